Context: an optimization exercise on an open-source flow, tuned for small area, a short achievable clock period and few clock cycles. The choices shown serve that exercise and are no tape-out recipe.
Function was checked by simulation only, so behaviour that the tests miss may differ from the original.
Runs are listed by start time; runs that overlapped did not see each other's results, and the first one shown may already differ from the original design.
Some runs may be left out. An edit can pass the tests and still lose a function that they never use.
Power and IR drop assume default switching activity.

--- flow/run.sh ---
#!/bin/bash
# synth_recipe.tcl (not shown) runs the flow's synth.tcl, then flattens the netlist and writes it again
# the make line also repeats each setting of config.mk as NAME=value (left out here)
make -C /OpenROAD-flow-scripts/flow DESIGN_CONFIG=/design/flow/config.mk WORK_HOME=/design/flow/orfs CLKGATE_MAP_FILE= SYNTH_SCRIPT=/design/flow/synth_recipe.tcl finish
--- flow/config.mk ---
export PLATFORM = sky130hd
export DESIGN_NAME = cpu_multiciclo
export DESIGN_NICKNAME = cpu_multiciclo
export VERILOG_FILES = /design/flow/design.v
export SDC_FILE = /design/flow/constraint.sdc
export NUM_CORES = 4
export LEC_CHECK = 0
export CAP_MARGIN = 30
export CORE_MARGIN = 2
export CORE_UTILIZATION = 30
export SLEW_MARGIN = 30
--- flow/constraint.sdc ---
create_clock -name core_clock -period 10.0 [get_ports {clock}]
set_input_delay 2.0000 -clock core_clock [delete_from_list [all_inputs] [get_ports {clock}]]
set_output_delay 2.0000 -clock core_clock [all_outputs]
set_load 0.01 [all_outputs]
--- flow/design.v ---
module cpu_multiciclo #(
  parameter int DATA_W = 32,
  parameter int ADDR_W = 8
) (
  input  logic              clock,
  input  logic              reset,
  output logic              mem_en,
  output logic              mem_we,
  output logic [ADDR_W-1:0] mem_addr,
  output logic [DATA_W-1:0] mem_wdata,
  input  logic [DATA_W-1:0] mem_rdata,
  input  logic              mem_ready,
  output logic              halted,
  output logic [ADDR_W-1:0] pc_out,
  output logic [31:0]       instret,
  input  logic [3:0]        dbg_raddr,
  output logic [DATA_W-1:0] dbg_rdata
);
  localparam int SH_W = $clog2(DATA_W);
  localparam logic [3:0] OP_ADD  = 4'h0;
  localparam logic [3:0] OP_SUB  = 4'h1;
  localparam logic [3:0] OP_AND  = 4'h2;
  localparam logic [3:0] OP_OR   = 4'h3;
  localparam logic [3:0] OP_XOR  = 4'h4;
  localparam logic [3:0] OP_NOT  = 4'h5;
  localparam logic [3:0] OP_SHL  = 4'h6;
  localparam logic [3:0] OP_SHR  = 4'h7;
  localparam logic [3:0] OP_SAR  = 4'h8;
  localparam logic [3:0] OP_MUL  = 4'h9;
  localparam logic [3:0] OP_ADDI = 4'hA;
  localparam logic [3:0] OP_LW   = 4'hB;
  localparam logic [3:0] OP_SW   = 4'hC;
  localparam logic [3:0] OP_BEQ  = 4'hD;
  localparam logic [3:0] OP_JMP  = 4'hE;
  localparam logic [3:0] OP_HALT = 4'hF;
  typedef enum logic [2:0] {
    S_FETCH     = 3'd0,
    S_DECODE    = 3'd1,
    S_EXECUTE   = 3'd2,
    S_MEM       = 3'd3,
    S_WRITEBACK = 3'd4,
    S_HALT      = 3'd5
  } state_t;
  state_t              state_r;
  logic [ADDR_W-1:0]   pc_r;
  logic [ADDR_W-1:0]   pc_next_r;
  logic [31:0]         ir_r;
  logic [DATA_W-1:0]   a_r;
  logic [DATA_W-1:0]   b_r;
  logic [DATA_W-1:0]   alu_r;
  logic [DATA_W-1:0]   mdr_r;
  logic [DATA_W-1:0]   regs_r [16];
  logic [3:0]          opcode_s;
  logic [3:0]          rd_s;
  logic [3:0]          rs1_s;
  logic [3:0]          rs2_s;
  logic [DATA_W-1:0]   imm_s;
  logic [SH_W-1:0]     shamt_s;
  logic [DATA_W-1:0]   alu_s;
  logic [ADDR_W-1:0]   next_pc_s;
  logic                is_mem_s;
  assign opcode_s = ir_r[31:28];
  assign rd_s     = ir_r[27:24];
  assign rs1_s    = ir_r[23:20];
  assign rs2_s    = ir_r[19:16];
  assign imm_s    = {{(DATA_W-16){ir_r[15]}}, ir_r[15:0]};
  assign shamt_s  = b_r[SH_W-1:0];
  assign is_mem_s = (opcode_s == OP_LW) || (opcode_s == OP_SW);
  assign pc_out   = pc_r;
  assign dbg_rdata = (dbg_raddr == 4'd0) ? {DATA_W{1'b0}} : regs_r[dbg_raddr];
  always_comb begin
    alu_s = {DATA_W{1'b0}};
    case (opcode_s)
      OP_ADD:  alu_s = a_r + b_r;
      OP_SUB:  alu_s = a_r - b_r;
      OP_AND:  alu_s = a_r & b_r;
      OP_OR:   alu_s = a_r | b_r;
      OP_XOR:  alu_s = a_r ^ b_r;
      OP_NOT:  alu_s = ~a_r;
      OP_SHL:  alu_s = a_r << shamt_s;
      OP_SHR:  alu_s = a_r >> shamt_s;
      OP_SAR:  alu_s = $unsigned($signed(a_r) >>> shamt_s);
      OP_MUL:  alu_s = a_r * b_r;
      OP_ADDI: alu_s = a_r + imm_s;
      OP_LW:   alu_s = a_r + imm_s;
      OP_SW:   alu_s = a_r + imm_s;
      default: alu_s = {DATA_W{1'b0}};
    endcase
  end
  always_comb begin
    next_pc_s = pc_r + ADDR_W'(1'b1);
    case (opcode_s)
      OP_BEQ: begin
        if (a_r == b_r) begin
          next_pc_s = pc_r + ADDR_W'(1'b1) + imm_s[ADDR_W-1:0];
        end else begin
          next_pc_s = pc_r + ADDR_W'(1'b1);
        end
      end
      OP_JMP:  next_pc_s = ADDR_W'(ir_r[15:0]);
      OP_HALT: next_pc_s = pc_r;
      default: next_pc_s = pc_r + ADDR_W'(1'b1);
    endcase
  end
  always_ff @(posedge clock or posedge reset) begin
    if (reset) begin
      state_r   <= S_FETCH;
      pc_r      <= {ADDR_W{1'b0}};
      pc_next_r <= {ADDR_W{1'b0}};
      ir_r      <= 32'd0;
      a_r       <= {DATA_W{1'b0}};
      b_r       <= {DATA_W{1'b0}};
      alu_r     <= {DATA_W{1'b0}};
      mdr_r     <= {DATA_W{1'b0}};
      mem_en    <= 1'b0;
      mem_we    <= 1'b0;
      mem_addr  <= {ADDR_W{1'b0}};
      mem_wdata <= {DATA_W{1'b0}};
      halted    <= 1'b0;
      instret   <= 32'd0;
      for (int i = 0; i < 16; i++) begin
        regs_r[i] <= {DATA_W{1'b0}};
      end
    end else begin
      case (state_r)
        S_FETCH: begin
          if (!mem_en) begin
            mem_en   <= 1'b1;
            mem_we   <= 1'b0;
            mem_addr <= pc_r;
          end else if (mem_ready) begin
            ir_r    <= mem_rdata[31:0];
            mem_en  <= 1'b0;
            state_r <= S_DECODE;
          end
        end
        S_DECODE: begin
          a_r     <= regs_r[rs1_s];
          b_r     <= regs_r[rs2_s];
          state_r <= S_EXECUTE;
        end
        S_EXECUTE: begin
          alu_r     <= alu_s;
          pc_next_r <= next_pc_s;
          if (is_mem_s) begin
            mem_en   <= 1'b1;
            mem_we   <= (opcode_s == OP_SW);
            mem_addr <= alu_s[ADDR_W-1:0];
            if (opcode_s == OP_SW) begin
              mem_wdata <= b_r;
            end
            state_r  <= S_MEM;
          end else begin
            state_r  <= S_WRITEBACK;
          end
        end
        S_MEM: begin
          if (mem_ready) begin
            if (opcode_s == OP_LW) begin
              mdr_r <= mem_rdata;
            end
            mem_en  <= 1'b0;
            mem_we  <= 1'b0;
            state_r <= S_WRITEBACK;
          end
        end
        S_WRITEBACK: begin
          if ((opcode_s <= OP_LW) && (rd_s != 4'd0)) begin
            regs_r[rd_s] <= (opcode_s == OP_LW) ? mdr_r : alu_r;
          end
          pc_r    <= pc_next_r;
          instret <= instret + 32'd1;
          if (opcode_s == OP_HALT) begin
            halted  <= 1'b1;
            state_r <= S_HALT;
          end else begin
            mem_en   <= 1'b1;
            mem_we   <= 1'b0;
            mem_addr <= pc_next_r;
            state_r  <= S_FETCH;
          end
        end
        S_HALT: begin
          state_r <= S_HALT;
        end
        default: begin
          state_r <= S_FETCH;
        end
      endcase
    end
  end
endmodule
==> impl_metrics.py, run 1 <==
metrics = {
    "drt": {
        "initialDrtViolationCount": 10159,
        "route.detailed.drc": 0,
        "via_per_inst": 6.19,
        "wl_per_cell_um": 31.0,
        "num_vias": 59131,
        "drt_pass1_iterations": 11,
        "wl_um": 297000,
        "drtAntennaViolNets": 0,
    },
    "synth": {
        "ys_types": 102,
        "yosys-top-cells-area": "dfrtp_1, fa_1, a22oi_1",
        "yosysSeqAreaShare_pct": 31.4,
        "ys.flop_type": "dfrtp_1",
        "yosys.area.top_type": "dfrtp_1",
        "syn_inst": 6912,
        "netlist_area_um2": 61000,
        "async_flop_share_pct": 100,
        "ys_ff_latch": 766,
        "avgSynthCellArea_um2": 8.82,
        "syn_nets": 7621,
        "synth_top_area_share_pct": 31.4,
        "synth.most_common_cell": "nor2_1",
        "synth_edf_count": 0,
        "yosys-top-cells-count": "nor2_1, dfrtp_1, nand2_1",
        "yosysWarningCount": 2,
    },
    "sta": {
        "clock_skew_ps": 69.9,
        "min_period_over_period_pct": 83.7,
        "relSlewSlack_pct": 25.1,
        "fin_tns_setup_ps": 0,
        "hold_viol_final": 0,
        "slew_violations": 0,
        "timing.fmax_mhz": 120,
        "rsz0062_at_grt": "false",
        "period_needed_ps": 8370,
        "setup_viol": 0,
        "worst_pin_slew_ps": 1090,
    },
    "cells_and_area": {
        "area_delta_synth_final_pct": 13.5,
        "multi_input_area_um2": 38400,
        "nNetsFinal": 7519,
        "nFillCells": 20634,
        "seqCellArea_um2": 19200,
        "layout-drive-gt1-share_pct": 9.41,
        "utilization_pct": 34.3,
    },
    "setup_path": {
        "crit_arrival_ps": 8980,
        "rr_endpoint": "alu_r[31]$_DFFE_PP0P_",
        "crit_fanout": 23,
        "cp-start-kind": "flop",
        "path_cells": "inv_1, nor2_1, fa_1, fa_1, fa_1, inv_1, fa_1, inv_1, fa_1, inv_1, fa_1, inv_1, fa_1, fa_1, ha_1, a21o_1, a311o_1, nand2b_1, or4_4, a311oi_4, o211ai_1, a21oi_1, nand3b_1, a31oi_1",
        "endpoint": "alu_r[31]$_DFFE_PP0P_",
        "timing.rr.start": "b_r[5]$_DFFE_PP0P_",
        "crit_start": "b_r[5]$_DFFE_PP0P_",
        "endpoint_kind": "flop",
        "cp_num_buf_inv": 5,
        "critical_path_class": "reg -> reg",
        "r2r_setup_slack_ps": 1630,
        "crit_required_ps": 10610,
        "cp_num_cells": 24,
        "path_common_cell": "fa_1",
        "slowest_stage": "inv_1",
        "critPathTopFamily": "adder cells",
        "reg2regPathDepth": 24,
        "cpPeakStageDelay_ps": 760,
    },
    "global_routing": {
        "grt_antenna_before_repair": 23,
        "grt_max_degree": 162,
        "grt_use_total_pct": 28.0,
        "grt_pass1_wl_um": 422000,
        "grt_overflow": 0,
        "grt_pass1_vias": 57578,
    },
    "die": {
        "ios": 154,
        "chipHeight_um": 455,
        "dieArea_um2": 207000,
        "rows": 165,
        "die_x_um": 455,
        "start_util_pct": 30.2,
        "placeableCoreArea_um2": 202000,
    },
    "clocking": {
        "cts.sinks": 766,
        "htree_num_levels": 3,
        "clockRootBuffer": "clkbuf_16",
        "clk_path_buf_depth": 3,
        "cts_buffers": 92,
        "clk_latency_ps": 770,
        "cts_tree": "built",
        "clk_pin_slew_ps": 80,
        "hold_buffers": 0,
        "cts.repair.resized": 0,
        "cts_setup_buffers": 0,
    },
    "power_and_ir_drop": {
        "p_leak_nw": 29.5,
        "powerDensity_nw_per_um2": 290,
        "vdd_drop_max_uv": 188,
    },
    "outcome": {
        "status": "no timing/DRC/antenna violations",
    },
    "flow_run": {
        "drv_cap": 0,
    },
    "placed_design": {
        "dp_hpwl_um": 194000,
        "globalplace.congestion": 1.00,
        "io_buffers": 153,
    },
    "hold_path": {
        "worstHoldPathType": "reg -> reg",
    },
}
==> area by class of cell <==
type,count,area share (%)
multi-input cells,5117,55.4
flip-flops and latches,766,27.7
repair buffers,374,4.84
well taps,2672,4.83
clock buffers,118,3.68
inverters,459,2.49
clock inverters,49,1.02
diodes,3,0.0108
==> report_power, final <==
part	internal [mW]	total, mW	switching (mW)
sequential	3.93	5.20	1.27
clock	2.13	3.70	1.56
combinational	3.54	11.2	7.66
total	9.60	20.1	10.5
==> cell families after synthesis <==
| family | synth area share (%) |
|---|---|
| buf+inv | 6.44 |
| xor+xnor | 2.36 |
| fa+ha+maj | 18.8 |
| compound gates | 21.4 |
| flops | 31.4 |
| simple gates | 14.4 |
| mux | 5.10 |
==> stage by stage <==
stage	worst slack (ps)	power (mW)	instance area (µm²)	hold WS [ps]	cells
final	1630	20.1	69200	407	9558
after floorplan	-2510	11.1	61000	444	6912
after global routing	1360	20.9	69200	418	9555
after global placement	1810	15.7	65800	389	9381
after CTS	1670	19.6	69100	405	9549
after detailed placement	1720	15.8	65800	390	9382
==> how the worst min path moves through the flow <==
stage	start	endpoint	slack, ps	cells past startpoint
final	regs_r[0][8]$_DFFE_PP0P_	regs_r[0][8]$_DFFE_PP0P_	410	0
after global routing	regs_r[0][28]$_DFFE_PP0P_	regs_r[0][28]$_DFFE_PP0P_	420	0
after CTS	regs_r[0][10]$_DFFE_PP0P_	regs_r[0][10]$_DFFE_PP0P_	400	0
after detailed placement	regs_r[0][10]$_DFFE_PP0P_	regs_r[0][10]$_DFFE_PP0P_	390	0
after global placement	regs_r[0][23]$_DFFE_PP0P_	regs_r[0][23]$_DFFE_PP0P_	390	0
after floorplan	pc_next_r[1]$_DFFE_PP0P_	pc_next_r[1]$_DFFE_PP0P_	440	1
==> sequential cells by signal, summed over array words and instances (netlist names), 32 cells and up <==
name and count:
alu_r 32, a_r 32, mem_wdata 32, b_r 32, ir_r 32, mdr_r 32, instret 32, regs_r 512
==> cells in the final DEF, fill, tap and decap left out, drive strengths merged, types with 93 or more instances in the layout <==
master	synthesis	layout
a21oi	535	535
a221oi	93	93
a22oi	465	465
buf	75	222
clkbuf	495	118
clkdlybuf4s50	0	152
dfrtp	766	766
fa	411	411
ha	259	259
inv	447	454
mux2	95	95
nand2	706	706
nand3	94	94
nand4	101	101
nor2	867	867
o21ai	437	437
xnor2	117	117
==> worst register-to-register path: stages, from the launching register on <==
cell and delay (ps):
dfrtp_1 520, inv_1 760, nor2_1 170, fa_1 600
fa_1 440, fa_1 510, inv_1 50, fa_1 470
inv_1 50, fa_1 500, inv_1 60, fa_1 570
inv_1 80, fa_1 500, fa_1 430, ha_1 360
a21o_1 210, a311o_1 370, nand2b_1 140, or4_4 490
a311oi_4 330, o211ai_1 200, a21oi_1 150, nand3b_1 140
a31oi_1 100
==> metal layers <==
metal | share of wire [%] | up-vias | global-route usage [%]
met5 | 0.076 | - | 0.0689
met4 | 6.7 | 30 | 15.4
met3 | 14 | 1337 | 10.7
met2 | 42 | 4755 | 41.0
met1 | 37 | 28890 | 35.4
li1 | - | 24119 | -
Testbench counts, summed over its fixed seeds: cycles 54,931.
## Run 2: large edit since run 1, in outline
flow/design.v: 192 -> 1665 lines; modules unchanged: 0
  cpu_multiciclo: edited, 192 -> 198 lines
  cpu_mul_csa: new, 1467 lines, shown in part
==> module cpu_multiciclo as of run 2 <==
module cpu_multiciclo #(
  parameter int DATA_W = 32,
  parameter int ADDR_W = 8
) (
  input  logic              clock,
  input  logic              reset,
  output logic              mem_en,
  output logic              mem_we,
  output logic [ADDR_W-1:0] mem_addr,
  output logic [DATA_W-1:0] mem_wdata,
  input  logic [DATA_W-1:0] mem_rdata,
  input  logic              mem_ready,
  output logic              halted,
  output logic [ADDR_W-1:0] pc_out,
  output logic [31:0]       instret,
  input  logic [3:0]        dbg_raddr,
  output logic [DATA_W-1:0] dbg_rdata
);
  localparam logic [3:0] OP_ADD  = 4'h0;
  localparam logic [3:0] OP_SUB  = 4'h1;
  localparam logic [3:0] OP_AND  = 4'h2;
  localparam logic [3:0] OP_OR   = 4'h3;
  localparam logic [3:0] OP_XOR  = 4'h4;
  localparam logic [3:0] OP_NOT  = 4'h5;
  localparam logic [3:0] OP_SHL  = 4'h6;
  localparam logic [3:0] OP_SHR  = 4'h7;
  localparam logic [3:0] OP_SAR  = 4'h8;
  localparam logic [3:0] OP_MUL  = 4'h9;
  localparam logic [3:0] OP_ADDI = 4'hA;
  localparam logic [3:0] OP_LW   = 4'hB;
  localparam logic [3:0] OP_SW   = 4'hC;
  localparam logic [3:0] OP_BEQ  = 4'hD;
  localparam logic [3:0] OP_JMP  = 4'hE;
  localparam logic [3:0] OP_HALT = 4'hF;
  logic [31:0] ir_r;       
  logic        irv_r;      
  logic [7:0]  pc_r;       
  logic        mst_r;      
  logic [31:0] ms_r;       
  logic [31:0] mc_r;       
  logic [31:0] regs_r [1:15];
  logic [15:1] rv_r;       
  logic [3:0]  op;
  logic [3:0]  rd;
  logic [3:0]  ra;
  logic [3:0]  rb;
  assign op = ir_r[31:28];
  assign rd = ir_r[27:24];
  assign rb = ir_r[19:16];
  assign ra = halted ? dbg_raddr : ir_r[23:20];
  logic [31:0] a_s, b_s;
  always_comb begin
    a_s = 32'd0;
    b_s = 32'd0;
    for (int i = 1; i < 16; i++) begin
      a_s = a_s | ({32{(ra == 4'(i)) && rv_r[i]}} & regs_r[i]);
      b_s = b_s | ({32{(rb == 4'(i)) && rv_r[i]}} & regs_r[i]);
    end
  end
  assign dbg_rdata = a_s;
  logic [31:0] simm;
  logic        sub;
  logic [31:0] opb;
  logic [32:0] sum_x;
  logic [31:0] sum;
  assign simm  = {{16{ir_r[15]}}, ir_r[15:0]};
  assign sub   = (op == OP_SUB);
  assign opb   = (op == OP_ADDI) ? simm : (sub ? ~b_s : b_s);
  assign sum_x = {a_s, 1'b1} + {opb, sub};
  assign sum   = sum_x[32:1];
  logic        left;
  logic [31:0] sh_in, sh_out, shl_out;
  logic        fill;
  logic [32:0] sh_x;
  assign left = (op == OP_SHL);
  always_comb begin
    for (int i = 0; i < 32; i++) begin
      sh_in[i] = left ? a_s[31-i] : a_s[i];
    end
  end
  assign fill  = (op == OP_SAR) && a_s[31];
  assign sh_x  = $signed({fill, sh_in}) >>> b_s[4:0];
  assign sh_out = sh_x[31:0];
  always_comb begin
    for (int i = 0; i < 32; i++) begin
      shl_out[i] = sh_out[31-i];
    end
  end
  logic [31:0] csa_s, csa_c, mul_p;
  cpu_mul_csa u_mul (.a(a_s), .b(b_s), .s(csa_s), .c(csa_c));
  assign mul_p = ms_r + mc_r;
  logic [31:0] res;
  always_comb begin
    case (op)
      OP_ADD, OP_SUB, OP_ADDI: res = sum;
      OP_AND:  res = a_s & b_s;
      OP_OR:   res = a_s | b_s;
      OP_XOR:  res = a_s ^ b_s;
      OP_NOT:  res = ~a_s;
      OP_SHL:  res = shl_out;
      OP_SHR, OP_SAR: res = sh_out;
      default: res = mul_p;
    endcase
  end
  logic [7:0] pc1, pct, npc, ea;
  logic       is_mem, is_exec, taken;
  assign pc1    = pc_r + 8'd1;
  assign pct    = pc1 + ir_r[7:0];
  assign taken  = (op == OP_BEQ) && (a_s == b_s);
  assign npc    = (op == OP_JMP) ? ir_r[7:0] : (taken ? pct : pc1);
  assign ea     = a_s[7:0] + ir_r[7:0];
  assign is_mem = (op == OP_LW) || (op == OP_SW);
  assign is_exec = !is_mem && (op != OP_HALT) && !((op == OP_MUL) && !mst_r);
  always_comb begin
    mem_en   = 1'b0;
    mem_we   = 1'b0;
    mem_addr = pc_r;
    if (!halted) begin
      if (!irv_r) begin
        mem_en = 1'b1;
      end else if (is_mem) begin
        mem_en   = 1'b1;
        mem_we   = (op == OP_SW);
        mem_addr = ea;
      end else if (is_exec) begin
        mem_en   = 1'b1;
        mem_addr = npc;
      end
    end
  end
  assign mem_wdata = b_s;
  assign pc_out    = pc_r;
  logic        wen;
  logic [31:0] wd;
  assign wen = !halted && irv_r && (op <= OP_LW) && (rd != 4'd0) &&
               ((op == OP_LW) ? mem_ready : is_exec);
  assign wd  = (op == OP_LW) ? mem_rdata : res;
  always_ff @(posedge clock) begin
    for (int i = 1; i < 16; i++) begin
      if (wen && (rd == 4'(i))) begin
        regs_r[i] <= wd;
      end
    end
  end
  always_ff @(posedge clock or posedge reset) begin
    if (reset) begin
      rv_r <= '0;
    end else begin
      for (int i = 1; i < 16; i++) begin
        if (wen && (rd == 4'(i))) begin
          rv_r[i] <= 1'b1;
        end
      end
    end
  end
  always_ff @(posedge clock) begin
    if (irv_r && (op == OP_MUL) && !mst_r) begin
      ms_r <= csa_s;
      mc_r <= csa_c;
    end
  end
  always_ff @(posedge clock or posedge reset) begin
    if (reset) begin
      ir_r    <= 32'd0;
      irv_r   <= 1'b0;
      pc_r    <= 8'd0;
      mst_r   <= 1'b0;
      halted  <= 1'b0;
      instret <= 32'd0;
    end else if (!halted) begin
      if (!irv_r) begin
        if (mem_ready) begin
          ir_r  <= mem_rdata;
          irv_r <= 1'b1;
        end
      end else if (is_mem) begin
        if (mem_ready) begin
          pc_r    <= pc1;
          irv_r   <= 1'b0;
          instret <= instret + 32'd1;
        end
      end else if (op == OP_HALT) begin
        halted  <= 1'b1;
        instret <= instret + 32'd1;
      end else if (!is_exec) begin
        mst_r <= 1'b1;
      end else begin
        mst_r   <= 1'b0;
        pc_r    <= npc;
        instret <= instret + 32'd1;
        irv_r   <= mem_ready;
        if (mem_ready) begin
          ir_r <= mem_rdata;
        end
      end
    end
  end
endmodule
==> module cpu_mul_csa as of run 2, first 61 of 1467 lines <==
module cpu_mul_csa (
  input  logic [31:0] a,
  input  logic [31:0] b,
  output logic [31:0] s,
  output logic [31:0] c
);
  wire pp_0_0 = a[0] & b[0];
  wire pp_0_1 = a[1] & b[0];
  wire pp_0_2 = a[2] & b[0];
  wire pp_0_3 = a[3] & b[0];
  wire pp_0_4 = a[4] & b[0];
  wire pp_0_5 = a[5] & b[0];
  wire pp_0_6 = a[6] & b[0];
  wire pp_0_7 = a[7] & b[0];
  wire pp_0_8 = a[8] & b[0];
  wire pp_0_9 = a[9] & b[0];
  wire pp_0_10 = a[10] & b[0];
  wire pp_0_11 = a[11] & b[0];
  wire pp_0_12 = a[12] & b[0];
  wire pp_0_13 = a[13] & b[0];
  wire pp_0_14 = a[14] & b[0];
  wire pp_0_15 = a[15] & b[0];
  wire pp_0_16 = a[16] & b[0];
  wire pp_0_17 = a[17] & b[0];
  wire pp_0_18 = a[18] & b[0];
  wire pp_0_19 = a[19] & b[0];
  wire pp_0_20 = a[20] & b[0];
  wire pp_0_21 = a[21] & b[0];
  wire pp_0_22 = a[22] & b[0];
  wire pp_0_23 = a[23] & b[0];
  wire pp_0_24 = a[24] & b[0];
  wire pp_0_25 = a[25] & b[0];
  wire pp_0_26 = a[26] & b[0];
  wire pp_0_27 = a[27] & b[0];
  wire pp_0_28 = a[28] & b[0];
  wire pp_0_29 = a[29] & b[0];
  wire pp_0_30 = a[30] & b[0];
  wire pp_0_31 = a[31] & b[0];
  wire pp_1_0 = a[0] & b[1];
  wire pp_1_1 = a[1] & b[1];
  wire pp_1_2 = a[2] & b[1];
  wire pp_1_3 = a[3] & b[1];
  wire pp_1_4 = a[4] & b[1];
  wire pp_1_5 = a[5] & b[1];
  wire pp_1_6 = a[6] & b[1];
  wire pp_1_7 = a[7] & b[1];
  wire pp_1_8 = a[8] & b[1];
  wire pp_1_9 = a[9] & b[1];
  wire pp_1_10 = a[10] & b[1];
  wire pp_1_11 = a[11] & b[1];
  wire pp_1_12 = a[12] & b[1];
  wire pp_1_13 = a[13] & b[1];
  wire pp_1_14 = a[14] & b[1];
  wire pp_1_15 = a[15] & b[1];
  wire pp_1_16 = a[16] & b[1];
  wire pp_1_17 = a[17] & b[1];
  wire pp_1_18 = a[18] & b[1];
  wire pp_1_19 = a[19] & b[1];
  wire pp_1_20 = a[20] & b[1];
  wire pp_1_21 = a[21] & b[1];
  wire pp_1_22 = a[22] & b[1];
==> impl_metrics.py, run 2 <==
metrics = {
    "sta": {
        "setup_viol": 0,
        "worst_pin_slew_ps": 1050,
        "relSlewSlack_pct": 30.3,
        "min_period_over_period_pct": 97.5,
        "clock_skew_ps": 91.9,
        "hold_viol_final": 0,
        "rsz0062_at_grt": "false",
        "period_needed_ps": 9750,
        "slew_violations": 0,
        "timing.fmax_mhz": 103,
    },
    "setup_path": {
        "reg2regPathDepth": 29,
        "crit_fanout": 13,
        "cp-start-kind": "input pin",
        "r2r_setup_slack_ps": 1520,
        "rr_endpoint": "mc_r[31]$_DFFE_PP_",
        "crit_arrival_ps": 7750,
        "critical_path_class": "in -> out",
        "crit_required_ps": 8000,
        "timing.rr.start": "halted$_DFF_PP0_",
        "endpoint_kind": "output pin",
    },
    "placed_design": {
        "io_buffers": 153,
        "placed_cell_area_um2": 55400,
        "globalplace.congestion": 1.03,
        "dp_hpwl_um": 174000,
    },
    "cells_and_area": {
        "utilization_pct": 35.2,
        "nNetsFinal": 5686,
        "regMostFlops": "regs_r",
        "stdcell_area_um2": 58100,
        "area_delta_synth_final_pct": 16.8,
        "layout_commonest_cell": "edfxtp_1",
        "layout_common_cells": "edfxtp_1, inv_1, nand2_1",
        "largest_reg_flops": 480,
        "layout-drive-gt1-share_pct": 11.5,
    },
    "synth": {
        "avgSynthCellArea_um2": 10.3,
        "ys.flop_type": "edfxtp_1",
        "yosysSeqAreaShare_pct": 37.3,
        "synth_edf_count": 543,
        "yosysWarningCount": 2,
        "yosys-top-cells-area": "edfxtp_1, fa_1, dfrtp_1",
        "yosys-top-cells-count": "edfxtp_1, inv_1, nand2_1",
        "syn_inst": 4836,
        "synth_top_area_share_pct": 32.8,
        "ys_ff_latch": 633,
        "ys_types": 99,
        "netlist_area_um2": 49700,
        "async_flop_share_pct": 14.2,
        "syn_nets": 5455,
        "synth.most_common_cell": "edfxtp_1",
        "yosys.area.top_type": "edfxtp_1",
    },
    "die": {
        "rows": 149,
        "dieArea_um2": 169000,
        "ios": 154,
        "placeableCoreArea_um2": 165000,
        "chipHeight_um": 411,
        "die_x_um": 411,
        "start_util_pct": 30.2,
    },
    "drt": {
        "route.detailed.drc": 0,
        "met3_wirelength_um": 32400,
        "initialDrtViolationCount": 8039,
        "maxUsedRoutingLayer": "met5",
        "wl_per_cell_um": 33.1,
        "num_vias": 45126,
        "drt_pass1_iterations": 9,
        "via_per_inst": 6.16,
        "drt-met1-wl_um": 89400,
        "wl_met2_um": 101000,
        "drtAntennaViolNets": 0,
        "wl_um": 242000,
    },
    "hold_path": {
        "min-delay-start": "instret[31]$_DFFE_PP0P_",
        "min_to": "instret[31]$_DFFE_PP0P_",
        "min_path_cells": 1,
        "worstHoldPathType": "reg -> reg",
    },
    "global_routing": {
        "grt_pass1_wl_um": 338000,
        "grt_pass1_vias": 43982,
        "grt_max_degree": 64,
        "grt_antenna_before_repair": 15,
        "grt_overflow": 0,
        "grt_use_total_pct": 28.1,
    },
    "clocking": {
        "clk_latency_ps": 730,
        "htree_num_levels": 3,
        "clk_pin_slew_ps": 60,
        "cts_buffers": 71,
        "cts.sinks": 633,
        "clk_path_buf_depth": 3,
        "clockRootBuffer": "clkbuf_16",
        "cts_tree": "built",
    },
    "flow_run": {
        "drv_cap": 0,
    },
    "outcome": {
        "status": "no timing/DRC/antenna violations",
    },
}
run 2: changes by cell type after synthesis, sizes merged, moves of 44 or more:
| cell | delta |
|---|---|
| dfrtp | -676 |
| edfxtp | +543 |
| nor2 | -444 |
| a21oi | -381 |
| clkbuf | -289 |
| nand2 | -275 |
| a22oi | -270 |
| o21ai | -146 |
| ha | -89 |
| o22ai | -57 |
| mux4 | -56 |
| mux2 | -50 |
| a221oi | -47 |
| a32oi | +44 |
run 2: cell type report:
type,instances,area [µm²]
fillers,16581,107000
multi-input cells,3391,28300
flip-flops and latches,633,18600
repair buffers,465,3970
well taps,2189,2740
inverters,505,1900
clock buffers,84,1900
clock inverters,47,687
diodes,11,27.5
run 2: kinds of logic after synthesis:
kind of cell,count (synthesis),share of synthesized area (%)
AOI/OAI and AO/OA,1224,17.4
xor gates and xnor gates,190,3.35
DFF,633,37.3
adders and majority gates,580,20.8
muxes,123,2.59
and+or+nand+nor,1274,12.0
buffers and inverters,812,6.46
run 2: worst max path at each step:
stage	startpoint	to	cells past startpoint
after floorplan	dbg_raddr[1]	mc_r[31]$_DFFE_PP_	28
after global placement	dbg_raddr[2]	mem_addr[2]	19
after detailed placement	dbg_raddr[2]	mem_addr[5]	22
after CTS	dbg_raddr[2]	mem_addr[5]	20
after global routing	dbg_raddr[1]	mem_addr[5]	23
final	dbg_raddr[1]	mem_addr[3]	21
run 2: repair_timing:
| item | CTS | global route |
|---|---|---|
| setup buffers | 0 | 2 |
| resized for setup | 1 | 8 |
| pin swaps | 0 | 2 |
| gates cloned | 0 | 0 |
| hold buffers | 0 | 0 |
| setup endpoints to repair | 6 | 8 |
run 2: per-layer routing:
metal,vias to the layer above,GRT usage [%]
met4,12,18.4
met1,22267,36.1
met3,1017,8.05
li1,17841,-
met5,-,0
met2,3989,41.2
run 2: metrics by stage:
| stage | instances | hold WS, ps | setup TNS [ps] | worst slack, ps |
|---|---|---|---|---|
| global route | 7314 | 506 | 0 | 15.0 |
| finish | 7325 | 489 | 0 | 253 |
| floorplan | 4836 | 460 | 0 | 1270 |
| detailed placement | 7181 | 483 | -182 | -60.5 |
| CTS | 7312 | 490 | 0 | 47.2 |
| global placement | 7181 | 461 | 0 | 49.7 |
run 2: critical path, stage by stage:
cell             delay, ps
clkdlybuf4s50_1        570
buf_4                  240
and4_1                 220
or2_1                  400
buf_4                  280
and2_4                 230
a222oi_1               490
nand4_2                350
buf_4                  290
ha_1                   320
nor4_2                 370
nand3_1                220
nor3_2                 240
buf_4                  220
o21ai_0                100
nand2_1                 70
o21ai_0                 70
o21ai_0                260
a21oi_1                 70
o21ai_0                170
clkdlybuf4s50_1        560
Testbench counts for the RTL of run 2, summed over its fixed seeds: cycles 16,593.
Power of run 2 is not shown: the default activity estimate is doubtful for this run.
==> inputs of run 3 (changes only) <==
--- a/flow/design.v
+++ b/flow/design.v
@@ -34,3 +34,7 @@
   localparam logic [3:0] OP_HALT = 4'hF;
-  logic [31:0] ir_r;       
+  logic [3:0]  op;
+  logic [3:0]  rd;
+  logic [15:0] imm;
+  logic [31:0] a_r;        
+  logic [31:0] b_r;        
   logic        irv_r;      
@@ -42,20 +46,2 @@
   logic [15:1] rv_r;       
-  logic [3:0]  op;
-  logic [3:0]  rd;
-  logic [3:0]  ra;
-  logic [3:0]  rb;
-  assign op = ir_r[31:28];
-  assign rd = ir_r[27:24];
-  assign rb = ir_r[19:16];
-  assign ra = halted ? dbg_raddr : ir_r[23:20];
-  logic [31:0] a_s, b_s;
-  always_comb begin
-    a_s = 32'd0;
-    b_s = 32'd0;
-    for (int i = 1; i < 16; i++) begin
-      a_s = a_s | ({32{(ra == 4'(i)) && rv_r[i]}} & regs_r[i]);
-      b_s = b_s | ({32{(rb == 4'(i)) && rv_r[i]}} & regs_r[i]);
-    end
-  end
-  assign dbg_rdata = a_s;
   logic [31:0] simm;
@@ -65,6 +51,6 @@
   logic [31:0] sum;
-  assign simm  = {{16{ir_r[15]}}, ir_r[15:0]};
+  assign simm  = {{16{imm[15]}}, imm};
   assign sub   = (op == OP_SUB);
-  assign opb   = (op == OP_ADDI) ? simm : (sub ? ~b_s : b_s);
-  assign sum_x = {a_s, 1'b1} + {opb, sub};
+  assign opb   = (op == OP_ADDI) ? simm : (sub ? ~b_r : b_r);
+  assign sum_x = {a_r, 1'b1} + {opb, sub};
   assign sum   = sum_x[32:1];
@@ -77,7 +63,7 @@
     for (int i = 0; i < 32; i++) begin
-      sh_in[i] = left ? a_s[31-i] : a_s[i];
+      sh_in[i] = left ? a_r[31-i] : a_r[i];
     end
   end
-  assign fill  = (op == OP_SAR) && a_s[31];
-  assign sh_x  = $signed({fill, sh_in}) >>> b_s[4:0];
+  assign fill   = (op == OP_SAR) && a_r[31];
+  assign sh_x   = $signed({fill, sh_in}) >>> b_r[4:0];
   assign sh_out = sh_x[31:0];
@@ -89,3 +75,3 @@
   logic [31:0] csa_s, csa_c, mul_p;
-  cpu_mul_csa u_mul (.a(a_s), .b(b_s), .s(csa_s), .c(csa_c));
+  cpu_mul_csa u_mul (.a(a_r), .b(b_r), .s(csa_s), .c(csa_c));
   assign mul_p = ms_r + mc_r;
@@ -95,6 +81,6 @@
       OP_ADD, OP_SUB, OP_ADDI: res = sum;
-      OP_AND:  res = a_s & b_s;
-      OP_OR:   res = a_s | b_s;
-      OP_XOR:  res = a_s ^ b_s;
-      OP_NOT:  res = ~a_s;
+      OP_AND:  res = a_r & b_r;
+      OP_OR:   res = a_r | b_r;
+      OP_XOR:  res = a_r ^ b_r;
+      OP_NOT:  res = ~a_r;
       OP_SHL:  res = shl_out;
@@ -106,9 +92,11 @@
   logic       is_mem, is_exec, taken;
-  assign pc1    = pc_r + 8'd1;
-  assign pct    = pc1 + ir_r[7:0];
-  assign taken  = (op == OP_BEQ) && (a_s == b_s);
-  assign npc    = (op == OP_JMP) ? ir_r[7:0] : (taken ? pct : pc1);
-  assign ea     = a_s[7:0] + ir_r[7:0];
-  assign is_mem = (op == OP_LW) || (op == OP_SW);
+  assign pc1     = pc_r + 8'd1;
+  assign pct     = pc1 + imm[7:0];
+  assign taken   = (op == OP_BEQ) && (a_r == b_r);
+  assign npc     = (op == OP_JMP) ? imm[7:0] : (taken ? pct : pc1);
+  assign ea      = a_r[7:0] + imm[7:0];
+  assign is_mem  = (op == OP_LW) || (op == OP_SW);
   assign is_exec = !is_mem && (op != OP_HALT) && !((op == OP_MUL) && !mst_r);
+  logic fetching;
+  assign fetching = !halted && (!irv_r || is_exec);
   always_comb begin
@@ -130,9 +118,25 @@
   end
-  assign mem_wdata = b_s;
+  assign mem_wdata = b_r;
   assign pc_out    = pc_r;
+  logic        wex;
   logic        wen;
   logic [31:0] wd;
-  assign wen = !halted && irv_r && (op <= OP_LW) && (rd != 4'd0) &&
-               ((op == OP_LW) ? mem_ready : is_exec);
+  assign wex = !halted && irv_r && (op <= OP_MUL || op == OP_ADDI) && (rd != 4'd0) && is_exec;
+  assign wen = wex || (!halted && irv_r && (op == OP_LW) && (rd != 4'd0) && mem_ready);
   assign wd  = (op == OP_LW) ? mem_rdata : res;
+  logic [3:0]  fa, fb;
+  logic [31:0] ra_s, rb_s, d_s;
+  assign fa = mem_rdata[23:20];
+  assign fb = mem_rdata[19:16];
+  always_comb begin
+    ra_s = 32'd0;
+    rb_s = 32'd0;
+    d_s  = 32'd0;
+    for (int i = 1; i < 16; i++) begin
+      ra_s = ra_s | ({32{(fa == 4'(i)) && rv_r[i]}} & regs_r[i]);
+      rb_s = rb_s | ({32{(fb == 4'(i)) && rv_r[i]}} & regs_r[i]);
+      d_s  = d_s  | ({32{(dbg_raddr == 4'(i)) && rv_r[i]}} & regs_r[i]);
+    end
+  end
+  assign dbg_rdata = d_s;
   always_ff @(posedge clock) begin
@@ -156,10 +160,16 @@
   always_ff @(posedge clock) begin
-    if (irv_r && (op == OP_MUL) && !mst_r) begin
-      ms_r <= csa_s;
-      mc_r <= csa_c;
+    if (fetching && mem_ready) begin
+      op  <= mem_rdata[31:28];
+      rd  <= mem_rdata[27:24];
+      imm <= mem_rdata[15:0];
+      a_r <= (wex && (rd == fa)) ? res : ra_s;
+      b_r <= (wex && (rd == fb)) ? res : rb_s;
     end
   end
+  always_ff @(posedge clock) begin
+    ms_r <= csa_s;
+    mc_r <= csa_c;
+  end
   always_ff @(posedge clock or posedge reset) begin
     if (reset) begin
-      ir_r    <= 32'd0;
       irv_r   <= 1'b0;
@@ -171,6 +181,3 @@
       if (!irv_r) begin
-        if (mem_ready) begin
-          ir_r  <= mem_rdata;
-          irv_r <= 1'b1;
-        end
+        irv_r <= mem_ready;
       end else if (is_mem) begin
@@ -191,5 +198,2 @@
         irv_r   <= mem_ready;
-        if (mem_ready) begin
-          ir_r <= mem_rdata;
-        end
       end
--- a/flow/config.mk
+++ b/flow/config.mk
@@ -10,2 +10,4 @@
 export CORE_UTILIZATION = 30
+export SETUP_SLACK_MARGIN = 4.5
 export SLEW_MARGIN = 30
+export TNS_END_PERCENT = 100
==> impl_metrics.py, run 3 <==
metrics = {
    "outcome": {
        "status": "no timing/DRC/antenna violations",
    },
    "setup_path": {
        "cp-start-kind": "flop",
        "endpoint_kind": "flop",
        "path_common_cell": "buf_6",
        "crit_arrival_ps": 6710,
        "slowest_stage": "edfxtp_1",
        "cpPeakStageDelay_ps": 380,
        "crit_fanout": 2,
        "crit_required_ps": 10640,
        "critical_path_class": "reg -> reg",
    },
    "drt": {
        "route.detailed.drc": 0,
        "wl_per_cell_um": 35.2,
        "num_vias": 50399,
        "drt_pass1_iterations": 17,
        "via_per_inst": 6.41,
        "drtAntennaViolNets": 0,
        "wl_um": 276000,
        "initialDrtViolationCount": 11219,
    },
    "clocking": {
        "cts_buffers": 78,
        "clockRootBuffer": "clkbuf_16",
        "htree_num_levels": 3,
        "clk_latency_ps": 710,
        "cts_tree": "built",
        "clk_pin_slew_ps": 60,
        "hold_buffers": 0,
        "cts.sinks": 689,
        "clk_path_buf_depth": 3,
    },
    "die": {
        "die_x_um": 423,
        "start_util_pct": 30.3,
        "ios": 154,
        "placeableCoreArea_um2": 174000,
        "dieArea_um2": 179000,
        "chipHeight_um": 423,
        "rows": 153,
    },
    "cells_and_area": {
        "regMostFlops": "regs_r",
        "layout-drive-gt1-share_pct": 17.6,
        "stdcell_area_um2": 64900,
        "layout_commonest_cell": "edfxtp_1",
        "area_delta_synth_final_pct": 23.1,
        "largest_reg_flops": 480,
        "nNetsFinal": 6085,
        "nFillCells": 17009,
        "layout_common_cells": "edfxtp_1, inv_1, nor2_1",
    },
    "power_and_ir_drop": {
        "p_leak_nw": 24.7,
        "powerDensity_nw_per_um2": 362,
        "internal_power_mw": 11.9,
        "clock_power_share_pct": 13.2,
        "share_comb_of_total_power_pct": 67.8,
        "switching_share_pct": 49.2,
        "power.total_mw": 23.5,
        "seqPwrFrac_pct": 19.0,
        "vdd_drop_max_uv": 579,
        "p_sw_mw": 11.6,
    },
    "sta": {
        "clock_skew_ps": 34.4,
        "fin_tns_setup_ps": 0,
        "timing.fmax_mhz": 165,
        "min_period_over_period_pct": 60.8,
        "setup_viol": 0,
        "rsz0062_at_grt": "true",
        "whs_ps": 476,
        "period_needed_ps": 6080,
        "worst_pin_slew_ps": 1130,
        "relSlewSlack_pct": 24.9,
        "hold_viol_final": 0,
        "slew_violations": 0,
        "fin_ws_ps": 3920,
    },
    "synth": {
        "ys_types": 93,
        "avgSynthCellArea_um2": 10.3,
        "ys.flop_type": "edfxtp_1",
        "syn_nets": 5760,
        "synth.most_common_cell": "edfxtp_1",
        "yosys-top-cells-area": "edfxtp_1, fa_1, a22oi_1",
        "yosys-top-cells-count": "edfxtp_1, inv_1, nor2_1",
        "yosys.area.top_type": "edfxtp_1",
        "yosysWarningCount": 2,
        "async_flop_share_pct": 8.42,
        "yosysSeqAreaShare_pct": 37.5,
        "synth_edf_count": 568,
        "synth_top_area_share_pct": 32.3,
        "netlist_area_um2": 52700,
        "syn_inst": 5141,
        "ys_ff_latch": 689,
    },
    "global_routing": {
        "grt_pass1_vias": 48923,
        "grt_antenna_before_repair": 14,
        "grt_max_degree": 76,
        "grt_overflow": 0,
        "grt_use_total_pct": 29.9,
        "grt_pass1_wl_um": 381000,
    },
    "placed_design": {
        "dp_hpwl_um": 163000,
        "place_ws_ps": 2970,
        "io_buffers": 153,
        "globalplace.congestion": 1.02,
        "placed_cell_area_um2": 57200,
    },
    "hold_path": {
        "worstHoldPathType": "reg -> reg",
    },
    "flow_run": {
        "drv_cap": 0,
    },
}
run 3: cell count changes after synthesis, sizes merged, moves of 51 or more:
cell    previous run  this run
a22oi            195       395
o21ai            291       115
clkbuf           206       320
a221oi            46       119
dfxtp              0        63
nand3             73       126
a222oi            47        98
run 3: through the flow:
step	cells	util, %
floorplan	5141	-
global placement	7396	32.8
detailed placement	7398	32.8
CTS	7812	36.7
global route	7857	37.3
finish	7863	37.3
run 3: cells by family (layout without fill, tap and decap cells):
| logic type | count (synthesis) | in the layout | synth area share [%] |
|---|---|---|---|
| other cells | 0 | 7 | 0 |
| buf+inv | 901 | 1282 | 6.53 |
| compound gates | 1281 | 1282 | 18.1 |
| flops | 689 | 689 | 37.5 |
| simple gates | 1384 | 1392 | 12.1 |
| mux | 112 | 112 | 2.99 |
| fa+ha+maj | 580 | 580 | 19.6 |
| xor+xnor | 194 | 194 | 3.22 |
run 3: worst max-delay path, delay by kind of cell, from the launching register on:
family | cells | cell delay, ps
AO/OA/AOI/OAI | 4 | 620
flip-flops | 1 | 380
AND/OR/NAND/NOR | 3 | 920
buffers and inverters | 32 | 3700
multiplexers | 1 | 60
adder cells (fa/ha/maj) | 1 | 290
run 3: routing by layer:
layer	part of all wire (%)	routed length (µm)	global-route usage, %
met4	9.9	27300	21.6
met1	34	92900	35.2
met5	0.14	396	0.914
met2	41	114000	43.8
met3	15	41300	12.4
run 3: cell type report:
cell class / instances / area, µm² / share of cell area, %
Multi-Input combinational cell: 3560 / 30700 / 47.2
Sequential cell: 689 / 19800 / 30.5
Timing Repair Buffer: 632 / 6790 / 10.5
Tap cell: 2325 / 2910 / 4.48
Inverter: 505 / 2080 / 3.21
Clock buffer: 94 / 2040 / 3.14
Clock inverter: 51 / 659 / 1.02
Antenna cell: 7 / 17.5 / 0.0270
run 3: timing repair:
action                                  in CTS  in global routing
resized for setup                          538                105
endpoints found under the setup margin     159                289
cloned                                      28                  1
pin swaps                                  106                 99
endpoints found under the hold margin        0                  0
setup buffers                              241                 42
run 3: final timing paths:
kind,start,cells after the start,slack (ps),endpoint
min reg2reg,instret[31]$_DFFE_PP0P_,1,480,instret[31]$_DFFE_PP0P_
max,b_r[11]$_DFFE_PP_,41,3920,pc_r[1]$_DFFE_PP0P_
max reg2reg,b_r[11]$_DFFE_PP_,41,3920,pc_r[1]$_DFFE_PP0P_
min,instret[31]$_DFFE_PP0P_,1,480,instret[31]$_DFFE_PP0P_
max in group asynchronous,reset,3,7600,pc_r[1]$_DFFE_PP0P_
min in group asynchronous,reset,3,1840,instret[6]$_DFFE_PP0P_
run 3: power by group through the flow:
stage                     Combinational (mW)  Sequential [mW]  Clock, mW
after floorplan                         8.64             4.41          0
after global placement                  13.9             4.49          0
after detailed placement                14.1             4.49          0
after CTS                               15.3             4.44       3.12
after global routing                    17.4             4.47       3.24
final                                   15.9             4.46       3.10
Testbench counts for the RTL of run 3, summed over its fixed seeds: cycles 16,593.
==> inputs of run 4 (changes only) <==
--- a/flow/config.mk
+++ b/flow/config.mk
@@ -10,3 +10,3 @@
 export CORE_UTILIZATION = 30
-export SETUP_SLACK_MARGIN = 4.5
+export SETUP_SLACK_MARGIN = 3
 export SLEW_MARGIN = 30
==> impl_metrics.py, run 4 <==
metrics = {
    "drt": {
        "wl_met2_um": 107000,
        "route.detailed.drc": 0,
        "num_vias": 47584,
        "maxUsedRoutingLayer": "met5",
        "via_per_inst": 6.31,
        "initialDrtViolationCount": 9586,
        "drtAntennaViolNets": 0,
        "drt-met1-wl_um": 87400,
        "wl_per_cell_um": 33.3,
        "met3_wirelength_um": 37000,
        "wl_um": 251000,
        "drt_pass1_iterations": 15,
    },
    "synth": {
        "synth.most_common_cell": "edfxtp_1",
        "synth-simple-area-share_pct": 12.1,
        "async_flop_share_pct": 8.42,
        "yosys-top-cells-area": "edfxtp_1, fa_1, a22oi_1",
        "avgSynthCellArea_um2": 10.3,
        "synth_compound_area_share_pct": 18.1,
        "syn_nets": 5760,
        "ys.flop_type": "edfxtp_1",
        "syn_inst": 5141,
        "synth_xor_area_share_pct": 3.22,
        "netlist_area_um2": 52700,
        "ys_ff_latch": 689,
        "ys_types": 93,
        "yosys.area.top_type": "edfxtp_1",
        "yosysWarningCount": 2,
        "synth_comb_area_leader": "adder cells",
        "synth_edf_count": 568,
        "yosysSeqAreaShare_pct": 37.5,
        "synth_top_area_share_pct": 32.3,
        "synthMuxAreaShare_pct": 2.99,
        "yosys-top-cells-count": "edfxtp_1, inv_1, nor2_1",
        "synth-adder-area-share_pct": 19.6,
    },
    "power_and_ir_drop": {
        "clock_power_share_pct": 13.3,
        "seqPwrFrac_pct": 20.6,
        "p_leak_nw": 22.2,
        "p_sw_mw": 10.6,
        "internal_power_mw": 10.9,
        "vdd_drop_max_uv": 645,
        "share_comb_of_total_power_pct": 66.1,
        "switching_share_pct": 49.1,
        "power.total_mw": 21.5,
        "powerDensity_nw_per_um2": 359,
    },
    "clocking": {
        "clk_path_buf_depth": 3,
        "clockRootBuffer": "clkbuf_16",
        "cts_tree": "built",
        "clk_pin_slew_ps": 60,
        "cts_buffers": 77,
        "clk_latency_ps": 720,
        "cts.sinks": 689,
        "htree_num_levels": 3,
        "hold_buffers": 0,
    },
    "sta": {
        "fin_ws_ps": 2960,
        "clock_skew_ps": 45.9,
        "worst_pin_slew_ps": 1210,
        "hold_viol_final": 0,
        "fin_tns_setup_ps": 0,
        "timing.fmax_mhz": 142,
        "min_period_over_period_pct": 70.4,
        "whs_ps": 485,
        "slew_violations": 0,
        "rsz0062_at_grt": "true",
        "setup_viol": 0,
        "period_needed_ps": 7040,
        "relSlewSlack_pct": 18.9,
    },
    "setup_path": {
        "crit_arrival_ps": 5040,
        "critical_path_class": "in -> out",
        "crit_start": "dbg_raddr[1]",
        "crit_required_ps": 8000,
        "timing.rr.start": "b_r[0]$_DFFE_PP_",
        "endpoint_kind": "output pin",
        "crit_fanout": 19,
        "cp-start-kind": "input pin",
    },
    "cells_and_area": {
        "layout_common_cells": "edfxtp_1, inv_1, nor2_1",
        "nNetsFinal": 5769,
        "largest_reg_flops": 480,
        "regMostFlops": "regs_r",
        "layout_commonest_cell": "edfxtp_1",
        "area_delta_synth_final_pct": 13.4,
        "layout-drive-gt1-share_pct": 9.39,
        "stdcell_count": 7541,
    },
    "placed_design": {
        "place_ws_ps": 2860,
        "io_buffers": 153,
        "globalplace.congestion": 1.02,
        "dp_hpwl_um": 160000,
        "post-place-cells": 7392,
    },
    "global_routing": {
        "grt_use_total_pct": 27.3,
        "grt_max_degree": 67,
        "grt_pass1_wl_um": 352000,
        "grt_antenna_before_repair": 12,
        "grt_pass1_vias": 47027,
        "grt_overflow": 0,
    },
    "hold_path": {
        "min-delay-start": "instret[31]$_DFFE_PP0P_",
        "worstHoldPathType": "reg -> reg",
    },
    "die": {
        "rows": 153,
        "placeableCoreArea_um2": 174000,
        "ios": 154,
        "dieArea_um2": 179000,
        "start_util_pct": 30.3,
        "chipHeight_um": 423,
        "die_x_um": 423,
    },
    "outcome": {
        "status": "no timing/DRC/antenna violations",
    },
    "flow_run": {
        "drv_cap": 0,
    },
}
run 4: cell counts after synthesis:
No cell type changed its count.
run 4: critical path, stage by stage:
cell	delay, ps
clkdlybuf4s50_1	530
nor2b_1	330
and3_4	490
buf_4	450
a22oi_1	150
and3_1	240
nand4_1	220
clkdlybuf4s50_1	600
run 4: logic make-up after synthesis:
family	Yosys count
compound gates	1281
flops	689
xor+xnor	194
buf+inv	901
mux	112
fa+ha+maj	580
simple gates	1384
run 4: worst paths after layout:
path | depth (start not counted) | endpoint | slack, ps
min reg2reg | 1 | instret[31]$_DFFE_PP0P_ | 480
min | 1 | instret[31]$_DFFE_PP0P_ | 480
min in group asynchronous | 3 | instret[3]$_DFFE_PP0P_ | 1860
max reg2reg | 15 | mc_r[28]$_DFF_P_ | 3810
max | 8 | dbg_rdata[28] | 2960
max in group asynchronous | 3 | rv_r[9]$_DFFE_PP0P_ | 7610
run 4: area by class of cell:
class,instances,area (µm²)
Antenna cell,7,17.5
Sequential cell,689,19800
Inverter,505,1910
Clock buffer,90,2020
Timing Repair Buffer,326,2850
Fill cell,17528,114000
Multi-Input combinational cell,3551,29900
Tap cell,2325,2910
Clock inverter,48,462
run 4: what timing repair did:
action | CTS | global route
setup endpoints to repair | 13 | 10
pin swaps | 2 | 0
resized for setup | 12 | 6
setup buffers | 3 | 0
run 4: routing by layer:
metal  vias to the layer above  GRT usage [%]
li1                      18740              -
met1                     23291           32.6
met2                      4297           40.9
met3                      1246           10.8
met4                        10           17.0
met5                         -          0.672
run 4: metrics by stage:
step                      instance area [µm²]  utilization [%]
after floorplan                         52700                -
after global placement                  57100             32.8
after detailed placement                57200             32.8
after CTS                               59700             34.3
after global routing                    59800             34.3
final                                   59800             34.3
run 4: power groups by stage:
stage / clock [mW] / combinational [mW] / sequential [mW]
after floorplan: 0 / 8.63 / 4.41
after global placement: 0 / 13.7 / 4.47
after detailed placement: 0 / 13.8 / 4.46
after CTS: 2.90 / 14.0 / 4.41
after global routing: 3.01 / 15.7 / 4.45
final: 2.87 / 14.2 / 4.42
==> inputs of run 5 (changes only) <==
--- a/flow/design.v
+++ b/flow/design.v
@@ -42,4 +42,3 @@
   logic        mst_r;      
-  logic [31:0] ms_r;       
-  logic [31:0] mc_r;       
+  logic [95:0] mr_r;       
   logic [31:0] regs_r [1:15];
@@ -74,5 +73,9 @@
   end
-  logic [31:0] csa_s, csa_c, mul_p;
-  cpu_mul_csa u_mul (.a(a_r), .b(b_r), .s(csa_s), .c(csa_c));
-  assign mul_p = ms_r + mc_r;
+  logic [95:0] csa_r;
+  logic [31:0] m3_s, m3_c, mul_p;
+  cpu_mul_csa u_mul (.a(a_r), .b(b_r), .r(csa_r));
+  assign m3_s  = mr_r[31:0] ^ mr_r[63:32] ^ mr_r[95:64];
+  assign m3_c  = {(mr_r[30:0] & mr_r[62:32]) | (mr_r[30:0] & mr_r[94:64]) |
+                  (mr_r[62:32] & mr_r[94:64]), 1'b0};
+  assign mul_p = m3_s + m3_c;
   logic [31:0] res;
@@ -169,4 +172,3 @@
   always_ff @(posedge clock) begin
-    ms_r <= csa_s;
-    mc_r <= csa_c;
+    mr_r <= csa_r;
   end
@@ -205,4 +207,3 @@
   input  logic [31:0] b,
-  output logic [31:0] s,
-  output logic [31:0] c
+  output logic [95:0] r
 );
@@ -1606,64 +1607,5 @@
   wire fc434 = (fc402 & fc403) | (fc402 & fs404) | (fc403 & fs404);
-  wire hs435 = pp_0_2 ^ pp_1_1;
-  wire hc435 = pp_0_2 & pp_1_1;
-  wire fs436 = hs406 ^ pp_2_1 ^ pp_3_0;
-  wire fc436 = (hs406 & pp_2_1) | (hs406 & pp_3_0) | (pp_2_1 & pp_3_0);
-  wire fs437 = hc406 ^ fs407 ^ pp_4_0;
-  wire fc437 = (hc406 & fs407) | (hc406 & pp_4_0) | (fs407 & pp_4_0);
-  wire fs438 = fc407 ^ fs408 ^ pp_5_0;
-  wire fc438 = (fc407 & fs408) | (fc407 & pp_5_0) | (fs408 & pp_5_0);
-  wire fs439 = fc408 ^ fs409 ^ fs355;
-  wire fc439 = (fc408 & fs409) | (fc408 & fs355) | (fs409 & fs355);
-  wire fs440 = fc409 ^ fs410 ^ fs357;
-  wire fc440 = (fc409 & fs410) | (fc409 & fs357) | (fs410 & fs357);
-  wire fs441 = fc410 ^ fs411 ^ fs359;
-  wire fc441 = (fc410 & fs411) | (fc410 & fs359) | (fs411 & fs359);
-  wire fs442 = fc411 ^ fs412 ^ fs361;
-  wire fc442 = (fc411 & fs412) | (fc411 & fs361) | (fs412 & fs361);
-  wire fs443 = fc412 ^ fs413 ^ fs363;
-  wire fc443 = (fc412 & fs413) | (fc412 & fs363) | (fs413 & fs363);
-  wire fs444 = fc413 ^ fs414 ^ fs365;
-  wire fc444 = (fc413 & fs414) | (fc413 & fs365) | (fs414 & fs365);
-  wire fs445 = fc414 ^ fs415 ^ fs367;
-  wire fc445 = (fc414 & fs415) | (fc414 & fs367) | (fs415 & fs367);
-  wire fs446 = fc415 ^ fs416 ^ fs369;
-  wire fc446 = (fc415 & fs416) | (fc415 & fs369) | (fs416 & fs369);
-  wire fs447 = fc416 ^ fs417 ^ fs371;
-  wire fc447 = (fc416 & fs417) | (fc416 & fs371) | (fs417 & fs371);
-  wire fs448 = fc417 ^ fs418 ^ fs373;
-  wire fc448 = (fc417 & fs418) | (fc417 & fs373) | (fs418 & fs373);
-  wire fs449 = fc418 ^ fs419 ^ fs375;
-  wire fc449 = (fc418 & fs419) | (fc418 & fs375) | (fs419 & fs375);
-  wire fs450 = fc419 ^ fs420 ^ fs377;
-  wire fc450 = (fc419 & fs420) | (fc419 & fs377) | (fs420 & fs377);
-  wire fs451 = fc420 ^ fs421 ^ fs379;
-  wire fc451 = (fc420 & fs421) | (fc420 & fs379) | (fs421 & fs379);
-  wire fs452 = fc421 ^ fs422 ^ fs381;
-  wire fc452 = (fc421 & fs422) | (fc421 & fs381) | (fs422 & fs381);
-  wire fs453 = fc422 ^ fs423 ^ fs383;
-  wire fc453 = (fc422 & fs423) | (fc422 & fs383) | (fs423 & fs383);
-  wire fs454 = fc423 ^ fs424 ^ fs385;
-  wire fc454 = (fc423 & fs424) | (fc423 & fs385) | (fs424 & fs385);
-  wire fs455 = fc424 ^ fs425 ^ fs387;
-  wire fc455 = (fc424 & fs425) | (fc424 & fs387) | (fs425 & fs387);
-  wire fs456 = fc425 ^ fs426 ^ fs389;
-  wire fc456 = (fc425 & fs426) | (fc425 & fs389) | (fs426 & fs389);
-  wire fs457 = fc426 ^ fs427 ^ fs391;
-  wire fc457 = (fc426 & fs427) | (fc426 & fs391) | (fs427 & fs391);
-  wire fs458 = fc427 ^ fs428 ^ fs393;
-  wire fc458 = (fc427 & fs428) | (fc427 & fs393) | (fs428 & fs393);
-  wire fs459 = fc428 ^ fs429 ^ fs395;
-  wire fc459 = (fc428 & fs429) | (fc428 & fs395) | (fs429 & fs395);
-  wire fs460 = fc429 ^ fs430 ^ fs397;
-  wire fc460 = (fc429 & fs430) | (fc429 & fs397) | (fs430 & fs397);
-  wire fs461 = fc430 ^ fs431 ^ fs399;
-  wire fc461 = (fc430 & fs431) | (fc430 & fs399) | (fs431 & fs399);
-  wire fs462 = fc431 ^ fs432 ^ fs401;
-  wire fc462 = (fc431 & fs432) | (fc431 & fs401) | (fs432 & fs401);
-  wire fs463 = fc432 ^ fs433 ^ fs403;
-  wire fc463 = (fc432 & fs433) | (fc432 & fs403) | (fs433 & fs403);
-  wire fs464 = fc433 ^ fs434 ^ fs405;
-  wire fc464 = (fc433 & fs434) | (fc433 & fs405) | (fs434 & fs405);
-  assign s = {fc463, fc462, fc461, fc460, fc459, fc458, fc457, fc456, fc455, fc454, fc453, fc452, fc451, fc450, fc449, fc448, fc447, fc446, fc445, fc444, fc443, fc442, fc441, fc440, fc439, fc438, fc437, fc436, hc435, hs435, pp_0_1, pp_0_0};
-  assign c = {fs464, fs463, fs462, fs461, fs460, fs459, fs458, fs457, fs456, fs455, fs454, fs453, fs452, fs451, fs450, fs449, fs448, fs447, fs446, fs445, fs444, fs443, fs442, fs441, fs440, fs439, fs438, fs437, fs436, pp_2_0, pp_1_0, 1'b0};
+  assign r[31:0] = {fc433, fc432, fc431, fc430, fc429, fc428, fc427, fc426, fc425, fc424, fc423, fc422, fc421, fc420, fc419, fc418, fc417, fc416, fc415, fc414, fc413, fc412, fc411, fc410, fc409, fc408, fc407, hc406, hs406, pp_0_2, pp_0_1, pp_0_0};
+  assign r[63:32] = {fs434, fs433, fs432, fs431, fs430, fs429, fs428, fs427, fs426, fs425, fs424, fs423, fs422, fs421, fs420, fs419, fs418, fs417, fs416, fs415, fs414, fs413, fs412, fs411, fs410, fs409, fs408, fs407, pp_2_1, pp_1_1, pp_1_0, 1'b0};
+  assign r[95:64] = {fs405, fs403, fs401, fs399, fs397, fs395, fs393, fs391, fs389, fs387, fs385, fs383, fs381, fs379, fs377, fs375, fs373, fs371, fs369, fs367, fs365, fs363, fs361, fs359, fs357, fs355, pp_5_0, pp_4_0, pp_3_0, pp_2_0, 1'b0, 1'b0};
 endmodule
--- a/flow/config.mk
+++ b/flow/config.mk
@@ -9,4 +9,4 @@
 export CORE_MARGIN = 2
-export CORE_UTILIZATION = 30
-export SETUP_SLACK_MARGIN = 3
+export CORE_UTILIZATION = 45
+export SETUP_SLACK_MARGIN = 4
 export SLEW_MARGIN = 30
==> impl_metrics.py, run 5 <==
metrics = {
    "outcome": {
        "status": "no timing/DRC/antenna violations",
    },
    "synth": {
        "synth.most_common_cell": "edfxtp_1",
        "yosysSeqAreaShare_pct": 38.4,
        "ys.flop_type": "edfxtp_1",
        "netlist_area_um2": 53100,
        "synth-simple-area-share_pct": 11.6,
        "yosys-top-cells-count": "edfxtp_1, nor2_1, inv_1",
        "synth_compound_area_share_pct": 17.7,
        "synthMuxAreaShare_pct": 3.12,
        "yosysWarningCount": 2,
        "avgSynthCellArea_um2": 10.4,
        "syn_inst": 5111,
        "synth_comb_area_leader": "adder cells",
        "synth_edf_count": 568,
        "synth-adder-area-share_pct": 19.5,
        "yosys-top-cells-area": "edfxtp_1, fa_1, a22oi_1",
        "ys_types": 79,
        "syn_nets": 5731,
        "async_flop_share_pct": 8.07,
        "ys_ff_latch": 719,
        "synth_xor_area_share_pct": 3.30,
        "synth_top_area_share_pct": 32.2,
        "yosys.area.top_type": "edfxtp_1",
    },
    "hold_path": {
        "min-delay-start": "instret[31]$_DFFE_PP0P_",
        "worstHoldPathType": "reg -> reg",
        "min_to": "instret[31]$_DFFE_PP0P_",
        "min_path_cells": 1,
    },
    "placed_design": {
        "post-place-cells": 6561,
        "globalplace.congestion": 1.05,
        "dp_hpwl_um": 150000,
        "io_buffers": 153,
        "place_ws_ps": 2870,
        "placed_cell_area_um2": 56500,
    },
    "power_and_ir_drop": {
        "power.total_mw": 20.4,
        "vdd_drop_max_uv": 318,
        "p_leak_nw": 23.7,
        "powerDensity_nw_per_um2": 332,
    },
    "clocking": {
        "cts_buffers": 80,
        "cts.sinks": 719,
        "cts_tree": "built",
        "htree_num_levels": 3,
        "hold_buffers": 0,
        "clockRootBuffer": "clkbuf_16",
        "clk_path_buf_depth": 3,
        "clk_latency_ps": 710,
        "clk_pin_slew_ps": 60,
    },
    "global_routing": {
        "grt_antenna_before_repair": 7,
        "grt_pass1_wl_um": 344000,
        "grt_use_total_pct": 39.8,
        "gr-usage-met2_pct": 57.9,
        "grt_util_met3_pct": 15.0,
        "grt_pass1_vias": 46774,
        "globalRoute.busiestLayer": "met2",
        "grt_overflow": 0,
        "gr-usage-met1_pct": 49.0,
        "grt_max_degree": 69,
    },
    "setup_path": {
        "timing.rr.start": "op[1]$_DFFE_PP_",
        "slowest_stage": "a222oi_1",
        "path_cells": "buf_12, nor2b_4, buf_12, and3_4, buf_12, a222oi_1, and3_1, nand4_1, buf_2",
        "endpoint_kind": "output pin",
        "critical_path_class": "in -> out",
        "crit_required_ps": 8000,
        "rr_endpoint": "regs_r[3][29]$_DFFE_PP_",
        "r2r_setup_slack_ps": 4230,
        "path_common_cell": "buf_12",
        "cp-start-kind": "input pin",
        "reg2regPathDepth": 14,
        "cpPeakStageDelay_ps": 380,
        "crit_arrival_ps": 4060,
        "crit_fanout": 7,
    },
    "cells_and_area": {
        "nFillCells": 10220,
        "seqCellArea_um2": 20400,
        "area_delta_synth_final_pct": 15.4,
        "regMostFlops": "regs_r",
        "stdcell_area_um2": 61200,
        "layout-drive-gt1-share_pct": 12.4,
        "largest_reg_flops": 480,
        "nNetsFinal": 5844,
        "layout_commonest_cell": "edfxtp_1",
        "layout_common_cells": "edfxtp_1, nor2_1, inv_1",
        "largest_registers": "regs_r: 480 flops, mr_r: 93 flops",
        "stdcell_count": 6823,
        "multi_input_area_um2": 29800,
    },
    "sta": {
        "slew_violations": 0,
        "min_period_over_period_pct": 60.6,
        "hold_viol_final": 0,
        "clock_skew_ps": 57.0,
        "relSlewSlack_pct": 25.2,
        "worst_pin_slew_ps": 1110,
        "fin_ws_ps": 3940,
        "timing.fmax_mhz": 165,
        "setup_viol": 0,
        "fin_tns_setup_ps": 0,
        "rsz0062_at_grt": "true",
        "period_needed_ps": 6060,
    },
    "drt": {
        "drt_pass1_iterations": 15,
        "via_per_inst": 7.03,
        "drtAntennaViolNets": 0,
        "wl_um": 245000,
        "initialDrtViolationCount": 10185,
        "wl_per_cell_um": 36.0,
        "route.detailed.drc": 0,
        "num_vias": 47982,
    },
    "die": {
        "dieArea_um2": 121000,
        "ios": 154,
        "die_x_um": 347,
        "placeableCoreArea_um2": 117000,
        "rows": 125,
        "chipHeight_um": 347,
        "start_util_pct": 45.5,
    },
    "flow_run": {
        "drv_cap": 0,
    },
}
==> run 5: worst max path at each step <==
stage | startpoint | end | slack (ps)
floorplan | b_r[0]$_DFFE_PP_ | mem_addr[4] | 4080
global placement | dbg_raddr[3] | dbg_rdata[14] | 2930
detailed placement | a_r[9]$_DFFE_PP_ | mem_addr[4] | 2870
CTS | b_r[14]$_DFFE_PP_ | mem_addr[4] | 3870
global route | dbg_raddr[1] | dbg_rdata[2] | 3950
finish | dbg_raddr[3] | dbg_rdata[14] | 3940
==> run 5: layout make-up <==
cell class / count / share of cell area [%]
Antenna cell: 8 / 0.0327
Clock buffer: 96 / 3.53
Clock inverter: 53 / 1.21
Inverter: 500 / 3.37
Multi-Input combinational cell: 3502 / 48.7
Sequential cell: 719 / 33.3
Tap cell: 1524 / 3.11
Timing Repair Buffer: 421 / 6.74
==> run 5: cell families after synthesis <==
family | after synthesis
buffers and inverters | 898
XOR/XNOR | 200
adder cells (fa/ha/maj) | 581
flip-flops | 719
AO/OA/AOI/OAI | 1266
AND/OR/NAND/NOR | 1345
multiplexers | 102
==> run 5: what timing repair did <==
action	CTS	global route
gates resized for setup	223	50
setup endpoints to repair	70	179
pin swaps	19	10
endpoints found under the hold margin	0	0
setup buffers	71	19
cloned	11	4
==> run 5: routing by layer <==
metal	wire length [µm]	share of wire, %	up-vias
met3	37400	15	1456
met4	23200	9.4	6
met5	155	0.063	-
met2	102000	41	4583
met1	83100	34	23082
li1	-	-	18855
==> run 5: stage by stage <==
step / hold slack [ps] / util (%)
after floorplan: 460 / -
final: 484 / 52.6
after CTS: 489 / 52.2
after global placement: 464 / 48.4
after global routing: 503 / 52.5
after detailed placement: 481 / 48.5
==> run 5: worst max-delay path: cells and delay by family <==
| family | cells | cell delay [ps] |
|---|---|---|
| compound gates | 1 | 380 |
| buf+inv | 4 | 710 |
| simple gates | 4 | 970 |
==> run 5: where the power goes <==
| part | leakage [nW] | switching, mW | internal (mW) | total [mW] |
|---|---|---|---|---|
| Clock | 1.41 | 1.34 | 1.91 | 3.24 |
| Combinational | 15.6 | 8.04 | 4.36 | 12.4 |
| Sequential | 6.69 | 0.301 | 4.41 | 4.71 |
Testbench counts for the RTL of run 5, summed over its fixed seeds: cycles 16,593.
==> inputs of run 6 (changes only) <==
==> flow/flow/run.sh (new file) <==
#!/bin/bash
# Standard synthesis, then the standard layout with the ports buffered by
# buf_4 cells (the default port buffer is a slow delay cell).
set -euo pipefail
bash standard.sh synth > synth.log 2>&1
bash standard.sh "BUFFER_PORTS_ARGS=-buffer_cell sky130_fd_sc_hd__buf_4" finish > layout.log 2>&1
==> flow/standard.sh (new file) <==
#!/bin/bash
# synth_recipe.tcl (not shown) runs the flow's synth.tcl, then flattens the netlist and writes it again
# the make line also repeats each setting of config.mk as NAME=value (left out here)
make -C /OpenROAD-flow-scripts/flow DESIGN_CONFIG=/design/flow/config.mk WORK_HOME=/design/flow/orfs CLKGATE_MAP_FILE= SYNTH_SCRIPT=/design/flow/synth_recipe.tcl "${@:-finish}"
removed: flow/run.sh
==> impl_metrics.py, run 6 <==
metrics = {
    "clocking": {
        "clk_path_buf_depth": 3,
        "clk_latency_ps": 740,
        "clockRootBuffer": "clkbuf_16",
        "cts.sinks": 719,
        "cts_buffers": 83,
        "clk_pin_slew_ps": 60,
        "htree_num_levels": 3,
        "cts_tree": "built",
    },
    "synth": {
        "syn_inst": 5111,
        "yosys-top-cells-area": "edfxtp_1, fa_1, a22oi_1",
        "synth_compound_area_share_pct": 17.7,
        "synth_top_area_share_pct": 32.2,
        "yosysSeqAreaShare_pct": 38.4,
        "synth.most_common_cell": "edfxtp_1",
        "synth-adder-area-share_pct": 19.5,
        "synthMuxAreaShare_pct": 3.12,
        "netlist_area_um2": 53100,
        "yosys.area.top_type": "edfxtp_1",
        "synth_xor_area_share_pct": 3.30,
        "ys.flop_type": "edfxtp_1",
        "yosys-top-cells-count": "edfxtp_1, nor2_1, inv_1",
        "async_flop_share_pct": 8.07,
        "synth_comb_area_leader": "adder cells",
        "synth-simple-area-share_pct": 11.6,
        "ys_types": 79,
        "avgSynthCellArea_um2": 10.4,
        "ys_ff_latch": 719,
        "yosysWarningCount": 2,
        "syn_nets": 5731,
        "synth_edf_count": 568,
    },
    "sta": {
        "setup_viol": 0,
        "slew_violations": 0,
        "timing.fmax_mhz": 163,
        "rsz0062_at_grt": "true",
        "relSlewSlack_pct": 26.4,
        "fin_ws_ps": 3870,
        "period_needed_ps": 6130,
        "clock_skew_ps": 63.2,
        "whs_ps": 478,
        "fin_tns_setup_ps": 0,
        "worst_pin_slew_ps": 1100,
        "hold_viol_final": 0,
        "min_period_over_period_pct": 61.3,
    },
    "die": {
        "chipHeight_um": 347,
        "placeableCoreArea_um2": 117000,
        "die_x_um": 347,
        "rows": 125,
        "ios": 154,
        "dieArea_um2": 121000,
        "start_util_pct": 45.5,
    },
    "setup_path": {
        "slowest_stage": "buf_6",
        "rr_endpoint": "regs_r[14][21]$_DFFE_PP_",
        "reg2regPathDepth": 14,
        "crit_arrival_ps": 4130,
        "cpPeakStageDelay_ps": 480,
        "r2r_setup_slack_ps": 4250,
        "critical_path_class": "in -> out",
        "crit_fanout": 32,
        "path_common_cell": "buf_4",
        "crit_required_ps": 8000,
        "cp-start-kind": "input pin",
        "endpoint_kind": "output pin",
        "path_cells": "buf_4, nor2_2, and3_2, buf_6, a22oi_1, and3_1, nand4_1, buf_4",
        "timing.rr.start": "op[2]$_DFFE_PP_",
    },
    "cells_and_area": {
        "layout-drive-gt1-share_pct": 14.0,
        "area_delta_synth_final_pct": 12.9,
        "nFillCells": 10341,
        "regMostFlops": "regs_r",
        "utilization_pct": 51.4,
        "layout_common_cells": "edfxtp_1, nor2_1, inv_1",
        "largest_reg_flops": 480,
        "largest_registers": "regs_r: 480 flops, mr_r: 93 flops",
        "nNetsFinal": 5800,
        "layout_commonest_cell": "edfxtp_1",
    },
    "drt": {
        "wl_per_cell_um": 35.6,
        "wl_um": 241000,
        "route.detailed.drc": 0,
        "drt_pass1_iterations": 14,
        "drtAntennaViolNets": 0,
        "num_vias": 47190,
        "via_per_inst": 6.97,
        "initialDrtViolationCount": 10051,
    },
    "hold_path": {
        "worstHoldPathType": "reg -> reg",
        "min-delay-start": "instret[31]$_DFFE_PP0P_",
        "min_to": "instret[31]$_DFFE_PP0P_",
        "min_path_cells": 1,
    },
    "global_routing": {
        "grt_overflow": 0,
        "grt_pass1_vias": 46726,
        "grt_use_total_pct": 39.2,
        "grt_antenna_before_repair": 9,
        "grt_pass1_wl_um": 339000,
        "grt_max_degree": 66,
    },
    "placed_design": {
        "place_ws_ps": 3300,
        "globalplace.congestion": 1.04,
        "io_buffers": 153,
        "dp_hpwl_um": 150000,
    },
    "flow_run": {
        "drv_cap": 0,
    },
    "power_and_ir_drop": {
        "vdd_drop_max_uv": 280,
        "powerDensity_nw_per_um2": 336,
        "p_leak_nw": 23.3,
    },
    "outcome": {
        "status": "no timing/DRC/antenna violations",
    },
}
## run 6: cell counts after synthesis
No cell type changed its count.
## run 6: repair_timing
action	CTS	global route
setup buffers	23	30
hold buffers	0	0
endpoints found under the hold margin	0	0
setup endpoints to repair	67	50
cloned	2	2
pin swaps	5	20
resized for setup	49	75
## run 6: where the power goes
| group | leakage, nW | internal, mW | switching [mW] |
|---|---|---|---|
| sequential | 6.69 | 4.41 | 0.273 |
| clock | 1.38 | 1.85 | 1.37 |
| combinational | 15.2 | 4.28 | 7.91 |
| total | 23.3 | 10.5 | 9.55 |
## run 6: cell families after synthesis
kind of cell / after synthesis
AND/OR/NAND/NOR: 1345
AO/OA/AOI/OAI: 1266
buffers and inverters: 898
flip-flops: 719
adder cells (fa/ha/maj): 581
XOR/XNOR: 200
multiplexers: 102
## run 6: critical path, delay by kind of cell
family	cells	cell delay (ps)
buffers and inverters	3	810
AOI/OAI and AO/OA	1	200
and+or+nand+nor	4	1100
## run 6: through the flow
stage               cells  total power [mW]  cell area, µm²
floorplan            5111              12.0           53100
global placement     6561              16.3           56100
detailed placement   6562              16.4           56100
CTS                  6737              19.7           59300
global route         6769              21.4           59900
finish               6772              20.1           59900
## run 6: how the worst max path moves through the flow
stage	start	endpoint	slack [ps]	cells past startpoint
3_3_place_gp	op[3]$_DFFE_PP_	regs_r[14][21]$_DFFE_PP_	3400	13
3_5_place_dp	a_r[11]$_DFFE_PP_	mem_addr[4]	3300	11
6_report	dbg_raddr[1]	dbg_rdata[25]	3870	8
4_1_cts	b_r[16]$_DFFE_PP_	mem_addr[4]	3920	13
2_1_floorplan	b_r[0]$_DFFE_PP_	mem_addr[4]	4080	17
5_1_grt	dbg_raddr[0]	dbg_rdata[25]	3930	8
## run 6: metal layers
metal	global-route usage (%)	vias to the layer above	routed length, µm
li1	-	18729	-
met1	48.0	22717	82500
met2	57.6	4395	101000
met3	15.8	1343	37400
met4	24.9	6	20600
met5	0.320	-	36
## run 6: cell type report
class                           count  area [µm²]  area share (%)
Inverter                          500        1990            3.32
Clock inverter                     49         654            1.09
Tap cell                         1524        1910            3.18
Multi-Input combinational cell   3497       29700            49.6
Timing Repair Buffer              379        3040            5.08
Antenna cell                        3        7.51          0.0125
Sequential cell                   719       20400            34.0
Clock buffer                      101        2200            3.68
==> inputs of run 7 (changes only) <==
--- a/flow/design.v
+++ b/flow/design.v
@@ -34,3 +34,22 @@
   localparam logic [3:0] OP_HALT = 4'hF;
-  logic [3:0]  op;
+  logic        c_sub;      
+  logic        c_imm;      
+  logic        c_left;     
+  logic        c_sar;      
+  logic        r_sum;      
+  logic        r_and;      
+  logic        r_or;       
+  logic        r_xor;      
+  logic        r_not;      
+  logic        r_shl;      
+  logic        r_shr;      
+  logic        c_mul;      
+  logic        c_lw;       
+  logic        c_sw;       
+  logic        c_beq;      
+  logic        c_jmp;      
+  logic        c_halt;     
+  logic        c_one;      
+  logic        c_wr;       
+  logic        c_lwr;      
   logic [3:0]  rd;
@@ -51,4 +70,4 @@
   assign simm  = {{16{imm[15]}}, imm};
-  assign sub   = (op == OP_SUB);
-  assign opb   = (op == OP_ADDI) ? simm : (sub ? ~b_r : b_r);
+  assign sub   = c_sub;
+  assign opb   = c_imm ? simm : (sub ? ~b_r : b_r);
   assign sum_x = {a_r, 1'b1} + {opb, sub};
@@ -59,3 +78,3 @@
   logic [32:0] sh_x;
-  assign left = (op == OP_SHL);
+  assign left = c_left;
   always_comb begin
@@ -65,3 +84,3 @@
   end
-  assign fill   = (op == OP_SAR) && a_r[31];
+  assign fill   = c_sar && a_r[31];
   assign sh_x   = $signed({fill, sh_in}) >>> b_r[4:0];
@@ -81,14 +100,10 @@
   logic [31:0] res;
-  always_comb begin
-    case (op)
-      OP_ADD, OP_SUB, OP_ADDI: res = sum;
-      OP_AND:  res = a_r & b_r;
-      OP_OR:   res = a_r | b_r;
-      OP_XOR:  res = a_r ^ b_r;
-      OP_NOT:  res = ~a_r;
-      OP_SHL:  res = shl_out;
-      OP_SHR, OP_SAR: res = sh_out;
-      default: res = mul_p;
-    endcase
-  end
+  assign res = ({32{r_sum}} & sum) |
+               ({32{r_and}} & (a_r & b_r)) |
+               ({32{r_or}}  & (a_r | b_r)) |
+               ({32{r_xor}} & (a_r ^ b_r)) |
+               ({32{r_not}} & ~a_r) |
+               ({32{r_shl}} & shl_out) |
+               ({32{r_shr}} & sh_out) |
+               ({32{c_mul}} & mul_p);
   logic [7:0] pc1, pct, npc, ea;
@@ -97,7 +112,7 @@
   assign pct     = pc1 + imm[7:0];
-  assign taken   = (op == OP_BEQ) && (a_r == b_r);
-  assign npc     = (op == OP_JMP) ? imm[7:0] : (taken ? pct : pc1);
+  assign taken   = c_beq && (a_r == b_r);
+  assign npc     = c_jmp ? imm[7:0] : (taken ? pct : pc1);
   assign ea      = a_r[7:0] + imm[7:0];
-  assign is_mem  = (op == OP_LW) || (op == OP_SW);
-  assign is_exec = !is_mem && (op != OP_HALT) && !((op == OP_MUL) && !mst_r);
+  assign is_mem  = c_lw || c_sw;
+  assign is_exec = c_one || (c_mul && mst_r);
   logic fetching;
@@ -113,3 +128,3 @@
         mem_en   = 1'b1;
-        mem_we   = (op == OP_SW);
+        mem_we   = c_sw;
         mem_addr = ea;
@@ -126,6 +141,7 @@
   logic [31:0] wd;
-  assign wex = !halted && irv_r && (op <= OP_MUL || op == OP_ADDI) && (rd != 4'd0) && is_exec;
-  assign wen = wex || (!halted && irv_r && (op == OP_LW) && (rd != 4'd0) && mem_ready);
-  assign wd  = (op == OP_LW) ? mem_rdata : res;
-  logic [3:0]  fa, fb;
+  assign wex = !halted && irv_r && c_wr && is_exec;
+  assign wen = wex || (!halted && irv_r && c_lwr && mem_ready);
+  assign wd  = c_lw ? mem_rdata : res;
+  logic [3:0]  f_op, fa, fb;
+  assign f_op = mem_rdata[31:28];
   logic [31:0] ra_s, rb_s, d_s;
@@ -164,4 +180,23 @@
     if (fetching && mem_ready) begin
-      op  <= mem_rdata[31:28];
-      rd  <= mem_rdata[27:24];
+      c_sub  <= (f_op == OP_SUB);
+      c_imm  <= (f_op == OP_ADDI);
+      c_left <= (f_op == OP_SHL);
+      c_sar  <= (f_op == OP_SAR);
+      r_sum  <= (f_op == OP_ADD) || (f_op == OP_SUB) || (f_op == OP_ADDI);
+      r_and  <= (f_op == OP_AND);
+      r_or   <= (f_op == OP_OR);
+      r_xor  <= (f_op == OP_XOR);
+      r_not  <= (f_op == OP_NOT);
+      r_shl  <= (f_op == OP_SHL);
+      r_shr  <= (f_op == OP_SHR) || (f_op == OP_SAR);
+      c_mul  <= (f_op == OP_MUL);
+      c_lw   <= (f_op == OP_LW);
+      c_sw   <= (f_op == OP_SW);
+      c_beq  <= (f_op == OP_BEQ);
+      c_jmp  <= (f_op == OP_JMP);
+      c_halt <= (f_op == OP_HALT);
+      c_one  <= (f_op != OP_LW) && (f_op != OP_SW) && (f_op != OP_MUL) && (f_op != OP_HALT);
+      c_wr   <= ((f_op <= OP_MUL) || (f_op == OP_ADDI)) && (mem_rdata[27:24] != 4'd0);
+      c_lwr  <= (f_op == OP_LW) && (mem_rdata[27:24] != 4'd0);
+      rd     <= mem_rdata[27:24];
       imm <= mem_rdata[15:0];
@@ -190,3 +225,3 @@
         end
-      end else if (op == OP_HALT) begin
+      end else if (c_halt) begin
         halted  <= 1'b1;
==> impl_metrics.py, run 7 <==
metrics = {
    "outcome": {
        "status": "no timing/DRC/antenna violations",
    },
    "die": {
        "start_util_pct": 45.5,
        "ios": 154,
        "chipHeight_um": 353,
        "placeableCoreArea_um2": 120000,
        "dieArea_um2": 124000,
        "rows": 127,
        "die_x_um": 353,
    },
    "sta": {
        "timing.fmax_mhz": 164,
        "whs_ps": 474,
        "fin_tns_setup_ps": 0,
        "period_needed_ps": 6090,
        "hold_viol_final": 0,
        "setup_viol": 0,
        "worst_pin_slew_ps": 1160,
        "rsz0062_at_grt": "false",
        "clock_skew_ps": 52.6,
        "slew_violations": 0,
        "min_period_over_period_pct": 60.9,
        "relSlewSlack_pct": 22.2,
    },
    "global_routing": {
        "grt_use_total_pct": 39.7,
        "grt_max_degree": 71,
        "grt_overflow": 0,
        "grt_antenna_before_repair": 11,
        "grt_pass1_wl_um": 355000,
        "grt_pass1_vias": 48451,
    },
    "synth": {
        "synth.most_common_cell": "edfxtp_1",
        "ys_types": 87,
        "ys.flop_type": "edfxtp_1",
        "avgSynthCellArea_um2": 10.3,
        "synthMuxAreaShare_pct": 3.28,
        "netlist_area_um2": 54700,
        "synth_compound_area_share_pct": 17.6,
        "synth_edf_count": 583,
        "ys_ff_latch": 734,
        "synth_xor_area_share_pct": 2.87,
        "yosys-top-cells-count": "edfxtp_1, nor2_1, a22oi_1",
        "synth-adder-area-share_pct": 18.9,
        "yosysSeqAreaShare_pct": 38.1,
        "yosys-top-cells-area": "edfxtp_1, fa_1, a22oi_1",
        "synth_top_area_share_pct": 32.0,
        "async_flop_share_pct": 7.90,
        "yosys.area.top_type": "edfxtp_1",
        "yosysWarningCount": 2,
        "syn_inst": 5304,
        "synth_comb_area_leader": "adder cells",
        "synth-simple-area-share_pct": 13.3,
        "syn_nets": 5924,
    },
    "cells_and_area": {
        "layout_common_cells": "edfxtp_1, nor2_1, a22oi_1",
        "nNetsFinal": 5991,
        "stdcell_area_um2": 61400,
        "nFillCells": 10946,
        "largest_registers": "regs_r: 480 flops, mr_r: 93 flops",
        "area_delta_synth_final_pct": 12.3,
        "layout-drive-gt1-share_pct": 13.1,
        "seqCellArea_um2": 20800,
        "layout_commonest_cell": "edfxtp_1",
        "largest_reg_flops": 480,
        "regMostFlops": "regs_r",
        "multi_input_area_um2": 31000,
    },
    "drt": {
        "via_per_inst": 7.02,
        "route.detailed.drc": 0,
        "num_vias": 49583,
        "drtAntennaViolNets": 0,
        "wl_per_cell_um": 36.3,
        "drt_pass1_iterations": 17,
        "initialDrtViolationCount": 9769,
        "wl_um": 256000,
    },
    "setup_path": {
        "cp_num_buf_inv": 2,
        "crit_start": "dbg_raddr[1]",
        "crit_fanout": 16,
        "timing.rr.start": "c_imm$_DFFE_PP_",
        "crit_required_ps": 8000,
        "critPathTopFamily": "simple AND/OR/NAND/NOR gates",
        "cpPeakStageDelay_ps": 640,
        "cp_num_cells": 7,
        "path_common_cell": "buf_4",
        "slowest_stage": "and3_4",
        "endpoint_kind": "output pin",
        "cp-start-kind": "input pin",
        "reg2regPathDepth": 13,
        "crit_arrival_ps": 4090,
        "path_cells": "buf_4, nor2_1, and3_4, a222oi_1, and3_1, nand4_1, buf_4",
        "critical_path_class": "in -> out",
    },
    "clocking": {
        "cts_buffers": 84,
        "clk_path_buf_depth": 3,
        "clk_latency_ps": 720,
        "cts.sinks": 734,
        "htree_num_levels": 3,
        "clk_pin_slew_ps": 60,
        "clockRootBuffer": "clkbuf_16",
        "cts_tree": "built",
    },
    "power_and_ir_drop": {
        "p_leak_nw": 23.5,
        "vdd_drop_max_uv": 325,
        "power.total_mw": 11.3,
        "powerDensity_nw_per_um2": 183,
    },
    "flow_run": {
        "drv_cap": 0,
    },
    "placed_design": {
        "io_buffers": 153,
        "globalplace.congestion": 1.03,
        "dp_hpwl_um": 163000,
        "placed_cell_area_um2": 57800,
    },
    "hold_path": {
        "min-delay-start": "instret[31]$_DFFE_PP0P_",
        "worstHoldPathType": "reg -> reg",
        "min_path_cells": 1,
    },
}
## run 7: cell families after synthesis
kind of cell	Yosys count
compound gates	1282
xor+xnor	179
fa+ha+maj	581
buf+inv	845
flops	734
mux	105
simple gates	1578
## run 7: timing repair
item / 4_1_cts / 5_1_grt
setup buffers: 24 / 28
setup endpoints to repair: 8 / 20
hold buffers: 0 / 0
cloned: 2 / 7
pin swaps: 0 / 13
gates resized for setup: 24 / 53
## run 7: power by group
part,leakage (nW),internal [mW],switching (mW)
logic,15.4,1.40,2.95
registers,6.71,3.53,0.165
clock network,1.37,1.81,1.40
total,23.5,6.73,4.52
## run 7: per-layer routing
layer | track usage [%] | vias to the layer above | share of wire, %
met1 | 48.4 | 24043 | 34
li1 | - | 19604 | -
met2 | 57.8 | 4616 | 41
met4 | 28.0 | 6 | 9.1
met5 | 0.923 | - | 0.080
met3 | 14.8 | 1314 | 15
## run 7: worst paths after layout
| path | endpoint | slack (ps) |
|---|---|---|
| worst max-delay path | dbg_rdata[27] | 3910 |
| worst min-delay path | instret[31]$_DFFE_PP0P_ | 470 |
| worst max register to register | regs_r[7][25]$_DFFE_PP_ | 4460 |
| worst min register to register | instret[31]$_DFFE_PP0P_ | 470 |
| max in group asynchronous | pc_r[1]$_DFFE_PP0P_ | 7860 |
| min in group asynchronous | rv_r[14]$_DFFE_PP0P_ | 1530 |
## run 7: layout make-up
cell class	count	area share [%]
multi-input cells	3730	50.5
clock inverters	45	0.811
well taps	1612	3.29
repair buffers	359	4.66
clock buffers	111	3.82
inverters	460	2.91
flip-flops and latches	734	33.9
diodes	9	0.0367
repair inverters	2	0.0163
## run 7: metrics by stage
stage | std cells | worst slack, ps | util (%)
3_5_place_dp | 6835 | 3960 | 48.1
4_1_cts | 7017 | 4000 | 50.7
6_report | 7062 | 3910 | 51.1
5_1_grt | 7053 | 4000 | 51.1
2_1_floorplan | 5304 | 4030 | -
3_3_place_gp | 6835 | 3800 | 48.0
Testbench counts for the RTL of run 7, summed over its fixed seeds: cycles 16,593.
==> inputs of run 8 (changes only) <==
--- a/flow/design.v
+++ b/flow/design.v
@@ -48,4 +48,2 @@
   logic        c_sw;       
-  logic        c_beq;      
-  logic        c_jmp;      
   logic        c_halt;     
@@ -60,2 +58,6 @@
   logic [7:0]  pc_r;       
+  logic [7:0]  pc1_r;      
+  logic [7:0]  pct_r;      
+  logic        tk_r;       
+  logic [7:0]  ea_r;       
   logic        mst_r;      
@@ -108,9 +110,5 @@
                ({32{c_mul}} & mul_p);
-  logic [7:0] pc1, pct, npc, ea;
-  logic       is_mem, is_exec, taken;
-  assign pc1     = pc_r + 8'd1;
-  assign pct     = pc1 + imm[7:0];
-  assign taken   = c_beq && (a_r == b_r);
-  assign npc     = c_jmp ? imm[7:0] : (taken ? pct : pc1);
-  assign ea      = a_r[7:0] + imm[7:0];
+  logic [7:0] npc;
+  logic       is_mem, is_exec;
+  assign npc     = tk_r ? pct_r : pc1_r;
   assign is_mem  = c_lw || c_sw;
@@ -129,3 +127,3 @@
         mem_we   = c_sw;
-        mem_addr = ea;
+        mem_addr = ea_r;
       end else if (is_exec) begin
@@ -146,3 +144,3 @@
   assign f_op = mem_rdata[31:28];
-  logic [31:0] ra_s, rb_s, d_s;
+  logic [31:0] ra_s, rb_s;
   assign fa = mem_rdata[23:20];
@@ -152,3 +150,2 @@
     rb_s = 32'd0;
-    d_s  = 32'd0;
     for (int i = 1; i < 16; i++) begin
@@ -156,6 +153,18 @@
       rb_s = rb_s | ({32{(fb == 4'(i)) && rv_r[i]}} & regs_r[i]);
-      d_s  = d_s  | ({32{(dbg_raddr == 4'(i)) && rv_r[i]}} & regs_r[i]);
     end
   end
-  assign dbg_rdata = d_s;
+  logic [31:0] dg [4];
+  logic [15:0] rv16;
+  assign rv16 = {rv_r, 1'b0};
+  always_comb begin
+    for (int k = 0; k < 4; k++) begin
+      case (dbg_raddr[1:0])
+        2'd0:    dg[k] = (k == 0) ? 32'd0 : regs_r[4*k];
+        2'd1:    dg[k] = regs_r[4*k+1];
+        2'd2:    dg[k] = regs_r[4*k+2];
+        default: dg[k] = regs_r[4*k+3];
+      endcase
+    end
+  end
+  assign dbg_rdata = dg[dbg_raddr[3:2]] & {32{rv16[dbg_raddr]}};
   always_ff @(posedge clock) begin
@@ -178,4 +187,21 @@
   end
+  logic [31:0] fwa, fwb;
+  logic        fwd_a, fwd_b, f_eq;
+  assign fwd_a = wex && (rd == fa);
+  assign fwd_b = wex && (rd == fb);
+  assign fwa   = fwd_a ? res : ra_s;
+  assign fwb   = fwd_b ? res : rb_s;
+  always_comb begin
+    case ({fwd_a, fwd_b})
+      2'b00:   f_eq = (ra_s == rb_s);
+      2'b01:   f_eq = (ra_s == res);
+      2'b10:   f_eq = (res == rb_s);
+      default: f_eq = 1'b1;
+    endcase
+  end
   always_ff @(posedge clock) begin
     if (fetching && mem_ready) begin
+      pct_r  <= (f_op == OP_JMP) ? mem_rdata[7:0] : mem_addr + 8'd1 + mem_rdata[7:0];
+      tk_r   <= (f_op == OP_JMP) || ((f_op == OP_BEQ) && f_eq);
+      ea_r   <= fwa[7:0] + mem_rdata[7:0];
       c_sub  <= (f_op == OP_SUB);
@@ -194,4 +220,2 @@
       c_sw   <= (f_op == OP_SW);
-      c_beq  <= (f_op == OP_BEQ);
-      c_jmp  <= (f_op == OP_JMP);
       c_halt <= (f_op == OP_HALT);
@@ -202,4 +226,4 @@
       imm <= mem_rdata[15:0];
-      a_r <= (wex && (rd == fa)) ? res : ra_s;
-      b_r <= (wex && (rd == fb)) ? res : rb_s;
+      a_r <= fwa;
+      b_r <= fwb;
     end
@@ -213,2 +237,3 @@
       pc_r    <= 8'd0;
+      pc1_r   <= 8'd1;
       mst_r   <= 1'b0;
@@ -221,3 +246,4 @@
         if (mem_ready) begin
-          pc_r    <= pc1;
+          pc_r    <= pc1_r;
+          pc1_r   <= pc1_r + 8'd1;
           irv_r   <= 1'b0;
@@ -233,2 +259,3 @@
         pc_r    <= npc;
+        pc1_r   <= npc + 8'd1;
         instret <= instret + 32'd1;
==> impl_metrics.py, run 8 <==
metrics = {
    "synth": {
        "synth_comb_area_leader": "adder cells",
        "ys_ff_latch": 757,
        "synth-simple-area-share_pct": 11.4,
        "synth_edf_count": 598,
        "yosysSeqAreaShare_pct": 37.0,
        "synth_xor_area_share_pct": 3.69,
        "syn_inst": 5372,
        "synth-adder-area-share_pct": 17.9,
        "synth.most_common_cell": "edfxtp_1",
        "syn_nets": 5994,
        "yosys-top-cells-count": "edfxtp_1, nor2_1, inv_1",
        "synthMuxAreaShare_pct": 10.6,
        "ys_types": 98,
        "ys.flop_type": "edfxtp_1",
        "yosys.area.top_type": "edfxtp_1",
        "netlist_area_um2": 58000,
        "yosysWarningCount": 3,
        "synth_top_area_share_pct": 31.0,
        "avgSynthCellArea_um2": 10.8,
        "synth_compound_area_share_pct": 13.8,
        "yosys-top-cells-area": "edfxtp_1, fa_1, mux4_2",
        "async_flop_share_pct": 8.72,
    },
    "die": {
        "rows": 131,
        "chipHeight_um": 363,
        "start_util_pct": 45.4,
        "ios": 154,
        "placeableCoreArea_um2": 128000,
        "dieArea_um2": 132000,
        "die_x_um": 363,
    },
    "cells_and_area": {
        "stdcell_area_um2": 64600,
        "nFillCells": 11412,
        "stdcell_count": 7144,
        "layout_common_cells": "edfxtp_1, nor2_1, inv_1",
        "utilization_pct": 50.6,
        "largest_reg_flops": 480,
        "layout_commonest_cell": "edfxtp_1",
        "regMostFlops": "regs_r",
        "area_delta_synth_final_pct": 11.3,
        "largest_registers": "regs_r: 480 flops, mr_r: 93 flops",
        "layout-drive-gt1-share_pct": 15.9,
        "nNetsFinal": 6029,
    },
    "setup_path": {
        "timing.rr.start": "b_r[0]$_DFFE_PP_",
        "rr_endpoint": "ea_r[7]$_DFFE_PP_",
        "path_common_cell": "buf_4",
        "r2r_setup_slack_ps": 4070,
        "path_cells": "buf_4, nand2b_2, buf_4, nor2_1, a2111oi_1, buf_4",
        "cp-start-kind": "input pin",
        "cpPeakStageDelay_ps": 700,
        "reg2regPathDepth": 16,
        "crit_fanout": 16,
        "crit_arrival_ps": 4100,
        "critical_path_class": "in -> out",
        "crit_required_ps": 8000,
        "endpoint_kind": "output pin",
        "slowest_stage": "a2111oi_1",
    },
    "clocking": {
        "cts.sinks": 757,
        "htree_num_levels": 3,
        "clockRootBuffer": "clkbuf_16",
        "clk_pin_slew_ps": 60,
        "clk_path_buf_depth": 3,
        "clk_latency_ps": 740,
        "cts_buffers": 86,
        "cts_tree": "built",
    },
    "power_and_ir_drop": {
        "vdd_drop_max_uv": 219,
        "p_leak_nw": 24.6,
        "power.total_mw": 10.9,
        "powerDensity_nw_per_um2": 169,
    },
    "global_routing": {
        "grt_pass1_vias": 48268,
        "globalRoute.busiestLayer": "met2",
        "grt_max_degree": 75,
        "gr-usage-met1_pct": 45.6,
        "gr-usage-met2_pct": 56.4,
        "grt_pass1_wl_um": 350000,
        "grt_util_met3_pct": 10.7,
        "grt_use_total_pct": 36.9,
        "grt_antenna_before_repair": 8,
        "grt_overflow": 0,
    },
    "sta": {
        "period_needed_ps": 6100,
        "rsz0062_at_grt": "true",
        "whs_ps": 487,
        "relSlewSlack_pct": 25.6,
        "hold_viol_final": 0,
        "clock_skew_ps": 56.4,
        "slew_violations": 0,
        "min_period_over_period_pct": 61.0,
        "worst_pin_slew_ps": 1120,
        "setup_viol": 0,
        "fin_ws_ps": 3900,
        "fin_tns_setup_ps": 0,
        "timing.fmax_mhz": 164,
    },
    "drt": {
        "initialDrtViolationCount": 7878,
        "num_vias": 49078,
        "wl_per_cell_um": 34.6,
        "route.detailed.drc": 0,
        "drtAntennaViolNets": 0,
        "via_per_inst": 6.87,
        "wl_um": 247000,
        "drt_pass1_iterations": 9,
    },
    "placed_design": {
        "dp_hpwl_um": 160000,
        "globalplace.congestion": 1.05,
        "io_buffers": 153,
        "post-place-cells": 6957,
        "place_ws_ps": 3010,
        "placed_cell_area_um2": 61100,
    },
    "hold_path": {
        "min_to": "instret[31]$_DFFE_PP0P_",
        "min-delay-start": "instret[31]$_DFFE_PP0P_",
        "worstHoldPathType": "reg -> reg",
        "min_path_cells": 1,
    },
    "flow_run": {
        "drv_cap": 0,
    },
    "outcome": {
        "status": "no timing/DRC/antenna violations",
    },
}
## run 8: changes by cell type after synthesis, moves of 47 or more
cell and delta:
clkbuf_1 -62, mux2i_1 +80, mux4_2 +116, a22oi_1 -159, nor3_1 -47, mux2_2 +119
a21oi_1 +56, nand2_1 -55
## run 8: worst max-delay path by stage
stage / cells past startpoint / endpoint / startpoint
2_1_floorplan: 6 / dbg_rdata[26] / dbg_raddr[1]
3_3_place_gp: 6 / dbg_rdata[8] / dbg_raddr[0]
3_5_place_dp: 8 / dbg_rdata[19] / dbg_raddr[0]
4_1_cts: 8 / dbg_rdata[7] / dbg_raddr[0]
5_1_grt: 7 / dbg_rdata[13] / dbg_raddr[3]
6_report: 6 / dbg_rdata[12] / dbg_raddr[2]
## run 8: layout make-up
cell class	instances	area, µm²	share of cell area, %
timing repair buffer	322	2640	4.08
antenna	3	7.51	0.0116
clock inverter	48	638	0.989
sequential	757	21500	33.3
clock buffer	112	2390	3.71
tap	1662	2080	3.22
inverter	472	1770	2.74
multi-input combinational	3768	33600	52.0
## run 8: cell families after synthesis
logic type	Yosys count
compound gates	1091
xor+xnor	244
fa+ha+maj	583
buf+inv	847
flops	757
mux	407
simple gates	1443
## run 8: timing repair
action	in CTS	in global routing
hold endpoints to repair	0	0
gates resized for setup	30	13
cloned	2	2
hold buffers	0	0
setup buffers	8	7
pin swaps	1	1
setup endpoints to repair	32	26
## run 8: metal layers
layer / vias up / routed length (µm)
li1: 19642 / -
met1: 24349 / 87600
met2: 3985 / 109000
met3: 1096 / 31100
met4: 6 / 19900
met5: - / 46
## run 8: report_power, final
group | switching, mW | total (mW) | internal, mW | leakage [nW]
clock network | 1.40 | 3.39 | 1.99 | 1.46
registers | 0.165 | 3.80 | 3.64 | 6.94
logic | 2.36 | 3.69 | 1.33 | 16.2
## run 8: worst max-delay path, delay by kind of cell
kind                   cells  cell delay, ps
AO/OA/AOI/OAI              1             700
buffers and inverters      3             870
AND/OR/NAND/NOR            2             490
Testbench counts for the RTL of run 8, summed over its fixed seeds: cycles 16,593.
==> inputs of run 9 (changes only) <==
--- a/flow/design.v
+++ b/flow/design.v
@@ -34,20 +34,3 @@
   localparam logic [3:0] OP_HALT = 4'hF;
-  logic        c_sub;      
-  logic        c_imm;      
-  logic        c_left;     
-  logic        c_sar;      
-  logic        r_sum;      
-  logic        r_and;      
-  logic        r_or;       
-  logic        r_xor;      
-  logic        r_not;      
-  logic        r_shl;      
-  logic        r_shr;      
-  logic        c_mul;      
-  logic        c_lw;       
-  logic        c_sw;       
-  logic        c_halt;     
-  logic        c_one;      
-  logic        c_wr;       
-  logic        c_lwr;      
+  logic [3:0]  op;
   logic [3:0]  rd;
@@ -58,8 +41,4 @@
   logic [7:0]  pc_r;       
-  logic [7:0]  pc1_r;      
-  logic [7:0]  pct_r;      
-  logic        tk_r;       
-  logic [7:0]  ea_r;       
   logic        mst_r;      
-  logic [95:0] mr_r;       
+  logic [63:0] mr_r;       
   logic [31:0] regs_r [1:15];
@@ -72,4 +51,4 @@
   assign simm  = {{16{imm[15]}}, imm};
-  assign sub   = c_sub;
-  assign opb   = c_imm ? simm : (sub ? ~b_r : b_r);
+  assign sub   = (op == OP_SUB);
+  assign opb   = (op == OP_ADDI) ? simm : (sub ? ~b_r : b_r);
   assign sum_x = {a_r, 1'b1} + {opb, sub};
@@ -80,3 +59,3 @@
   logic [32:0] sh_x;
-  assign left = c_left;
+  assign left = (op == OP_SHL);
   always_comb begin
@@ -86,3 +65,3 @@
   end
-  assign fill   = c_sar && a_r[31];
+  assign fill   = (op == OP_SAR) && a_r[31];
   assign sh_x   = $signed({fill, sh_in}) >>> b_r[4:0];
@@ -94,23 +73,28 @@
   end
-  logic [95:0] csa_r;
-  logic [31:0] m3_s, m3_c, mul_p;
+  logic [63:0] csa_r;
+  logic [31:0] mul_p;
   cpu_mul_csa u_mul (.a(a_r), .b(b_r), .r(csa_r));
-  assign m3_s  = mr_r[31:0] ^ mr_r[63:32] ^ mr_r[95:64];
-  assign m3_c  = {(mr_r[30:0] & mr_r[62:32]) | (mr_r[30:0] & mr_r[94:64]) |
-                  (mr_r[62:32] & mr_r[94:64]), 1'b0};
-  assign mul_p = m3_s + m3_c;
+  assign mul_p = mr_r[31:0] + mr_r[63:32];
   logic [31:0] res;
-  assign res = ({32{r_sum}} & sum) |
-               ({32{r_and}} & (a_r & b_r)) |
-               ({32{r_or}}  & (a_r | b_r)) |
-               ({32{r_xor}} & (a_r ^ b_r)) |
-               ({32{r_not}} & ~a_r) |
-               ({32{r_shl}} & shl_out) |
-               ({32{r_shr}} & sh_out) |
-               ({32{c_mul}} & mul_p);
-  logic [7:0] npc;
-  logic       is_mem, is_exec;
-  assign npc     = tk_r ? pct_r : pc1_r;
-  assign is_mem  = c_lw || c_sw;
-  assign is_exec = c_one || (c_mul && mst_r);
+  always_comb begin
+    case (op)
+      OP_ADD, OP_SUB, OP_ADDI: res = sum;
+      OP_AND:  res = a_r & b_r;
+      OP_OR:   res = a_r | b_r;
+      OP_XOR:  res = a_r ^ b_r;
+      OP_NOT:  res = ~a_r;
+      OP_SHL:  res = shl_out;
+      OP_SHR, OP_SAR: res = sh_out;
+      default: res = mul_p;
+    endcase
+  end
+  logic [7:0] pc1, pct, npc, ea;
+  logic       is_mem, is_exec, taken;
+  assign pc1     = pc_r + 8'd1;
+  assign pct     = pc1 + imm[7:0];
+  assign taken   = (op == OP_BEQ) && (a_r == b_r);
+  assign npc     = (op == OP_JMP) ? imm[7:0] : (taken ? pct : pc1);
+  assign ea      = a_r[7:0] + imm[7:0];
+  assign is_mem  = (op == OP_LW) || (op == OP_SW);
+  assign is_exec = !is_mem && !((op == OP_MUL) && !mst_r);
   logic fetching;
@@ -126,4 +110,4 @@
         mem_en   = 1'b1;
-        mem_we   = c_sw;
-        mem_addr = ea_r;
+        mem_we   = (op == OP_SW);
+        mem_addr = ea;
       end else if (is_exec) begin
@@ -139,8 +123,7 @@
   logic [31:0] wd;
-  assign wex = !halted && irv_r && c_wr && is_exec;
-  assign wen = wex || (!halted && irv_r && c_lwr && mem_ready);
-  assign wd  = c_lw ? mem_rdata : res;
-  logic [3:0]  f_op, fa, fb;
-  assign f_op = mem_rdata[31:28];
-  logic [31:0] ra_s, rb_s;
+  assign wex = !halted && irv_r && (op <= OP_MUL || op == OP_ADDI) && (rd != 4'd0) && is_exec;
+  assign wen = wex || (!halted && irv_r && (op == OP_LW) && (rd != 4'd0) && mem_ready);
+  assign wd  = (op == OP_LW) ? mem_rdata : res;
+  logic [3:0]  fa, fb;
+  logic [31:0] ra_s, rb_s, d_s;
   assign fa = mem_rdata[23:20];
@@ -150,2 +133,3 @@
     rb_s = 32'd0;
+    d_s  = 32'd0;
     for (int i = 1; i < 16; i++) begin
@@ -153,18 +137,6 @@
       rb_s = rb_s | ({32{(fb == 4'(i)) && rv_r[i]}} & regs_r[i]);
+      d_s  = d_s  | ({32{(dbg_raddr == 4'(i)) && rv_r[i]}} & regs_r[i]);
     end
   end
-  logic [31:0] dg [4];
-  logic [15:0] rv16;
-  assign rv16 = {rv_r, 1'b0};
-  always_comb begin
-    for (int k = 0; k < 4; k++) begin
-      case (dbg_raddr[1:0])
-        2'd0:    dg[k] = (k == 0) ? 32'd0 : regs_r[4*k];
-        2'd1:    dg[k] = regs_r[4*k+1];
-        2'd2:    dg[k] = regs_r[4*k+2];
-        default: dg[k] = regs_r[4*k+3];
-      endcase
-    end
-  end
-  assign dbg_rdata = dg[dbg_raddr[3:2]] & {32{rv16[dbg_raddr]}};
+  assign dbg_rdata = d_s;
   always_ff @(posedge clock) begin
@@ -187,43 +159,9 @@
   end
-  logic [31:0] fwa, fwb;
-  logic        fwd_a, fwd_b, f_eq;
-  assign fwd_a = wex && (rd == fa);
-  assign fwd_b = wex && (rd == fb);
-  assign fwa   = fwd_a ? res : ra_s;
-  assign fwb   = fwd_b ? res : rb_s;
-  always_comb begin
-    case ({fwd_a, fwd_b})
-      2'b00:   f_eq = (ra_s == rb_s);
-      2'b01:   f_eq = (ra_s == res);
-      2'b10:   f_eq = (res == rb_s);
-      default: f_eq = 1'b1;
-    endcase
-  end
   always_ff @(posedge clock) begin
     if (fetching && mem_ready) begin
-      pct_r  <= (f_op == OP_JMP) ? mem_rdata[7:0] : mem_addr + 8'd1 + mem_rdata[7:0];
-      tk_r   <= (f_op == OP_JMP) || ((f_op == OP_BEQ) && f_eq);
-      ea_r   <= fwa[7:0] + mem_rdata[7:0];
-      c_sub  <= (f_op == OP_SUB);
-      c_imm  <= (f_op == OP_ADDI);
-      c_left <= (f_op == OP_SHL);
-      c_sar  <= (f_op == OP_SAR);
-      r_sum  <= (f_op == OP_ADD) || (f_op == OP_SUB) || (f_op == OP_ADDI);
-      r_and  <= (f_op == OP_AND);
-      r_or   <= (f_op == OP_OR);
-      r_xor  <= (f_op == OP_XOR);
-      r_not  <= (f_op == OP_NOT);
-      r_shl  <= (f_op == OP_SHL);
-      r_shr  <= (f_op == OP_SHR) || (f_op == OP_SAR);
-      c_mul  <= (f_op == OP_MUL);
-      c_lw   <= (f_op == OP_LW);
-      c_sw   <= (f_op == OP_SW);
-      c_halt <= (f_op == OP_HALT);
-      c_one  <= (f_op != OP_LW) && (f_op != OP_SW) && (f_op != OP_MUL) && (f_op != OP_HALT);
-      c_wr   <= ((f_op <= OP_MUL) || (f_op == OP_ADDI)) && (mem_rdata[27:24] != 4'd0);
-      c_lwr  <= (f_op == OP_LW) && (mem_rdata[27:24] != 4'd0);
-      rd     <= mem_rdata[27:24];
+      op  <= mem_rdata[31:28];
+      rd  <= mem_rdata[27:24];
       imm <= mem_rdata[15:0];
-      a_r <= fwa;
-      b_r <= fwb;
+      a_r <= (wex && (rd == fa)) ? res : ra_s;
+      b_r <= (wex && (rd == fb)) ? res : rb_s;
     end
@@ -233,2 +171,4 @@
   end
+  logic f_halt;
+  assign f_halt = fetching && mem_ready && (mem_rdata[31:28] == OP_HALT);
   always_ff @(posedge clock or posedge reset) begin
@@ -237,3 +177,2 @@
       pc_r    <= 8'd0;
-      pc1_r   <= 8'd1;
       mst_r   <= 1'b0;
@@ -242,8 +181,13 @@
     end else if (!halted) begin
+      if (f_halt) begin
+        halted <= 1'b1;
+      end
       if (!irv_r) begin
         irv_r <= mem_ready;
+        if (f_halt) begin
+          instret <= instret + 32'd1;
+        end
       end else if (is_mem) begin
         if (mem_ready) begin
-          pc_r    <= pc1_r;
-          pc1_r   <= pc1_r + 8'd1;
+          pc_r    <= pc1;
           irv_r   <= 1'b0;
@@ -251,5 +195,2 @@
         end
-      end else if (c_halt) begin
-        halted  <= 1'b1;
-        instret <= instret + 32'd1;
       end else if (!is_exec) begin
@@ -259,4 +200,3 @@
         pc_r    <= npc;
-        pc1_r   <= npc + 8'd1;
-        instret <= instret + 32'd1;
+        instret <= instret + (f_halt ? 32'd2 : 32'd1);
         irv_r   <= mem_ready;
@@ -269,3 +209,3 @@
   input  logic [31:0] b,
-  output logic [95:0] r
+  output logic [63:0] r
 );
@@ -1669,5 +1609,64 @@
   wire fc434 = (fc402 & fc403) | (fc402 & fs404) | (fc403 & fs404);
-  assign r[31:0] = {fc433, fc432, fc431, fc430, fc429, fc428, fc427, fc426, fc425, fc424, fc423, fc422, fc421, fc420, fc419, fc418, fc417, fc416, fc415, fc414, fc413, fc412, fc411, fc410, fc409, fc408, fc407, hc406, hs406, pp_0_2, pp_0_1, pp_0_0};
-  assign r[63:32] = {fs434, fs433, fs432, fs431, fs430, fs429, fs428, fs427, fs426, fs425, fs424, fs423, fs422, fs421, fs420, fs419, fs418, fs417, fs416, fs415, fs414, fs413, fs412, fs411, fs410, fs409, fs408, fs407, pp_2_1, pp_1_1, pp_1_0, 1'b0};
-  assign r[95:64] = {fs405, fs403, fs401, fs399, fs397, fs395, fs393, fs391, fs389, fs387, fs385, fs383, fs381, fs379, fs377, fs375, fs373, fs371, fs369, fs367, fs365, fs363, fs361, fs359, fs357, fs355, pp_5_0, pp_4_0, pp_3_0, pp_2_0, 1'b0, 1'b0};
+  wire hs435 = pp_0_2 ^ pp_1_1;
+  wire hc435 = pp_0_2 & pp_1_1;
+  wire fs436 = hs406 ^ pp_2_1 ^ pp_3_0;
+  wire fc436 = (hs406 & pp_2_1) | (hs406 & pp_3_0) | (pp_2_1 & pp_3_0);
+  wire fs437 = hc406 ^ fs407 ^ pp_4_0;
+  wire fc437 = (hc406 & fs407) | (hc406 & pp_4_0) | (fs407 & pp_4_0);
+  wire fs438 = fc407 ^ fs408 ^ pp_5_0;
+  wire fc438 = (fc407 & fs408) | (fc407 & pp_5_0) | (fs408 & pp_5_0);
+  wire fs439 = fc408 ^ fs409 ^ fs355;
+  wire fc439 = (fc408 & fs409) | (fc408 & fs355) | (fs409 & fs355);
+  wire fs440 = fc409 ^ fs410 ^ fs357;
+  wire fc440 = (fc409 & fs410) | (fc409 & fs357) | (fs410 & fs357);
+  wire fs441 = fc410 ^ fs411 ^ fs359;
+  wire fc441 = (fc410 & fs411) | (fc410 & fs359) | (fs411 & fs359);
+  wire fs442 = fc411 ^ fs412 ^ fs361;
+  wire fc442 = (fc411 & fs412) | (fc411 & fs361) | (fs412 & fs361);
+  wire fs443 = fc412 ^ fs413 ^ fs363;
+  wire fc443 = (fc412 & fs413) | (fc412 & fs363) | (fs413 & fs363);
+  wire fs444 = fc413 ^ fs414 ^ fs365;
+  wire fc444 = (fc413 & fs414) | (fc413 & fs365) | (fs414 & fs365);
+  wire fs445 = fc414 ^ fs415 ^ fs367;
+  wire fc445 = (fc414 & fs415) | (fc414 & fs367) | (fs415 & fs367);
+  wire fs446 = fc415 ^ fs416 ^ fs369;
+  wire fc446 = (fc415 & fs416) | (fc415 & fs369) | (fs416 & fs369);
+  wire fs447 = fc416 ^ fs417 ^ fs371;
+  wire fc447 = (fc416 & fs417) | (fc416 & fs371) | (fs417 & fs371);
+  wire fs448 = fc417 ^ fs418 ^ fs373;
+  wire fc448 = (fc417 & fs418) | (fc417 & fs373) | (fs418 & fs373);
+  wire fs449 = fc418 ^ fs419 ^ fs375;
+  wire fc449 = (fc418 & fs419) | (fc418 & fs375) | (fs419 & fs375);
+  wire fs450 = fc419 ^ fs420 ^ fs377;
+  wire fc450 = (fc419 & fs420) | (fc419 & fs377) | (fs420 & fs377);
+  wire fs451 = fc420 ^ fs421 ^ fs379;
+  wire fc451 = (fc420 & fs421) | (fc420 & fs379) | (fs421 & fs379);
+  wire fs452 = fc421 ^ fs422 ^ fs381;
+  wire fc452 = (fc421 & fs422) | (fc421 & fs381) | (fs422 & fs381);
+  wire fs453 = fc422 ^ fs423 ^ fs383;
+  wire fc453 = (fc422 & fs423) | (fc422 & fs383) | (fs423 & fs383);
+  wire fs454 = fc423 ^ fs424 ^ fs385;
+  wire fc454 = (fc423 & fs424) | (fc423 & fs385) | (fs424 & fs385);
+  wire fs455 = fc424 ^ fs425 ^ fs387;
+  wire fc455 = (fc424 & fs425) | (fc424 & fs387) | (fs425 & fs387);
+  wire fs456 = fc425 ^ fs426 ^ fs389;
+  wire fc456 = (fc425 & fs426) | (fc425 & fs389) | (fs426 & fs389);
+  wire fs457 = fc426 ^ fs427 ^ fs391;
+  wire fc457 = (fc426 & fs427) | (fc426 & fs391) | (fs427 & fs391);
+  wire fs458 = fc427 ^ fs428 ^ fs393;
+  wire fc458 = (fc427 & fs428) | (fc427 & fs393) | (fs428 & fs393);
+  wire fs459 = fc428 ^ fs429 ^ fs395;
+  wire fc459 = (fc428 & fs429) | (fc428 & fs395) | (fs429 & fs395);
+  wire fs460 = fc429 ^ fs430 ^ fs397;
+  wire fc460 = (fc429 & fs430) | (fc429 & fs397) | (fs430 & fs397);
+  wire fs461 = fc430 ^ fs431 ^ fs399;
+  wire fc461 = (fc430 & fs431) | (fc430 & fs399) | (fs431 & fs399);
+  wire fs462 = fc431 ^ fs432 ^ fs401;
+  wire fc462 = (fc431 & fs432) | (fc431 & fs401) | (fs432 & fs401);
+  wire fs463 = fc432 ^ fs433 ^ fs403;
+  wire fc463 = (fc432 & fs433) | (fc432 & fs403) | (fs433 & fs403);
+  wire fs464 = fc433 ^ fs434 ^ fs405;
+  wire fc464 = (fc433 & fs434) | (fc433 & fs405) | (fs434 & fs405);
+  assign r[31:0] = {fc463, fc462, fc461, fc460, fc459, fc458, fc457, fc456, fc455, fc454, fc453, fc452, fc451, fc450, fc449, fc448, fc447, fc446, fc445, fc444, fc443, fc442, fc441, fc440, fc439, fc438, fc437, fc436, hc435, hs435, pp_0_1, pp_0_0};
+  assign r[63:32] = {fs464, fs463, fs462, fs461, fs460, fs459, fs458, fs457, fs456, fs455, fs454, fs453, fs452, fs451, fs450, fs449, fs448, fs447, fs446, fs445, fs444, fs443, fs442, fs441, fs440, fs439, fs438, fs437, fs436, pp_2_0, pp_1_0, 1'b0};
 endmodule
--- a/flow/config.mk
+++ b/flow/config.mk
@@ -9,3 +9,5 @@
 export CORE_MARGIN = 2
-export CORE_UTILIZATION = 45
+export CORE_UTILIZATION = 55
+export CTS_CLUSTER_DIAMETER = 80
+export CTS_CLUSTER_SIZE = 20
 export SETUP_SLACK_MARGIN = 4
==> impl_metrics.py, run 9 <==
metrics = {
    "setup_path": {
        "reg2regPathDepth": 13,
        "timing.rr.start": "op[2]$_DFFE_PP_",
        "crit_arrival_ps": 4090,
        "cp-start-kind": "input pin",
        "crit_required_ps": 8000,
        "endpoint_kind": "output pin",
        "critical_path_class": "in -> out",
        "r2r_setup_slack_ps": 4200,
        "rr_endpoint": "regs_r[3][24]$_DFFE_PP_",
        "crit_fanout": 32,
    },
    "drt": {
        "wl_per_cell_um": 36.8,
        "drt_pass1_iterations": 14,
        "route.detailed.drc": 0,
        "initialDrtViolationCount": 10261,
        "drtAntennaViolNets": 0,
        "maxUsedRoutingLayer": "met5",
        "drt-met1-wl_um": 78800,
        "wl_um": 241000,
        "num_vias": 48478,
        "via_per_inst": 7.39,
        "wl_met2_um": 99700,
        "met3_wirelength_um": 38800,
    },
    "hold_path": {
        "min_to": "instret[31]$_DFFE_PP0P_",
        "min-delay-start": "instret[31]$_DFFE_PP0P_",
        "min_path_cells": 1,
        "worstHoldPathType": "reg -> reg",
    },
    "power_and_ir_drop": {
        "switching_share_pct": 47.5,
        "share_comb_of_total_power_pct": 62.8,
        "p_leak_nw": 22.4,
        "seqPwrFrac_pct": 25.1,
        "powerDensity_nw_per_um2": 285,
        "clock_power_share_pct": 12.1,
        "p_sw_mw": 7.95,
        "internal_power_mw": 8.78,
        "vdd_drop_max_uv": 428,
    },
    "global_routing": {
        "grt_use_total_pct": 48.0,
        "grt_pass1_vias": 47042,
        "grt_antenna_before_repair": 11,
        "grt_pass1_wl_um": 337000,
        "grt_overflow": 0,
        "grt_max_degree": 69,
    },
    "cells_and_area": {
        "regMostFlops": "regs_r",
        "layout_common_cells": "edfxtp_1, inv_1, a22oi_1",
        "largest_registers": "regs_r: 480 flops, mr_r: 63 flops",
        "area_delta_synth_final_pct": 11.0,
        "nNetsFinal": 5881,
        "stdcell_count": 6557,
        "layout_commonest_cell": "edfxtp_1",
        "layout-drive-gt1-share_pct": 13.1,
        "largest_reg_flops": 480,
    },
    "synth": {
        "yosysSeqAreaShare_pct": 37.4,
        "ys_types": 85,
        "syn_inst": 5196,
        "synth.most_common_cell": "edfxtp_1",
        "syn_nets": 5818,
        "yosysWarningCount": 2,
        "synth_edf_count": 568,
        "avgSynthCellArea_um2": 10.2,
        "ys.flop_type": "edfxtp_1",
        "yosys-top-cells-count": "edfxtp_1, inv_1, nor2_1",
        "yosys-top-cells-area": "edfxtp_1, fa_1, a22oi_1",
        "ys_ff_latch": 689,
        "netlist_area_um2": 52900,
        "async_flop_share_pct": 8.42,
        "yosys.area.top_type": "edfxtp_1",
        "synth_top_area_share_pct": 32.2,
    },
    "placed_design": {
        "post-place-cells": 6398,
        "io_buffers": 153,
        "globalplace.congestion": 1.06,
        "dp_hpwl_um": 150000,
    },
    "clocking": {
        "htree_num_levels": 2,
        "cts_buffers": 46,
        "cts.sinks": 689,
        "clk_pin_slew_ps": 80,
        "clk_path_buf_depth": 3,
        "clockRootBuffer": "clkbuf_16",
        "cts_tree": "built",
        "hold_buffers": 0,
        "clk_latency_ps": 730,
    },
    "sta": {
        "relSlewSlack_pct": 22.3,
        "worst_pin_slew_ps": 1160,
        "period_needed_ps": 6090,
        "hold_viol_final": 0,
        "timing.fmax_mhz": 164,
        "min_period_over_period_pct": 60.9,
        "clock_skew_ps": 59.9,
        "setup_viol": 0,
        "rsz0062_at_grt": "true",
        "fin_tns_setup_ps": 0,
        "slew_violations": 0,
    },
    "die": {
        "ios": 154,
        "rows": 113,
        "placeableCoreArea_um2": 95200,
        "die_x_um": 314,
        "chipHeight_um": 314,
        "dieArea_um2": 98700,
        "start_util_pct": 55.6,
    },
    "flow_run": {
        "drv_cap": 0,
    },
    "outcome": {
        "status": "no timing/DRC/antenna violations",
    },
}
run 9: timing repair:
action	in CTS	in global routing
cloned	2	6
pin swaps	2	13
setup endpoints to repair	18	28
resized for setup	70	131
setup buffers	26	44
run 9: logic make-up after synthesis:
family,synth area share (%)
simple gates,12.6
xor+xnor,3.08
compound gates,18.6
fa+ha+maj,19.6
mux,2.27
buf+inv,6.49
flops,37.4
run 9: power groups by stage:
stage,Combinational [mW],Clock [mW],Sequential (mW)
2_1_floorplan,6.34,0,4.18
3_3_place_gp,9.77,0,4.27
3_5_place_dp,9.90,0,4.27
4_1_cts,10.1,2.02,4.19
5_1_grt,11.5,2.11,4.22
6_report,10.5,2.02,4.20
run 9: per-layer routing:
| metal | GRT usage, % | vias up |
|---|---|---|
| li1 | - | 19054 |
| met1 | 57.8 | 23274 |
| met2 | 69.3 | 4656 |
| met3 | 20.4 | 1474 |
| met4 | 34.2 | 20 |
| met5 | 0.725 | - |
run 9: final cells by class:
type | instances | area, µm²
Tap cell | 1265 | 1580
Clock inverter | 15 | 216
Sequential cell | 689 | 19800
Fill cell | 7986 | 36500
Inverter | 518 | 2060
Clock buffer | 59 | 1240
Antenna cell | 7 | 17.5
Multi-Input combinational cell | 3601 | 30200
Timing Repair Buffer | 403 | 3640
run 9: worst max-delay path by stage:
| stage | startpoint | to | slack (ps) | cells after the start |
|---|---|---|---|---|
| after CTS | b_r[19]$_DFFE_PP_ | mem_addr[2] | 3940 | 13 |
| after floorplan | b_r[0]$_DFFE_PP_ | mem_addr[3] | 4060 | 14 |
| after global routing | b_r[8]$_DFFE_PP_ | mem_addr[0] | 3920 | 13 |
| after global placement | dbg_raddr[0] | dbg_rdata[0] | 3860 | 7 |
| after detailed placement | dbg_raddr[3] | dbg_rdata[16] | 3890 | 8 |
| final | dbg_raddr[0] | dbg_rdata[0] | 3910 | 7 |
run 9: stage by stage:
stage | setup slack, ps | hold WS [ps] | util (%) | power, mW | cell area [µm²]
2_1_floorplan | 4060 | 460 | - | 10.5 | 52900
3_3_place_gp | 3860 | 463 | 58.5 | 14.0 | 55700
3_5_place_dp | 3890 | 474 | 58.6 | 14.2 | 55700
4_1_cts | 3940 | 485 | 60.6 | 16.3 | 57700
5_1_grt | 3920 | 516 | 61.7 | 17.8 | 58700
6_report | 3910 | 478 | 61.7 | 16.7 | 58700
run 9: worst max-delay path, stage by stage:
cell and delay (ps):
buf_4 130, nor2b_1 250, and3_4 700, a22oi_1 200, and3_1 200, nand4_1 310, buf_4 200
Testbench counts for the RTL of run 9, summed over its fixed seeds: cycles 16,497.
==> inputs of run 10 (changes only) <==
--- a/flow/design.v
+++ b/flow/design.v
@@ -90,3 +90,3 @@
   end
-  logic [7:0] pc1, pct, npc, ea;
+  logic [7:0] pc1, pct, ea, seq_addr;
   logic       is_mem, is_exec, taken;
@@ -94,4 +94,3 @@
   assign pct     = pc1 + imm[7:0];
-  assign taken   = (op == OP_BEQ) && (a_r == b_r);
-  assign npc     = (op == OP_JMP) ? imm[7:0] : (taken ? pct : pc1);
+  assign taken   = irv_r && (op == OP_BEQ) && (a_r == b_r);
   assign ea      = a_r[7:0] + imm[7:0];
@@ -102,17 +101,14 @@
   always_comb begin
-    mem_en   = 1'b0;
-    mem_we   = 1'b0;
-    mem_addr = pc_r;
-    if (!halted) begin
-      if (!irv_r) begin
-        mem_en = 1'b1;
-      end else if (is_mem) begin
-        mem_en   = 1'b1;
-        mem_we   = (op == OP_SW);
-        mem_addr = ea;
-      end else if (is_exec) begin
-        mem_en   = 1'b1;
-        mem_addr = npc;
-      end
+    mem_en   = !halted && (!irv_r || is_mem || is_exec);
+    mem_we   = !halted && irv_r && (op == OP_SW);
+    if (!irv_r) begin
+      seq_addr = pc_r;
+    end else if (is_mem) begin
+      seq_addr = ea;
+    end else if (op == OP_JMP) begin
+      seq_addr = imm[7:0];
+    end else begin
+      seq_addr = pc1;
     end
+    mem_addr = taken ? pct : seq_addr;
   end
@@ -199,3 +195,3 @@
         mst_r   <= 1'b0;
-        pc_r    <= npc;
+        pc_r    <= mem_addr;
         instret <= instret + (f_halt ? 32'd2 : 32'd1);
==> impl_metrics.py, run 10 <==
metrics = {
    "clocking": {
        "hold_buffers": 0,
        "clockRootBuffer": "clkbuf_16",
        "htree_num_levels": 2,
        "clk_pin_slew_ps": 90,
        "cts.sinks": 689,
        "clk_path_buf_depth": 3,
        "cts_tree": "built",
        "clk_latency_ps": 710,
        "cts_buffers": 48,
    },
    "drt": {
        "wl_per_cell_um": 36.7,
        "route.detailed.drc": 0,
        "drtAntennaViolNets": 0,
        "drt_pass1_iterations": 11,
        "initialDrtViolationCount": 9250,
        "via_per_inst": 7.38,
        "met3_wirelength_um": 36300,
        "num_vias": 46778,
        "wl_um": 233000,
        "drt-met1-wl_um": 76500,
        "wl_met2_um": 97800,
        "maxUsedRoutingLayer": "met5",
    },
    "setup_path": {
        "cp-start-kind": "input pin",
        "endpoint_kind": "output pin",
        "timing.rr.start": "op[3]$_DFFE_PP_",
        "reg2regPathDepth": 15,
        "crit_required_ps": 8000,
        "crit_arrival_ps": 4030,
        "critical_path_class": "in -> out",
        "crit_fanout": 32,
        "rr_endpoint": "regs_r[12][27]$_DFFE_PP_",
        "r2r_setup_slack_ps": 4160,
    },
    "global_routing": {
        "grt_use_total_pct": 46.7,
        "grt_overflow": 0,
        "grt_pass1_wl_um": 327000,
        "grt_max_degree": 66,
        "grt_antenna_before_repair": 11,
        "grt_pass1_vias": 45791,
    },
    "cells_and_area": {
        "layout_common_cells": "edfxtp_1, inv_1, nor2_1",
        "stdcell_count": 6342,
        "largest_registers": "regs_r: 480 flops, mr_r: 63 flops",
        "regMostFlops": "regs_r",
        "utilization_pct": 60.0,
        "layout_commonest_cell": "edfxtp_1",
        "area_delta_synth_final_pct": 8.46,
        "nNetsFinal": 5665,
        "layout-drive-gt1-share_pct": 12.2,
        "stdcell_area_um2": 57000,
        "largest_reg_flops": 480,
    },
    "synth": {
        "synth_edf_count": 568,
        "netlist_area_um2": 52500,
        "yosys-top-cells-area": "edfxtp_1, fa_1, a22oi_1",
        "yosys.area.top_type": "edfxtp_1",
        "synth_top_area_share_pct": 32.5,
        "yosys-top-cells-count": "edfxtp_1, inv_1, nor2_1",
        "ys_types": 89,
        "avgSynthCellArea_um2": 10.4,
        "syn_nets": 5675,
        "async_flop_share_pct": 8.42,
        "synthMuxAreaShare_pct": 3.88,
        "yosysSeqAreaShare_pct": 37.6,
        "ys.flop_type": "edfxtp_1",
        "synth-simple-area-share_pct": 11.5,
        "synth_comb_area_leader": "adder cells",
        "synth.most_common_cell": "edfxtp_1",
        "yosysWarningCount": 2,
        "syn_inst": 5053,
        "synth-adder-area-share_pct": 19.8,
        "synth_compound_area_share_pct": 17.3,
        "synth_xor_area_share_pct": 3.29,
        "ys_ff_latch": 689,
    },
    "die": {
        "dieArea_um2": 98000,
        "rows": 113,
        "start_util_pct": 55.4,
        "chipHeight_um": 313,
        "die_x_um": 313,
        "ios": 154,
        "placeableCoreArea_um2": 94900,
    },
    "sta": {
        "setup_viol": 0,
        "worst_pin_slew_ps": 1040,
        "timing.fmax_mhz": 166,
        "period_needed_ps": 6030,
        "rsz0062_at_grt": "false",
        "relSlewSlack_pct": 30.4,
        "slew_violations": 0,
        "hold_viol_final": 0,
        "clock_skew_ps": 27.4,
        "min_period_over_period_pct": 60.3,
        "fin_tns_setup_ps": 0,
    },
    "placed_design": {
        "globalplace.congestion": 1.06,
        "post-place-cells": 6255,
        "placed_cell_area_um2": 55300,
        "io_buffers": 153,
        "dp_hpwl_um": 146000,
    },
    "flow_run": {
        "drv_cap": 0,
    },
    "hold_path": {
        "worstHoldPathType": "reg -> reg",
        "min_path_cells": 1,
        "min_to": "instret[31]$_DFFE_PP0P_",
        "min-delay-start": "instret[31]$_DFFE_PP0P_",
    },
    "outcome": {
        "status": "no timing/DRC/antenna violations",
    },
}
[run 10: cell types whose count changed after synthesis, moves of 12 or more]
cell,delta
nor3_1,-16
or3_1,-12
mux2_2,+35
nand3_1,-37
mux4_2,+16
o21ai_0,-43
o21a_1,-27
a22oi_1,-24
a41oi_1,-13
a21o_1,+12
and2_1,-18
[run 10: per-stage QoR]
step / hold WS [ps] / worst slack [ps]
finish: 490 / 3970
detailed placement: 473 / 3870
global placement: 464 / 3930
floorplan: 460 / 4010
CTS: 487 / 4010
global route: 501 / 4010
[run 10: routing by layer]
metal | track usage [%] | up-vias
met1 | 56.0 | 22568
met2 | 68.7 | 4400
met3 | 18.4 | 1437
met5 | 0.242 | -
li1 | - | 18363
met4 | 33.4 | 10
[run 10: kinds of logic after synthesis]
family,count (synthesis)
buffers and inverters,903
AO/OA/AOI/OAI,1226
adder cells (fa/ha/maj),583
AND/OR/NAND/NOR,1319
flip-flops,689
XOR/XNOR,197
multiplexers,136
[run 10: area by class of cell]
cell class | instances | area (µm²)
clock inverter | 17 | 273
inverter | 521 | 1960
antenna | 5 | 12.5
fill | 7989 | 37900
multi-input combinational | 3461 | 29600
clock buffer | 62 | 1260
timing repair buffer | 322 | 2460
sequential | 689 | 19800
tap | 1265 | 1580
[run 10: worst max-delay path by stage]
stage                    start  depth (start not counted)  slack [ps]                        to
6_report          dbg_raddr[0]                          8        3970             dbg_rdata[28]
5_1_grt           dbg_raddr[0]                          8        4010             dbg_rdata[26]
4_1_cts           dbg_raddr[0]                          8        4010             dbg_rdata[26]
3_5_place_dp   op[3]$_DFFE_PP_                         15        3870  regs_r[10][26]$_DFFE_PP_
3_3_place_gp   op[3]$_DFFE_PP_                         15        3930  regs_r[10][26]$_DFFE_PP_
2_1_floorplan        mem_ready                         14        4010   instret[31]$_DFFE_PP0P_
[run 10: worst max-delay path, stage by stage]
cell	delay, ps
buf_4	130
nor2b_1	250
and3_2	240
buf_4	610
a22oi_1	180
and3_1	230
nand4_1	200
buf_4	170
[run 10: what timing repair did]
item	CTS	global route
setup buffers	2	0
resized for setup	6	11
pin swaps	2	2
endpoints found under the setup margin	34	53
Testbench counts for the RTL of run 10, summed over its fixed seeds: cycles 16,497.
Power of run 10 is not shown: the default activity estimate is doubtful for this run.
==> inputs of run 11 (changes only) <==
--- a/flow/config.mk
+++ b/flow/config.mk
@@ -10,4 +10,4 @@
 export CORE_UTILIZATION = 55
-export CTS_CLUSTER_DIAMETER = 80
-export CTS_CLUSTER_SIZE = 20
+export CTS_CLUSTER_DIAMETER = 90
+export CTS_CLUSTER_SIZE = 24
 export SETUP_SLACK_MARGIN = 4
==> impl_metrics.py, run 11 <==
metrics = {
    "outcome": {
        "status": "no timing/DRC/antenna violations",
    },
    "setup_path": {
        "rr_endpoint": "mr_r[63]$_DFF_P_",
        "cp-start-kind": "input pin",
        "crit_required_ps": 8000,
        "crit_start": "dbg_raddr[0]",
        "crit_arrival_ps": 4090,
        "endpoint": "dbg_rdata[30]",
        "endpoint_kind": "output pin",
        "critical_path_class": "in -> out",
        "timing.rr.start": "a_r[5]$_DFFE_PP_",
        "r2r_setup_slack_ps": 4240,
        "reg2regPathDepth": 17,
        "crit_fanout": 32,
    },
    "synth": {
        "yosys.area.top_type": "edfxtp_1",
        "ys.flop_type": "edfxtp_1",
        "synth_top_area_share_pct": 32.5,
        "yosysWarningCount": 2,
        "syn_nets": 5675,
        "ys_types": 89,
        "yosys-top-cells-area": "edfxtp_1, fa_1, a22oi_1",
        "synth_edf_count": 568,
        "avgSynthCellArea_um2": 10.4,
        "netlist_area_um2": 52500,
        "yosys-top-cells-count": "edfxtp_1, inv_1, nor2_1",
        "async_flop_share_pct": 8.42,
        "syn_inst": 5053,
        "synth.most_common_cell": "edfxtp_1",
        "yosysSeqAreaShare_pct": 37.6,
        "ys_ff_latch": 689,
    },
    "cells_and_area": {
        "layout_common_cells": "edfxtp_1, inv_1, nor2_1",
        "stdcell_count": 6328,
        "nFillCells": 8007,
        "layout_commonest_cell": "edfxtp_1",
        "nNetsFinal": 5661,
        "largest_reg_flops": 480,
        "area_delta_synth_final_pct": 8.24,
        "largest_registers": "regs_r: 480 flops, mr_r: 63 flops",
        "regMostFlops": "regs_r",
        "layout-drive-gt1-share_pct": 12.2,
    },
    "sta": {
        "rsz0062_at_grt": "true",
        "fin_ws_ps": 3910,
        "timing.fmax_mhz": 164,
        "slew_violations": 0,
        "worst_pin_slew_ps": 1070,
        "fin_tns_setup_ps": 0,
        "clock_skew_ps": 39.5,
        "relSlewSlack_pct": 28.7,
        "min_period_over_period_pct": 60.9,
        "setup_viol": 0,
        "period_needed_ps": 6090,
        "hold_viol_final": 0,
    },
    "die": {
        "placeableCoreArea_um2": 94900,
        "dieArea_um2": 98000,
        "ios": 154,
        "die_x_um": 313,
        "start_util_pct": 55.4,
        "chipHeight_um": 313,
        "rows": 113,
    },
    "global_routing": {
        "grt_use_total_pct": 46.6,
        "grt_overflow": 0,
        "grt_pass1_wl_um": 326000,
        "grt_max_degree": 66,
        "grt_pass1_vias": 45645,
        "grt_antenna_before_repair": 9,
    },
    "hold_path": {
        "min_path_cells": 1,
        "worstHoldPathType": "reg -> reg",
    },
    "drt": {
        "drtAntennaViolNets": 0,
        "wl_per_cell_um": 36.7,
        "via_per_inst": 7.38,
        "num_vias": 46678,
        "initialDrtViolationCount": 9479,
        "route.detailed.drc": 0,
        "wl_um": 232000,
        "drt_pass1_iterations": 13,
    },
    "clocking": {
        "clk_path_buf_depth": 3,
        "clk_pin_slew_ps": 100,
        "clk_latency_ps": 720,
        "hold_buffers": 0,
        "cts_buffers": 43,
        "cts.sinks": 689,
        "clockRootBuffer": "clkbuf_16",
        "cts_tree": "built",
        "htree_num_levels": 2,
    },
    "placed_design": {
        "globalplace.congestion": 1.06,
        "dp_hpwl_um": 146000,
        "post-place-cells": 6255,
        "io_buffers": 153,
        "place_ws_ps": 3870,
    },
    "flow_run": {
        "drv_cap": 0,
    },
}
-- run 11: changes by cell type in the layout (fill, tap and decap cells not counted), moves of 2 or more --
cell	change
clkbuf_1	-10
inv_6	+2
inv_4	+2
clkinv_16	+3
diode_2	-2
clkbuf_16	-5
inv_12	-2
-- run 11: how the worst min path moves through the flow --
| stage | start | end | slack (ps) |
|---|---|---|---|
| after floorplan | rv_r[11]$_DFFE_PP0P_ | rv_r[11]$_DFFE_PP0P_ | 460 |
| final | instret[31]$_DFFE_PP0P_ | instret[31]$_DFFE_PP0P_ | 490 |
| after CTS | instret[31]$_DFFE_PP0P_ | instret[31]$_DFFE_PP0P_ | 490 |
| after detailed placement | instret[31]$_DFFE_PP0P_ | instret[31]$_DFFE_PP0P_ | 470 |
| after global routing | instret[31]$_DFFE_PP0P_ | instret[31]$_DFFE_PP0P_ | 500 |
| after global placement | instret[31]$_DFFE_PP0P_ | instret[31]$_DFFE_PP0P_ | 460 |
-- run 11: repair_timing --
item / in CTS / in global routing
resized for setup: 6 / 13
endpoints found under the setup margin: 34 / 53
pin swaps: 2 / 2
setup buffers: 2 / 2
-- run 11: per-stage QoR --
stage | util, % | area [µm²] | hold WS [ps]
6_report | 59.9 | 56800 | 486
5_1_grt | 59.9 | 56800 | 502
4_1_cts | 59.8 | 56800 | 489
3_5_place_dp | 58.3 | 55300 | 473
3_3_place_gp | 58.2 | 55300 | 464
2_1_floorplan | - | 52600 | 460
-- run 11: routing by layer --
| layer | share of wire (%) | wire [µm] | GRT usage, % | vias to the layer above |
|---|---|---|---|---|
| li1 | - | - | - | 18334 |
| met1 | 33 | 75800 | 56.3 | 22524 |
| met2 | 42 | 97600 | 68.5 | 4378 |
| met3 | 16 | 37000 | 18.1 | 1428 |
| met4 | 9.4 | 21900 | 33.1 | 14 |
| met5 | 0.035 | 81 | 0 | - |
-- run 11: cell type report --
type	count	area (µm²)	share of cell area [%]
diodes	3	7.51	0.0132
clock buffers	46	1090	1.91
clock inverters	20	327	0.574
inverters	521	1960	3.45
multi-input cells	3461	29600	52.1
flip-flops and latches	689	19800	34.8
well taps	1265	1580	2.78
repair buffers	323	2480	4.36
-- run 11: worst max-delay path: stages --
cell	delay, ps
buf_4	130
nor2b_1	270
and3_2	240
buf_4	610
a22oi_1	190
and3_1	200
nand4_1	220
buf_4	180
-- run 11: kinds of logic (layout without fill, tap and decap cells) --
kind of cell             after synthesis  after routing  share of synthesized area, %
flip-flops                           689            689                          37.6
buffers and inverters                903            910                          6.53
XOR/XNOR                             197            197                          3.29
AND/OR/NAND/NOR                     1319           1319                          11.5
multiplexers                         136            136                          3.88
adder cells (fa/ha/maj)              583            583                          19.8
other                                  0              3                             0
AO/OA/AOI/OAI                       1226           1226                          17.3
Power of run 11 is not shown: the default activity estimate is doubtful for this run.

port drivers added, routing unchanged:
The results above use ideal ports. As a check the final layouts listed here were re-extracted and re-timed, cells and wires unchanged. Step 1 assumes that a clkbuf_16 drives the clock port and a buf_2 every other input. Step 2 times the ports against the registers' clock, not the clock port: input delays grow and output delays shrink by t, the midpoint of the rising clock arrivals with the driver on. a / b / c = ideal / step 1 / step 2; a / b = the first two.
run | t (ns) | slack for setup (ns) | latest minus earliest clock arrival (ns)
run 1 | 0.828 | 1.632 / 1.632 / 1.632 | 0.081 / 0.080
run 2 | 0.766 | 0.253 / 0.229 / 0.158 | 0.093 / 0.094
run 3 | 0.778 | 3.923 / 3.899 / 3.923 | 0.034 / 0.035
run 4 | 0.782 | 2.958 / 2.901 / 2.901 | 0.046 / 0.047
run 5 | 0.748 | 3.939 / 3.890 / 3.890 | 0.057 / 0.057
run 6 | 0.778 | 3.875 / 3.830 / 3.830 | 0.063 / 0.063
run 7 | 0.766 | 3.915 / 3.872 / 3.872 | 0.054 / 0.054
run 8 | 0.784 | 3.898 / 3.763 / 3.654 | 0.057 / 0.056
run 9 | 0.774 | 3.911 / 3.879 / 3.879 | 0.059 / 0.060
run 10 | 0.766 | 3.967 / 3.942 / 3.942 | 0.028 / 0.027
run 11 | 0.776 | 3.908 / 3.883 / 3.883 | 0.039 / 0.040
After both steps every run listed still meets setup and hold. For run 8, which loses most, drivers alone change the setup slack by -0.135 ns; drivers and shift together by -0.244 ns.
